Background: an optimization exercise with open tools, aiming at small area and a short achievable clock period. Do not read the settings as production practice.
RTL that was checked went through simulation tests only; none was proved equivalent to the original.
The runs stand in the order in which they began. Some may have run side by side, so a run need not build on the results above it, and the first need not be the original design.
Some runs may be left out. An edit can pass the tests and still lose a function that they never use.
For runs 2 to 4, only the layout was checked, not whether the RTL still works.
The flow treats the clock pin as an ideal source, which a real chip does not have.
Power figures rest on the tool's default switching activity, not on a simulated workload.

File: design/flow/design.v
`default_nettype none
package coeff_regs_pkg;
  localparam int ADDR_W = 8;
  localparam int DATA_W = 16;
  localparam int IIR_STAGES = 8;
  localparam int FIR_TAPS   = 32;
  localparam int STAGE_W = $clog2(IIR_STAGES);
  localparam int INDEX_W = $clog2(FIR_TAPS);
  localparam logic [ADDR_W-1:0] A1_BASE = 8'h00;
  localparam logic [ADDR_W-1:0] A2_BASE = 8'h10;
  localparam logic [ADDR_W-1:0] B0_BASE = 8'h20;
  localparam logic [ADDR_W-1:0] B1_BASE = 8'h30;
  localparam logic [ADDR_W-1:0] B2_BASE = 8'h40;
  localparam logic [ADDR_W-1:0] FIR_BASE = 8'h50;
  localparam logic [ADDR_W-1:0] CTRL_ADDR = 8'hF0;
  typedef logic [DATA_W-1:0] coeff_t;
  typedef enum logic [2:0] {
    REGION_A1,
    REGION_A2,
    REGION_B0,
    REGION_B1,
    REGION_B2,
    REGION_FIR,
    REGION_CTRL,
    REGION_NONE
  } coeff_region_e;
endpackage
`default_nettype wire
`timescale 1ns/100ps
`default_nettype none
module coeff_addr_decode (
  input  logic [coeff_regs_pkg::ADDR_W-1:0]  address,
  output coeff_regs_pkg::coeff_region_e      region,
  output logic [coeff_regs_pkg::INDEX_W-1:0] index
);
  logic [coeff_regs_pkg::ADDR_W-1:0] section_base;
  logic [coeff_regs_pkg::ADDR_W-1:0] fir_offset;
  assign section_base = {address[coeff_regs_pkg::ADDR_W-1:coeff_regs_pkg::STAGE_W],
                         {coeff_regs_pkg::STAGE_W{1'b0}}};
  assign fir_offset   = address - coeff_regs_pkg::FIR_BASE;
  always_comb begin
    region = coeff_regs_pkg::REGION_NONE;
    index  = '0;
    if (address == coeff_regs_pkg::CTRL_ADDR) begin
      region = coeff_regs_pkg::REGION_CTRL;
    end else if (fir_offset[coeff_regs_pkg::ADDR_W-1:coeff_regs_pkg::INDEX_W] == '0) begin
      region = coeff_regs_pkg::REGION_FIR;
      index  = fir_offset[coeff_regs_pkg::INDEX_W-1:0];
    end else begin
      case (section_base)
        coeff_regs_pkg::A1_BASE: region = coeff_regs_pkg::REGION_A1;
        coeff_regs_pkg::A2_BASE: region = coeff_regs_pkg::REGION_A2;
        coeff_regs_pkg::B0_BASE: region = coeff_regs_pkg::REGION_B0;
        coeff_regs_pkg::B1_BASE: region = coeff_regs_pkg::REGION_B1;
        coeff_regs_pkg::B2_BASE: region = coeff_regs_pkg::REGION_B2;
        default:                 region = coeff_regs_pkg::REGION_NONE;
      endcase
      if (region != coeff_regs_pkg::REGION_NONE) begin
        index = {{(coeff_regs_pkg::INDEX_W - coeff_regs_pkg::STAGE_W){1'b0}},
                 address[coeff_regs_pkg::STAGE_W-1:0]};
      end
    end
  end
endmodule
`default_nettype wire
`timescale 1ns/100ps
`default_nettype none
module coeff_store (
  input  logic                                   clk,
  input  logic                                   rst_n,
  input  logic                                   write_en,
  input  coeff_regs_pkg::coeff_region_e          write_region,
  input  logic [coeff_regs_pkg::INDEX_W-1:0]     write_index,
  input  coeff_regs_pkg::coeff_t                 write_data,
  output coeff_regs_pkg::coeff_t [coeff_regs_pkg::IIR_STAGES-1:0] coeff_a1,
  output coeff_regs_pkg::coeff_t [coeff_regs_pkg::IIR_STAGES-1:0] coeff_a2,
  output coeff_regs_pkg::coeff_t [coeff_regs_pkg::IIR_STAGES-1:0] coeff_b0,
  output coeff_regs_pkg::coeff_t [coeff_regs_pkg::IIR_STAGES-1:0] coeff_b1,
  output coeff_regs_pkg::coeff_t [coeff_regs_pkg::IIR_STAGES-1:0] coeff_b2,
  output coeff_regs_pkg::coeff_t [coeff_regs_pkg::FIR_TAPS-1:0]   fir_coeff,
  output logic                                   filter_select
);
  logic [coeff_regs_pkg::STAGE_W-1:0] stage;
  assign stage = write_index[coeff_regs_pkg::STAGE_W-1:0];
  always_ff @(posedge clk or negedge rst_n) begin
    if (~rst_n) begin
      coeff_a1 <= '0;
      coeff_a2 <= '0;
      coeff_b0 <= '0;
      coeff_b1 <= '0;
      coeff_b2 <= '0;
    end else if (write_en) begin
      case (write_region)
        coeff_regs_pkg::REGION_A1: coeff_a1[stage] <= write_data;
        coeff_regs_pkg::REGION_A2: coeff_a2[stage] <= write_data;
        coeff_regs_pkg::REGION_B0: coeff_b0[stage] <= write_data;
        coeff_regs_pkg::REGION_B1: coeff_b1[stage] <= write_data;
        coeff_regs_pkg::REGION_B2: coeff_b2[stage] <= write_data;
        default: ;
      endcase
    end
  end
  always_ff @(posedge clk or negedge rst_n) begin
    if (~rst_n) begin
      fir_coeff <= '0;
    end else if (write_en && write_region == coeff_regs_pkg::REGION_FIR) begin
      fir_coeff[write_index] <= write_data;
    end
  end
  always_ff @(posedge clk or negedge rst_n) begin
    if (~rst_n) begin
      filter_select <= 1'b0;
    end else if (write_en && write_region == coeff_regs_pkg::REGION_CTRL) begin
      filter_select <= write_data[0];
    end
  end
endmodule
`default_nettype wire
`timescale 1ns/100ps
`default_nettype none
module coeff_readback (
  input  logic                                   clk,
  input  logic                                   rst_n,
  input  coeff_regs_pkg::coeff_region_e          read_region,
  input  logic [coeff_regs_pkg::INDEX_W-1:0]     read_index,
  input  coeff_regs_pkg::coeff_t [coeff_regs_pkg::IIR_STAGES-1:0] coeff_a1,
  input  coeff_regs_pkg::coeff_t [coeff_regs_pkg::IIR_STAGES-1:0] coeff_a2,
  input  coeff_regs_pkg::coeff_t [coeff_regs_pkg::IIR_STAGES-1:0] coeff_b0,
  input  coeff_regs_pkg::coeff_t [coeff_regs_pkg::IIR_STAGES-1:0] coeff_b1,
  input  coeff_regs_pkg::coeff_t [coeff_regs_pkg::IIR_STAGES-1:0] coeff_b2,
  input  coeff_regs_pkg::coeff_t [coeff_regs_pkg::FIR_TAPS-1:0]   fir_coeff,
  input  logic                                   filter_select,
  output coeff_regs_pkg::coeff_t                 read_data
);
  logic [coeff_regs_pkg::STAGE_W-1:0] stage;
  coeff_regs_pkg::coeff_t             read_next;
  assign stage = read_index[coeff_regs_pkg::STAGE_W-1:0];
  always_comb begin
    case (read_region)
      coeff_regs_pkg::REGION_A1:   read_next = coeff_a1[stage];
      coeff_regs_pkg::REGION_A2:   read_next = coeff_a2[stage];
      coeff_regs_pkg::REGION_B0:   read_next = coeff_b0[stage];
      coeff_regs_pkg::REGION_B1:   read_next = coeff_b1[stage];
      coeff_regs_pkg::REGION_B2:   read_next = coeff_b2[stage];
      coeff_regs_pkg::REGION_FIR:  read_next = fir_coeff[read_index];
      coeff_regs_pkg::REGION_CTRL: read_next = {{(coeff_regs_pkg::DATA_W-1){1'b0}},
                                                filter_select};
      default:                     read_next = '0;
    endcase
  end
  always_ff @(posedge clk or negedge rst_n) begin
    if (~rst_n) begin
      read_data <= '0;
    end else begin
      read_data <= read_next;
    end
  end
endmodule
`default_nettype wire
`timescale 1ns/100ps
`default_nettype none
module coeff_ctrl_regs (
  input  logic                                   clk,
  input  logic                                   rst_n,
  input  logic [coeff_regs_pkg::ADDR_W-1:0]      write_address,
  input  coeff_regs_pkg::coeff_t                 write_data,
  input  logic                                   write_en,
  input  logic [coeff_regs_pkg::ADDR_W-1:0]      read_address,
  output coeff_regs_pkg::coeff_t                 read_data,
  output coeff_regs_pkg::coeff_t [coeff_regs_pkg::IIR_STAGES-1:0] coeff_a1,
  output coeff_regs_pkg::coeff_t [coeff_regs_pkg::IIR_STAGES-1:0] coeff_a2,
  output coeff_regs_pkg::coeff_t [coeff_regs_pkg::IIR_STAGES-1:0] coeff_b0,
  output coeff_regs_pkg::coeff_t [coeff_regs_pkg::IIR_STAGES-1:0] coeff_b1,
  output coeff_regs_pkg::coeff_t [coeff_regs_pkg::IIR_STAGES-1:0] coeff_b2,
  output coeff_regs_pkg::coeff_t [coeff_regs_pkg::FIR_TAPS-1:0]   fir_coeff,
  output logic                                   filter_select
);
  coeff_regs_pkg::coeff_region_e          write_region;
  logic [coeff_regs_pkg::INDEX_W-1:0]     write_index;
  coeff_regs_pkg::coeff_region_e          read_region;
  logic [coeff_regs_pkg::INDEX_W-1:0]     read_index;
  coeff_addr_decode u_write_decode (
    .address (write_address),
    .region  (write_region),
    .index   (write_index)
  );
  coeff_addr_decode u_read_decode (
    .address (read_address),
    .region  (read_region),
    .index   (read_index)
  );
  coeff_store u_store (
    .clk           (clk),
    .rst_n         (rst_n),
    .write_en      (write_en),
    .write_region  (write_region),
    .write_index   (write_index),
    .write_data    (write_data),
    .coeff_a1      (coeff_a1),
    .coeff_a2      (coeff_a2),
    .coeff_b0      (coeff_b0),
    .coeff_b1      (coeff_b1),
    .coeff_b2      (coeff_b2),
    .fir_coeff     (fir_coeff),
    .filter_select (filter_select)
  );
  coeff_readback u_readback (
    .clk           (clk),
    .rst_n         (rst_n),
    .read_region   (read_region),
    .read_index    (read_index),
    .coeff_a1      (coeff_a1),
    .coeff_a2      (coeff_a2),
    .coeff_b0      (coeff_b0),
    .coeff_b1      (coeff_b1),
    .coeff_b2      (coeff_b2),
    .fir_coeff     (fir_coeff),
    .filter_select (filter_select),
    .read_data     (read_data)
  );
endmodule
`default_nettype wire
File: design/flow/run.sh
#!/bin/bash
# synth_recipe.tcl (not shown) runs the flow's synth.tcl, then flattens the netlist and writes it again
# the make line also repeats each setting of config.mk as NAME=value (left out here)
make -C /OpenROAD-flow-scripts/flow DESIGN_CONFIG=/design/flow/config.mk WORK_HOME=/design/flow/orfs CLKGATE_MAP_FILE= SYNTH_SCRIPT=/design/flow/synth_recipe.tcl finish
File: design/flow/config.mk
export PLATFORM = sky130hd
export DESIGN_NAME = coeff_ctrl_regs
export DESIGN_NICKNAME = coeff_ctrl_regs
export VERILOG_FILES = /design/flow/design.v
export SDC_FILE = /design/flow/constraint.sdc
export NUM_CORES = 4
export LEC_CHECK = 0
export CAP_MARGIN = 20
export CORE_MARGIN = 2
export CORE_UTILIZATION = 40
export SLEW_MARGIN = 20
File: design/flow/constraint.sdc
create_clock -name core_clock -period 5.0 [get_ports {clk}]
set_input_delay 1.0000 -clock core_clock [delete_from_list [all_inputs] [get_ports {clk}]]
set_output_delay 1.0000 -clock core_clock [all_outputs]
set_load 0.01 [all_outputs]
==> flow_summary_export.csv, run 1 <==
group,metric,value,unit
worst_setup_path,worstPathRequired,5720,ps
final_layout,fin_area,74000,µm²
yosys,yosys.area.top_type_share,55.2,%
routing,routed_wl,314,mm
yosys,synth_comb_area_leader,"compound AO/OA/AOI/OAI gates",
floorplan,die_width,368,µm
global_routing,grt_pass1_wl,423,mm
yosys,synth.avg_cell_area,12.1,µm²
clock_network,htree_levels,4,
clock_network,ctsResizeCount,0,
floorplan,die-area,135000,µm²
sta,rsz0062_at_grt,"no",
yosys,synth.cell_area,53000,µm²
power_and_ir_drop,p_clk_share,46.3,%
power_and_ir_drop,powerDensity,297,nW/µm²
place,hpwl,229,mm
place,gp_congestion,0.977,
yosys,synth_most_common_cell,"dfrtp_1",
yosys,yosys.area_share.adder,0.213,%
routing,drt_first_pass_iters,8,
yosys,synth_edf_count,0,
clock_network,hold_buffers,0,
place,dpl_cell_area,69600,µm²
power_and_ir_drop,finalPower,22000,µW
final_layout,layout-drive-gt1-share,21.7,%
sta,fin_crit,4520,ps
worst_setup_path,crit_path_start_kind,"primary input",
yosys,synth_compound_area_share,19.1,%
routing,viasPerCell,6.70,
power_and_ir_drop,ir_drop,0.000317,V
sta,slew_violations,0,
yosys,async_reset_ff_share,100,%
outcome,status,"complete, no violations",
worst_setup_path,critical_path_class,"in -> reg",
clock_network,cts_root_buffer,"clkbuf_16",
floorplan,coreArea,131000,µm²
place,portBuffers,1203,
worst_setup_path,arrival,5240,ps
worst_setup_path,endpoint_kind,"register",
yosys,synth_fp_nets,4440,
hold_path,holdCritPathClass,"in -> async",
global_routing,grt_usage,45.2,%
clock_network,cts_buffer_depth,3,
power_and_ir_drop,leakage,0.0314,µW
floorplan,die_h,368,µm
clock_network,cts_tree,"built",
global_routing,grt_start_max_net_pins,129,
power_and_ir_drop,power_frac_seq,44.5,%
final_layout,multi_input_area,22200,µm²
sta,final-setup-viol-count,0,
sta,finalClockSkew,28.1,ps
yosys,synth-main-ff-cell,"dfrtp_1",
yosys,ys_seq_area_share,55.2,%
worst_setup_path,cp_max_fo,20,
final_layout,area_delta_synth_final,39.7,%
floorplan,start_util,40.3,%
power_and_ir_drop,pwr-share-comb,9.2,%
sta,setup_ws,481,ps
sta,final.period_utilization,90.4,%
routing,vias,50800,
clock_network,insertion_delay,810,ps
yosys,synth_seq_cells,1169,
power_and_ir_drop,p_int,16200,µW
yosys,synth_common_cells,"1169 x dfrtp_1, 561 x o2bb2ai_1, 509 x mux2_2",
flow_run,cap_violations,0,
power_and_ir_drop,swShare,26.3,%
clock_network,cts_buffers,132,
clock_network,clock_sinks,1169,
yosys,yosys_warnings,3,
yosys,synth_area_leader_cell,"dfrtp_1",
sta,tns,0,ps
final_layout,nFillCells,11200,
yosys,syn_inst,4396,
yosys,synthTopCellsByArea,"dfrtp_1 55%, mux2_2 11%, o2bb2ai_1 9.3%, nand2_1 3.5%, mux2i_1 1.7%",
global_routing,grt.overflow.total,0,
place,post-place-ws,-266,ps
final_layout,regArea,29300,µm²
clock_network,clk_pin_slew,60,ps
routing,drc,0,
sta,fmax,221,MHz
routing,ant_nets,0,
yosys,synth-xor-area-share,0.0165,%
global_routing,grt_pass1_vias,47800,
yosys,ys_types,85,
sta,hold_viol_final,0,
sta,worst_slew_pin_slew,1110,ps
final_layout,nets,5762,
floorplan,ios,1204,
sta,max_slew_margin,26.2,%
floorplan,num_rows,133,
power_and_ir_drop,p_sw,5780,µW
clock_network,cts_setup_buffers,0,
routing,wl_per_cell,41.4,µm
global_routing,antenna_found_initial,21,
routing,drt_iter0_drc,7793,
yosys,muxShareOfSynthArea,14.7,%
yosys,synthSimpleGateAreaFrac,7.31,%
## area by class of cell
cell class / instances / area share [%]
well taps: 1755 / 2.97
clock inverters: 45 / 0.766
repair buffers: 1590 / 21.5
flip-flops and latches: 1169 / 39.5
diodes: 7 / 0.0237
multi-input cells: 2811 / 30.0
inverters: 14 / 0.0710
clock buffers: 190 / 5.21
## cells in the final DEF (no fill, tap or decap), drive strengths merged, types with 8 or more instances in the layout
cell type      instances
clkdlybuf4s50       1183
dfrtp               1169
o2bb2ai              561
mux2                 545
nand2                500
buf                  406
clkbuf               190
a21oi                149
o21ai                148
mux2i                 89
a221oi                85
nand3                 85
nor2                  78
a22o                  57
a22oi                 54
a211oi                39
nor3                  37
nand4                 32
a31oi                 31
clkinv                30
mux4                  29
and3                  25
a222oi                23
a221o                 22
o211ai                19
a2111oi               19
inv                   18
nor4                  17
or3                   10
o22ai                 10
o2111ai               10
bufinv                10
nand2b                10
o221ai                 9
ha                     9
a311oi                 9
and2                   9
nor2b                  8
## path summary, 6_finish.rpt
path / start / end / slack, ps / depth (start not counted)
max: read_address[5] / u_readback.read_data[10] / 480 / 14
min: rst_n / u_store.coeff_b1[123] / 290 / 1
max reg2reg: u_store.coeff_b2[46] / u_readback.read_data[14] / 2240 / 8
min reg2reg: u_store.coeff_b2[70] / u_store.coeff_b2[70] / 510 / 2
max in group asynchronous: rst_n / u_store.fir_coeff[449] / 3250 / 2
min in group core_clock: u_store.coeff_b2[70] / u_store.coeff_b2[70] / 510 / 2
## through the flow
step,instances,hold WS (ps),util [%]
2_1_floorplan,4396,526,-
3_3_place_gp,7338,489,52.9
3_5_place_dp,7339,497,52.9
4_1_cts,7574,309,56.3
5_1_grt,7575,321,56.3
6_report,7581,285,56.3
## power by group through the flow
stage	sequential [µW]	combinational [µW]	clock (µW)
2_1_floorplan	9920	673	0
3_3_place_gp	9920	1960	0
3_5_place_dp	9920	1970	0
4_1_cts	9750	1970	10200
5_1_grt	9760	2080	10500
6_report	9770	2010	10200
## layer usage
| metal | routed length, µm | track usage (%) |
|---|---|---|
| met5 | 196 | 0.570 |
| met4 | 22400 | 26.1 |
| met3 | 38900 | 15.2 |
| met2 | 132000 | 64.8 |
| met1 | 120000 | 59.3 |
## critical path, stage by stage
cell and delay (ps):
clkdlybuf4s50_1 660, inv_1 120, ha_1 300, nor2b_1 270
a41oi_4 210, buf_4 230, a21oi_4 200, buf_12 220
buf_4 300, buf_4 280, a21oi_1 60, a21oi_1 600
o21ai_0 520, nand4b_1 240
## kinds of logic after synthesis
logic type,count (synthesis)
buffers and inverters,416
multiplexers,663
AND/OR/NAND/NOR,839
AO/OA/AOI/OAI,1299
adder cells (fa/ha/maj),9
flip-flops,1169
XOR/XNOR,1
## flip-flops by register name (all words and copies together), names as in the netlist
name and cells:
u_store.coeff_b0 128, u_store.filter_select 1, u_store.coeff_a2 128, u_store.coeff_a1 128
u_store.coeff_b2 128, u_readback.read_data 16, u_store.fir_coeff 512, u_store.coeff_b1 128
==> run 2: changes to the inputs <==
==> design/flow/design.v (replaced) <==
`default_nettype none
package coeff_regs_pkg;
  localparam int ADDR_W = 8;
  localparam int DATA_W = 16;
  localparam int IIR_STAGES = 8;
  localparam int FIR_TAPS   = 32;
  localparam int STAGE_W = $clog2(IIR_STAGES);
  localparam int INDEX_W = $clog2(FIR_TAPS);
  localparam logic [ADDR_W-1:0] A1_BASE = 8'h00;
  localparam logic [ADDR_W-1:0] A2_BASE = 8'h10;
  localparam logic [ADDR_W-1:0] B0_BASE = 8'h20;
  localparam logic [ADDR_W-1:0] B1_BASE = 8'h30;
  localparam logic [ADDR_W-1:0] B2_BASE = 8'h40;
  localparam logic [ADDR_W-1:0] FIR_BASE = 8'h50;
  localparam logic [ADDR_W-1:0] CTRL_ADDR = 8'hF0;
  typedef logic [DATA_W-1:0] coeff_t;
  typedef enum logic [2:0] {
    REGION_A1,
    REGION_A2,
    REGION_B0,
    REGION_B1,
    REGION_B2,
    REGION_FIR,
    REGION_CTRL,
    REGION_NONE
  } coeff_region_e;
endpackage
`default_nettype wire
`timescale 1ns/100ps
`default_nettype none
module coeff_addr_decode (
  input  logic [7:0]  address,
  input  logic        enable,
  output logic [71:0] sel,
  output logic [71:0] sel_n,
  output logic        ctrl,
  output logic        ctrl_n
);
  always_comb begin
    for (int w = 0; w < 72; w++) begin
      if (w < 40) sel[w] = enable && address == 8'((w / 8) * 16 + (w % 8));
      else        sel[w] = enable && address == 8'(8'h50 + (w - 40));
    end
    ctrl = enable && address == 8'hF0;
  end
  assign sel_n  = ~sel;
  assign ctrl_n = ~ctrl;
endmodule
`default_nettype wire
`timescale 1ns/100ps
`default_nettype none
module coeff_store (
  input  logic                clk,
  input  logic                rst_n,
  input  logic [71:0]         we,
  input  logic [71:0]         we_n,
  input  logic                we_ctrl,
  input  logic                we_ctrl_n,
  input  logic [15:0]         write_data,
  output logic [71:0][15:0]   words,
  output logic                filter_select
);
  always_ff @(posedge clk or negedge rst_n) begin
    if (~rst_n) begin
      words <= '0;
    end else begin
      for (int w = 0; w < 72; w++)
        words[w] <= ({16{we[w]}} & write_data) | ({16{we_n[w]}} & words[w]);
    end
  end
  always_ff @(posedge clk or negedge rst_n) begin
    if (~rst_n) begin
      filter_select <= 1'b0;
    end else begin
      filter_select <= (we_ctrl & write_data[0]) | (we_ctrl_n & filter_select);
    end
  end
endmodule
`default_nettype wire
`timescale 1ns/100ps
`default_nettype none
module coeff_rb_aoi3 (
  input  logic [2:0]       sel,
  input  logic [2:0][15:0] words,
  output logic [15:0]      y_n
);
  assign y_n = ~(({16{sel[0]}} & words[0]) |
                 ({16{sel[1]}} & words[1]) |
                 ({16{sel[2]}} & words[2]));
endmodule
module coeff_readback (
  input  logic                clk,
  input  logic                rst_n,
  input  logic [71:0]         sel,
  input  logic                sel_ctrl,
  input  logic [71:0][15:0]   words,
  input  logic                filter_select,
  output logic [15:0]         read_data
);
  logic [23:0][15:0] term_n;
  logic [15:0]       read_next;
  for (genvar g = 0; g < 24; g++) begin : g_aoi
    coeff_rb_aoi3 u_aoi (
      .sel   (sel[3*g+2:3*g]),
      .words (words[3*g+2:3*g]),
      .y_n   (term_n[g])
    );
  end
  always_comb begin
    read_next = {15'b0, sel_ctrl & filter_select};
    for (int g = 0; g < 24; g++)
      read_next = read_next | ~term_n[g];
  end
  always_ff @(posedge clk or negedge rst_n) begin
    if (~rst_n) begin
      read_data <= '0;
    end else begin
      read_data <= read_next;
    end
  end
endmodule
`default_nettype wire
`timescale 1ns/100ps
`default_nettype none
module coeff_ctrl_regs (
  input  logic                                   clk,
  input  logic                                   rst_n,
  input  logic [coeff_regs_pkg::ADDR_W-1:0]      write_address,
  input  coeff_regs_pkg::coeff_t                 write_data,
  input  logic                                   write_en,
  input  logic [coeff_regs_pkg::ADDR_W-1:0]      read_address,
  output coeff_regs_pkg::coeff_t                 read_data,
  output coeff_regs_pkg::coeff_t [coeff_regs_pkg::IIR_STAGES-1:0] coeff_a1,
  output coeff_regs_pkg::coeff_t [coeff_regs_pkg::IIR_STAGES-1:0] coeff_a2,
  output coeff_regs_pkg::coeff_t [coeff_regs_pkg::IIR_STAGES-1:0] coeff_b0,
  output coeff_regs_pkg::coeff_t [coeff_regs_pkg::IIR_STAGES-1:0] coeff_b1,
  output coeff_regs_pkg::coeff_t [coeff_regs_pkg::IIR_STAGES-1:0] coeff_b2,
  output coeff_regs_pkg::coeff_t [coeff_regs_pkg::FIR_TAPS-1:0]   fir_coeff,
  output logic                                   filter_select
);
  logic [71:0]       we, we_n, rsel, rsel_n;
  logic              we_ctrl, we_ctrl_n, rsel_ctrl, rsel_ctrl_n;
  logic [71:0][15:0] words;
  coeff_addr_decode u_write_decode (
    .address (write_address),
    .enable  (write_en),
    .sel     (we),
    .sel_n   (we_n),
    .ctrl    (we_ctrl),
    .ctrl_n  (we_ctrl_n)
  );
  coeff_addr_decode u_read_decode (
    .address (read_address),
    .enable  (1'b1),
    .sel     (rsel),
    .sel_n   (rsel_n),
    .ctrl    (rsel_ctrl),
    .ctrl_n  (rsel_ctrl_n)
  );
  coeff_store u_store (
    .clk           (clk),
    .rst_n         (rst_n),
    .we            (we),
    .we_n          (we_n),
    .we_ctrl       (we_ctrl),
    .we_ctrl_n     (we_ctrl_n),
    .write_data    (write_data),
    .words         (words),
    .filter_select (filter_select)
  );
  coeff_readback u_readback (
    .clk           (clk),
    .rst_n         (rst_n),
    .sel           (rsel),
    .sel_ctrl      (rsel_ctrl),
    .words         (words),
    .filter_select (filter_select),
    .read_data     (read_data)
  );
  assign coeff_a1  = words[7:0];
  assign coeff_a2  = words[15:8];
  assign coeff_b0  = words[23:16];
  assign coeff_b1  = words[31:24];
  assign coeff_b2  = words[39:32];
  assign fir_coeff = words[71:40];
endmodule
`default_nettype wire
==> design/flow/flow/run.sh (new file) <==
#!/bin/bash
# Standard layout, with the port buffers made from the smallest plain buffer.
set -euo pipefail
export BUFFER_PORTS_ARGS="-buffer_cell sky130_fd_sc_hd__buf_1"
bash standard.sh "BUFFER_PORTS_ARGS=$BUFFER_PORTS_ARGS" finish > standard.log 2>&1
==> design/flow/standard.sh (new file) <==
#!/bin/bash
# synth_recipe.tcl (not shown) runs the flow's synth.tcl, then flattens the netlist and writes it again
# the make line also repeats each setting of config.mk as NAME=value (left out here)
make -C /OpenROAD-flow-scripts/flow DESIGN_CONFIG=/design/flow/config.mk WORK_HOME=/design/flow/orfs CLKGATE_MAP_FILE= SYNTH_SCRIPT=/design/flow/synth_recipe.tcl "${@:-finish}"
--- a/design/flow/config.mk
+++ b/design/flow/config.mk
@@ -9,3 +9,4 @@
 export CORE_MARGIN = 2
 export CORE_UTILIZATION = 40
 export SLEW_MARGIN = 20
+export SYNTH_HIERARCHICAL = 1
removed: design/flow/run.sh
==> run 2 against run 1 <==
  * Die area decreased by 4.6%
  * Register-to-register slack gained 50 ps
  * Non-clock buffer count down 197
  * Final cell count is 16% lower
  * Critical path type unchanged
  * Utilization down 9.4 points
  * Setup slack improved by 450 ps
==> flow_summary_export.csv, run 2 <==
group,metric,value,unit
worst_setup_path,crit_path_start_kind,"primary input",
power_and_ir_drop,pwr-share-comb,8.7,%
final_layout,fin_util,47.0,%
sta,max_slew_margin,14.5,%
clock_network,hold_buffers,0,
floorplan,die_h,359,µm
global_routing,antenna_found_initial,14,
worst_setup_path,worstPathRequired,5610,ps
power_and_ir_drop,swShare,27.7,%
place,post-place-ws,280,ps
clock_network,cts_buffer_depth,3,
global_routing,grtUsageMet1,51.3,%
final_layout,reg_top3,"u_store.words x1152, u_readback.read_data x16, u_store.filter_select x1",
yosys,syn_inst,3684,
floorplan,die_width,359,µm
worst_setup_path,cp_max_fo,16,
sta,final.period_utilization,81.3,%
routing,ant_nets,0,
sta,final-setup-viol-count,0,
power_and_ir_drop,finalPower,21900,µW
global_routing,grt_pass1_vias,42900,
worst_setup_path,crit_buf_inv,3,
clock_network,cts_setup_buffers,0,
final_layout,area_delta_synth_final,16.7,%
worst_setup_path,path_cells,"buf_1 > nand2b_2 > buf_4 > buf_4 > nor3_2 > a222oi_1 > nand4_1 > nor4_1 > nand2_1",
power_and_ir_drop,powerDensity,372,nW/µm²
final_layout,top_register,"u_store.words",
clock_network,insertion_delay,790,ps
worst_setup_path,worstReg2RegEnd,"u_readback.read_data[7]",
global_routing,grt_usage,41.9,%
final_layout,regArea,29300,µm²
routing,vias,46500,
clock_network,cts_buffers,119,
routing,drt_iter0_drc,9455,
final_layout,multi_input_area,17400,µm²
worst_setup_path,reg2reg_slack,2290,ps
global_routing,grt_pass1_wl,381,mm
floorplan,start_util,40.2,%
worst_setup_path,arrival,4670,ps
worst_setup_path,r2r_cells,4,
sta,rsz0062_at_grt,"no",
routing,drt_first_pass_iters,17,
worst_setup_path,critical_path_class,"in -> reg",
final_layout,layout_commonest_cell,"buf_1",
place,hpwl,206,mm
clock_network,ctsResizeCount,0,
floorplan,ios,1204,
power_and_ir_drop,leakage,0.0263,µW
power_and_ir_drop,p_clk_share,43.2,%
sta,tns,0,ps
routing,routed_wl,281,mm
hold_path,holdCritPathClass,"in -> async",
final_layout,largest_reg_flops,1152,
worst_setup_path,cp_common_cell,"buf_4",
yosys,synth.avg_cell_area,13.7,µm²
power_and_ir_drop,power_frac_seq,48.1,%
global_routing,met3_usage,10.5,%
global_routing,grtUsageMet2,66.4,%
power_and_ir_drop,p_int,15800,µW
outcome,status,"complete, no violations",
global_routing,grt_start_max_net_pins,126,
yosys,yosys_warnings,9,
yosys,synth_fp_nets,3719,
clock_network,clock_sinks,1169,
flow_run,cap_violations,0,
yosys,synth.cell_area,50500,µm²
worst_setup_path,rr_startpoint,"u_store.words[167]",
place,gp_congestion,1.01,
floorplan,num_rows,130,
clock_network,cts_tree,"built",
sta,slew_violations,0,
worst_setup_path,crit_slowest_cell,"nor4_1",
sta,worst_slew_pin_slew,1280,ps
worst_setup_path,critPathTopFamily,"simple AND/OR/NAND/NOR gates",
sta,fmax,246,MHz
worst_setup_path,endpoint_kind,"register",
floorplan,die-area,129000,µm²
final_layout,nFillCells,11600,
clock_network,cts_root_buffer,"clkbuf_16",
final_layout,nets,4666,
power_and_ir_drop,ir_drop,0.000328,V
sta,fin_crit,4070,ps
clock_network,clk_pin_slew,60,ps
power_and_ir_drop,p_sw,6070,µW
final_layout,layout-drive-gt1-share,12.1,%
routing,wl_per_cell,43.9,µm
global_routing,grt-busiest-layer,"met2",
routing,viasPerCell,7.28,
worst_setup_path,cpPeakStageDelay,720,ps
clock_network,htree_levels,3,
sta,finalClockSkew,39.5,ps
floorplan,coreArea,126000,µm²
routing,drc,0,
final_layout,mostFrequentLayoutCells,"1186 x buf_1, 1169 x dfrtp_1, 1153 x a22o_1, 384 x a222oi_1, 178 x buf_4",
place,portBuffers,1203,
sta,hold_viol_final,0,
global_routing,grt.overflow.total,0,
sta,setup_ws,933,ps
==> run 2: power by group through the flow <==
stage | logic (µW) | clock network (µW) | registers, µW
final | 1910 | 9460 | 10500
after global routing | 2000 | 9840 | 10500
after floorplan | 711 | 0 | 10600
after CTS | 1900 | 9460 | 10500
after global placement | 1860 | 0 | 10700
after detailed placement | 1890 | 0 | 10700
==> run 2: layout make-up <==
class	count	share of cell area (%)
diodes	13	0.0552
clock buffers	177	5.95
clock inverters	44	1.01
multi-input cells	1948	29.5
flip-flops and latches	1169	49.6
well taps	1650	3.50
repair buffers	1393	10.4
==> run 2: worst reg2reg max path: stages, from the launching register on <==
cell      delay [ps]
dfrtp_1          500
a222oi_1         640
nand4_1          560
nor4_1           720
nand2_1          120
==> run 2: through the flow <==
stage | instances | cell area (µm²) | hold slack, ps
after floorplan | 3684 | 50500 | 550
after global placement | 6153 | 54500 | 504
after detailed placement | 6158 | 54700 | 506
after CTS | 6379 | 58800 | 360
after global routing | 6387 | 58900 | 370
final | 6394 | 59000 | 408
==> run 2: how the worst max path moves through the flow <==
stage / endpoint / start / cells past startpoint / slack (ps)
after floorplan: u_readback.read_data[10] / read_address[0] / 9 / 2090
after global placement: u_readback.read_data[6] / read_address[0] / 9 / 300
after detailed placement: u_readback.read_data[7] / read_address[0] / 9 / 280
after CTS: u_readback.read_data[7] / read_address[0] / 9 / 1070
after global routing: u_readback.read_data[7] / read_address[0] / 9 / 850
final: u_readback.read_data[7] / read_address[0] / 9 / 930
==> run 2: layer usage <==
layer  vias to the layer above  routed length [µm]
met5                         -                  95
met4                        14               23000
met3                       953               33000
met2                      4485              128000
met1                     24000               97000
li1                      17100                   -
==> run 3: changes to the inputs <==
--- a/design/flow/config.mk
+++ b/design/flow/config.mk
@@ -7,6 +7,7 @@
 export LEC_CHECK = 0
 export CAP_MARGIN = 20
 export CORE_MARGIN = 2
-export CORE_UTILIZATION = 40
+export CORE_UTILIZATION = 55
+export SETUP_SLACK_MARGIN = 2.5
 export SLEW_MARGIN = 20
 export SYNTH_HIERARCHICAL = 1
==> run 3 against run 2 <==
  * The flow now stops in I/O pin placement
  * Synthesized area is the same
  * Synthesized cell count is the same
==> flow_summary_export.csv, run 3 <==
group,metric,value,unit
outcome,status,"aborted with a tool error",
yosys,yosys_warnings,9,
floorplan,die_width,307,µm
floorplan,start_util,55.3,%
yosys,synth_fp_nets,3719,
floorplan,die_h,307,µm
yosys,synth.avg_cell_area,13.7,µm²
floorplan,num_rows,111,
yosys,syn_inst,3684,
outcome,stop_stage,"I/O pin placement",
yosys,synth.cell_area,50500,µm²
outcome,tool.error,"[ERROR PPL-0024] Number of IO pins (1204) exceeds maximum number of available positions (1108). Increase the die perimeter from 1228.50um to 1637.44um.",
==> run 4: changes to the inputs <==
--- a/design/flow/config.mk
+++ b/design/flow/config.mk
@@ -7,7 +7,7 @@
 export LEC_CHECK = 0
 export CAP_MARGIN = 20
 export CORE_MARGIN = 2
-export CORE_UTILIZATION = 55
+export CORE_UTILIZATION = 40
 export SETUP_SLACK_MARGIN = 2.5
 export SLEW_MARGIN = 20
 export SYNTH_HIERARCHICAL = 1
==> run 4 against run 3 <==
  * Synthesized cell count unchanged
  * Now clean on timing, DRC and antenna
  * Synthesized area unchanged
==> flow_summary_export.csv, run 4 <==
group,metric,value,unit
outcome,status,"complete, no violations",
final_layout,mostFrequentLayoutCells,"1153 x a22o_1, 1132 x dfrtp_1, 1056 x buf_1, 384 x a222oi_1, 261 x buf_4",
sta,slew_violations,0,
power_and_ir_drop,powerDensity,352,nW/µm²
final_layout,top_register,"u_store.words",
final_layout,nFillCells,11300,
final_layout,nets,4863,
clock_network,htree_levels,3,
hold_path,holdCritPathClass,"in -> async",
global_routing,grt_start_max_net_pins,140,
flow_run,cap_violations,0,
worst_setup_path,endpoint_kind,"register",
routing,wl_per_cell,43.3,µm
floorplan,start_util,40.2,%
place,portBuffers,1203,
final_layout,largest_reg_flops,1152,
yosys,synth.avg_cell_area,13.7,µm²
global_routing,grt_usage,42.7,%
sta,worst_slew_pin_slew,1300,ps
routing,viasPerCell,7.18,
worst_setup_path,cp_common_cell,"buf_6",
clock_network,clock_sinks,1169,
worst_setup_path,rr_startpoint,"u_store.words[588]",
worst_setup_path,worstReg2RegEnd,"u_readback.read_data[12]",
worst_setup_path,crit_slowest_cell,"a222oi_1",
clock_network,clk_pin_slew,60,ps
clock_network,cts_root_buffer,"clkbuf_16",
yosys,synth.cell_area,50500,µm²
worst_setup_path,crit_path_start_kind,"primary input",
yosys,syn_inst,3684,
sta,final.period_utilization,70.6,%
global_routing,grt.overflow.total,0,
final_layout,fin_util,49.8,%
place,hpwl,206,mm
sta,fmax,283,MHz
final_layout,layout_commonest_cell,"a22o_1",
yosys,yosys_warnings,9,
routing,drt_first_pass_iters,13,
sta,final-setup-viol-count,0,
floorplan,die_h,359,µm
worst_setup_path,cpPeakStageDelay,690,ps
worst_setup_path,cp_max_fo,8,
final_layout,reg_top3,"u_store.words x1152, u_readback.read_data x16, u_store.filter_select x1",
sta,rsz0062_at_grt,"yes",
worst_setup_path,reg2reg_slack,2080,ps
floorplan,coreArea,126000,µm²
sta,fin_crit,3530,ps
sta,hold_viol_final,0,
clock_network,cts_buffer_depth,3,
routing,drc,0,
worst_setup_path,critical_path_class,"in -> reg",
final_layout,fin_area,62500,µm²
place,dpl_cell_area,54900,µm²
worst_setup_path,arrival,4140,ps
sta,finalClockSkew,31.6,ps
floorplan,die_width,359,µm
worst_setup_path,crit_path_start,"read_address[6]",
final_layout,layout-drive-gt1-share,20.6,%
global_routing,grt_pass1_wl,387,mm
floorplan,ios,1204,
power_and_ir_drop,leakage,0.0286,µW
global_routing,antenna_found_initial,14,
clock_network,cts_tree,"built",
routing,drt_iter0_drc,9984,
clock_network,insertion_delay,780,ps
final_layout,area_delta_synth_final,23.7,%
routing,routed_wl,285,mm
routing,ant_nets,0,
yosys,synth_fp_nets,3719,
floorplan,die-area,129000,µm²
sta,max_slew_margin,13.5,%
worst_setup_path,endpoint,"u_readback.read_data[12]",
power_and_ir_drop,ir_drop,0.000280,V
clock_network,cts_buffers,121,
floorplan,num_rows,130,
place,gp_congestion,1.10,
worst_setup_path,r2r_cells,4,
worst_setup_path,path_cells,"buf_12 > buf_4 > buf_6 > nand4bb_4 > buf_6 > nor3_4 > buf_6 > a222oi_1 > nand4_1 > nor4_4 > nand2_1",
global_routing,grt_pass1_vias,44000,
worst_setup_path,worstPathRequired,5610,ps
routing,vias,47400,
[run 4: critical path: cells and delay by family]
| family | cells | cell delay, ps |
|---|---|---|
| buf+inv | 5 | 660 |
| simple gates | 5 | 1740 |
| compound gates | 1 | 690 |
[run 4: area by class of cell]
type                    instances  area, µm²  area share (%)
flip-flops and latches       1169      29300            46.9
multi-input cells            1953      18300            29.2
repair buffers               1583       8760            14.0
clock buffers                 186       3580            5.73
well taps                    1650       2060            3.30
clock inverters                41        495           0.793
diodes                         12       30.0          0.0480
[run 4: worst min-delay path by stage]
stage / from / to / slack, ps / cells past startpoint
6_report: rst_n / u_store.words[216] / 480 / 1
3_3_place_gp: u_store.words[926] / u_store.words[926] / 500 / 1
5_1_grt: rst_n / u_store.words[216] / 480 / 1
4_1_cts: rst_n / u_store.words[204] / 460 / 1
2_1_floorplan: u_store.words[1022] / u_store.words[1022] / 550 / 1
3_5_place_dp: u_store.words[1109] / u_store.words[1109] / 510 / 1
[run 4: timing repair]
action | CTS | global route
setup buffers | 148 | 30
hold buffers | 0 | 0
gates cloned | 6 | 1
setup endpoints to repair | 1223 | 406
pin swaps | 126 | 60
gates resized for setup | 395 | 30
[run 4: stage by stage]
step | total power [µW] | std cells | hold slack (ps) | setup slack, ps | setup TNS [ps]
finish | 22000 | 6594 | 482 | 1470 | 0
global route | 22500 | 6590 | 477 | 1620 | 0
CTS | 21900 | 6550 | 459 | 1740 | 0
detailed placement | 12500 | 6169 | 506 | -333 | -769
global placement | 12500 | 6161 | 503 | -491 | -1960
floorplan | 11300 | 3684 | 550 | 2400 | 0
[run 4: report_power, final]
| group | leakage, µW | total [µW] | switching (µW) | internal, µW |
|---|---|---|---|---|
| Combinational | 0.0105 | 2080 | 1420 | 661 |
| Sequential | 0.0161 | 10500 | 598 | 9910 |
| Clock | 0.00200 | 9430 | 4040 | 5390 |
| Total | 0.0286 | 22000 | 6060 | 16000 |
[run 4: per-layer routing]
layer / global-route usage (%) / up-vias / routed length, µm
li1: - / 17500 / -
met1: 53.1 / 24200 / 98800
met2: 65.2 / 4667 / 126000
met3: 10.8 / 954 / 34400
met4: 30.1 / 6 / 25900
met5: 0 / - / 43
==> run 5: changes to the inputs <==
--- a/design/flow/design.v
+++ b/design/flow/design.v
@@ -88,6 +88,18 @@
                  ({16{sel[1]}} & words[1]) |
                  ({16{sel[2]}} & words[2]));
 endmodule
+module coeff_rb_nand3 (
+  input  logic [2:0][15:0] a_n,
+  output logic [15:0]      y
+);
+  assign y = ~(a_n[0] & a_n[1] & a_n[2]);
+endmodule
+module coeff_rb_nor2 (
+  input  logic [1:0][15:0] a,
+  output logic [15:0]      y_n
+);
+  assign y_n = ~(a[0] | a[1]);
+endmodule
 module coeff_readback (
   input  logic                clk,
   input  logic                rst_n,
@@ -97,19 +109,32 @@
   input  logic                filter_select,
   output logic [15:0]         read_data
 );
-  logic [23:0][15:0] term_n;
+  logic [23:0][15:0] t1_n;
+  logic [7:0][15:0]  t2;
+  logic [3:0][15:0]  t3_n;
   logic [15:0]       read_next;
-  for (genvar g = 0; g < 24; g++) begin : g_aoi
+  for (genvar g = 0; g < 24; g++) begin : g_l1
     coeff_rb_aoi3 u_aoi (
       .sel   (sel[3*g+2:3*g]),
       .words (words[3*g+2:3*g]),
-      .y_n   (term_n[g])
+      .y_n   (t1_n[g])
     );
   end
+  for (genvar g = 0; g < 8; g++) begin : g_l2
+    coeff_rb_nand3 u_nand (
+      .a_n (t1_n[3*g+2:3*g]),
+      .y   (t2[g])
+    );
+  end
+  for (genvar g = 0; g < 4; g++) begin : g_l3
+    coeff_rb_nor2 u_nor (
+      .a   (t2[2*g+1:2*g]),
+      .y_n (t3_n[g])
+    );
+  end
   always_comb begin
-    read_next = {15'b0, sel_ctrl & filter_select};
-    for (int g = 0; g < 24; g++)
-      read_next = read_next | ~term_n[g];
+    read_next    = ~(t3_n[0] & t3_n[1] & t3_n[2] & t3_n[3]);
+    read_next[0] = read_next[0] | (sel_ctrl & filter_select);
   end
   always_ff @(posedge clk or negedge rst_n) begin
     if (~rst_n) begin
--- a/design/flow/config.mk
+++ b/design/flow/config.mk
@@ -8,6 +8,6 @@
 export CAP_MARGIN = 20
 export CORE_MARGIN = 2
 export CORE_UTILIZATION = 40
-export SETUP_SLACK_MARGIN = 2.5
+export SETUP_SLACK_MARGIN = 2.3
 export SLEW_MARGIN = 20
 export SYNTH_HIERARCHICAL = 1
==> run 5 against run 4 <==
  * Synthesized area rose by 0.31%
  * Setup slack improved by 660 ps
  * Sequential cell count did not move
  * Sequential share of layout area rose by 1.2 points
  * Total power rose by 1.7%
  * Wire length fell by 6.1%
  * Worst hold slack got worse by 200 ps
  * Synthesized cell count rose by 1.8%
  * Highest routed layer unchanged
==> flow_summary_export.csv, run 5 <==
group,metric,value,unit
outcome,status,"complete, no violations",
yosys,yosys_warnings,9,
final_layout,top_register,"u_store.words",
routing,wl_per_cell,41.1,µm
power_and_ir_drop,finalPower,22400,µW
place,hpwl,192,mm
worst_setup_path,crit_slowest_cell,"nor3_2",
clock_network,cts_root_buffer,"clkbuf_16",
final_layout,fin_util,48.4,%
worst_setup_path,reg2reg_slack,2830,ps
power_and_ir_drop,ir_drop,0.000289,V
worst_setup_path,endpoint_kind,"register",
routing,ant_nets,0,
worst_setup_path,crit_path_start_kind,"primary input",
worst_setup_path,critPathTopFamily,"simple AND/OR/NAND/NOR gates",
clock_network,cts_buffers,120,
final_layout,nets,4788,
routing,viasPerCell,7.13,
worst_setup_path,cpPeakStageDelay,830,ps
place,gp_congestion,0.992,
worst_setup_path,path_cells,"buf_1 > nand2_2 > nor3_2 > buf_4 > a22o_1",
yosys,synth.avg_cell_area,13.5,µm²
power_and_ir_drop,leakage,0.0275,µW
final_layout,reg_top3,"u_store.words x1152, u_readback.read_data x16, u_store.filter_select x1",
yosys,synth.cell_area,50700,µm²
worst_setup_path,critical_path_class,"in -> reg",
sta,max_slew_margin,18.2,%
place,portBuffers,1203,
sta,rsz0062_at_grt,"yes",
clock_network,clk_pin_slew,60,ps
sta,fmax,349,MHz
worst_setup_path,r2r_cells,4,
global_routing,grt_start_max_net_pins,155,
clock_network,insertion_delay,770,ps
global_routing,antenna_found_initial,13,
routing,drt_first_pass_iters,13,
routing,drc,0,
global_routing,grt_pass1_wl,366,mm
hold_path,holdCritPathClass,"in -> async",
clock_network,cts_buffer_depth,3,
final_layout,final_cell_count_no_fill,6519,
yosys,syn_inst,3749,
sta,fin_crit,2870,ps
clock_network,hold_buffers,0,
sta,slew_violations,0,
place,post-place-ws,533,ps
yosys,synth_fp_nets,3784,
final_layout,layout-drive-gt1-share,15.5,%
clock_network,htree_levels,3,
routing,vias,46500,
floorplan,die_h,360,µm
final_layout,mostFrequentLayoutCells,"1173 x buf_1, 1169 x dfrtp_1, 1153 x a22o_1, 384 x a222oi_1, 196 x buf_4",
flow_run,cap_violations,0,
floorplan,die-area,130000,µm²
floorplan,ios,1204,
worst_setup_path,worstReg2RegEnd,"u_readback.read_data[10]",
floorplan,die_width,360,µm
worst_setup_path,arrival,3550,ps
clock_network,clock_sinks,1169,
worst_setup_path,crit_buf_inv,2,
final_layout,layout_commonest_cell,"buf_1",
sta,final-setup-viol-count,0,
final_layout,area_delta_synth_final,20.1,%
sta,tns,0,ps
worst_setup_path,worstPathRequired,5690,ps
sta,hold_viol_final,0,
sta,worst_slew_pin_slew,1220,ps
routing,drt_iter0_drc,10100,
worst_setup_path,rr_startpoint,"u_store.words[298]",
final_layout,largest_reg_flops,1152,
global_routing,grt.overflow.total,0,
worst_setup_path,cp_max_fo,18,
floorplan,coreArea,126000,µm²
global_routing,grt_pass1_vias,42900,
power_and_ir_drop,powerDensity,368,nW/µm²
place,dpl.cell_count,6195,
sta,final.period_utilization,57.4,%
sta,setup_ws,2130,ps
sta,finalClockSkew,25.7,ps
routing,routed_wl,268,mm
global_routing,grt_usage,39.8,%
clock_network,cts_tree,"built",
floorplan,num_rows,130,
floorplan,start_util,40.3,%
[run 5: worst max path at each step]
stage	cells after the start	from	end
floorplan	9	read_address[2]	u_readback.read_data[4]
global placement	8	read_address[1]	u_readback.read_data[2]
detailed placement	8	read_address[1]	u_readback.read_data[10]
CTS	4	write_address[4]	u_store.words[389]
global route	4	write_address[0]	u_store.words[798]
finish	5	write_address[1]	u_store.words[1075]
[run 5: layout make-up]
class / count / area [µm²]
Clock buffer: 166 / 3490
Antenna cell: 10 / 25.0
Clock inverter: 62 / 830
Multi-Input combinational cell: 2014 / 18200
Tap cell: 1650 / 2060
Sequential cell: 1169 / 29300
Fill cell: 11500 / 64800
Timing Repair Buffer: 1448 / 7030
[run 5: layer usage]
layer  routed length (µm)  vias up  track usage, %
met2               120000     4430            60.6
met3                33700      793            11.7
met5                   45        -           0.296
met1                94000    23800            49.7
met4                20700        6            25.3
li1                     -    17400               -
[run 5: stage by stage]
step,hold slack [ps],area (µm²)
3_5_place_dp,505,54500
4_1_cts,266,60000
5_1_grt,303,60900
3_3_place_gp,506,54400
2_1_floorplan,537,50800
6_report,279,60900
[run 5: timing repair]
item | CTS | global route
gates cloned | 1 | 1
setup endpoints to repair | 786 | 493
gates resized for setup | 142 | 71
setup buffers | 41 | 42
pin swaps | 22 | 33
[run 5: power by group]
part	total [µW]	internal, µW	switching, µW
clock network	9870	5850	4030
logic	1990	624	1370
registers	10500	9900	615
total	22400	16400	6010
==> run 6: changes to the inputs <==
==> design/flow/flow/run.sh (replaced) <==
#!/bin/bash
# Standard layout, with the port buffers made from the smallest plain buffer,
# pins allowed on every routing track, and one more setup repair pass after
# clock tree synthesis.
set -euo pipefail
HERE=$(cd "$(dirname "${BASH_SOURCE[0]}")" && pwd)
export BUFFER_PORTS_ARGS="-buffer_cell sky130_fd_sc_hd__buf_1"
export PLACE_PINS_ARGS="-min_distance 1 -min_distance_in_tracks"
export POST_CTS_TCL="$HERE/post_cts.tcl"
bash standard.sh "BUFFER_PORTS_ARGS=$BUFFER_PORTS_ARGS" "PLACE_PINS_ARGS=$PLACE_PINS_ARGS" \
  "POST_CTS_TCL=$POST_CTS_TCL" finish > standard.log 2>&1
==> design/flow/flow/post_cts.tcl (new file) <==
# Extra setup repair after clock tree synthesis, free to change cell footprints.
log_cmd repair_timing -setup -setup_margin $::env(SETUP_SLACK_MARGIN) -repair_tns 100 -verbose
detailed_placement
check_placement -verbose
==> design/flow/config.mk (replaced) <==
export PLATFORM = sky130hd
export DESIGN_NAME = coeff_ctrl_regs
export DESIGN_NICKNAME = coeff_ctrl_regs
export VERILOG_FILES = /design/flow/design.v
export SDC_FILE = /design/flow/constraint.sdc
export NUM_CORES = 4
export LEC_CHECK = 0
export CAP_MARGIN = 50
export CORE_MARGIN = 2
export CORE_UTILIZATION = 40
export SETUP_SLACK_MARGIN = 2.4
export SLEW_MARGIN = 70
export SYNTH_HIERARCHICAL = 1
==> run 6 against run 5 <==
  * The flow now stops in global routing
  * Synthesized area did not move
  * Synthesized cell count did not move
==> flow_summary_export.csv, run 6 <==
group,metric,value,unit
place,dpl_cell_area,58900,µm²
global_routing,grt_pass1_vias,48000,
place,gp_congestion,1.04,
floorplan,die_width,360,µm
place,portBuffers,1203,
place,hpwl,188,mm
floorplan,start_util,40.3,%
outcome,status,"aborted with a tool error",
floorplan,die_h,360,µm
floorplan,num_rows,130,
global_routing,grt_usage,38.8,%
yosys,syn_inst,3749,
outcome,tool.error,"[ERROR GRT-0116] Global routing finished with congestion. Check the congestion regions in the DRC Viewer.",
yosys,synth.cell_area,50700,µm²
outcome,stop_stage,"global routing",
global_routing,grt.overflow.total,2,
yosys,yosys_warnings,9,
yosys,synth_fp_nets,3784,
yosys,synth.avg_cell_area,13.5,µm²
floorplan,ios,1204,
global_routing,grt_start_max_net_pins,73,
global_routing,grt_pass1_wl,361,mm
[run 6: layer usage]
layer	overflow	GRT usage, %
met5	0	0.740
met3	0	16.3
met2	2	56.2
met4	0	25.8
met1	0	47.0
[run 6: worst max-delay path by stage]
| stage | start | to | slack, ps |
|---|---|---|---|
| after global placement | read_address[6] | u_readback.read_data[7] | 490 |
| after detailed placement | read_address[0] | u_readback.read_data[0] | 520 |
| after floorplan | read_address[5] | u_readback.read_data[4] | 2400 |
[run 6: stage by stage]
step / cells / setup WS [ps]
after floorplan: 3749 / 2400
after global placement: 6151 / 488
after detailed placement: 6546 / 524
[run 6: power groups by stage]
stage          combinational [µW]  sequential (µW)  clock, µW
3_5_place_dp                 2070            10600          0
3_3_place_gp                 1840            10600          0
2_1_floorplan                 733            10600          0
==> run 7: changes to the inputs <==
==> design/flow/flow/run.sh (replaced) <==
#!/bin/bash
# Standard layout, with the port buffers made from the smallest plain buffer
# and one more setup repair pass after clock tree synthesis.
set -euo pipefail
HERE=$(cd "$(dirname "${BASH_SOURCE[0]}")" && pwd)
export BUFFER_PORTS_ARGS="-buffer_cell sky130_fd_sc_hd__buf_1"
export POST_CTS_TCL="$HERE/post_cts.tcl"
bash standard.sh "BUFFER_PORTS_ARGS=$BUFFER_PORTS_ARGS" "POST_CTS_TCL=$POST_CTS_TCL" finish > standard.log 2>&1
--- a/design/flow/config.mk
+++ b/design/flow/config.mk
@@ -8,6 +8,8 @@
 export CAP_MARGIN = 50
 export CORE_MARGIN = 2
 export CORE_UTILIZATION = 40
-export SETUP_SLACK_MARGIN = 2.4
+export CTS_CLUSTER_DIAMETER = 100
+export CTS_CLUSTER_SIZE = 20
+export SETUP_SLACK_MARGIN = 2.5
 export SLEW_MARGIN = 70
 export SYNTH_HIERARCHICAL = 1
==> run 7 against run 6 <==
  * Now clean on timing, DRC and antenna
  * Synthesized cell count unchanged
  * Synthesized area unchanged
==> flow_summary_export.csv, run 7 <==
group,metric,value,unit
sta,final.period_utilization,53.6,%
floorplan,coreArea,126000,µm²
floorplan,start_util,40.3,%
floorplan,die_width,360,µm
power_and_ir_drop,leakage,0.0293,µW
final_layout,top_register,"u_store.words",
clock_network,insertion_delay,700,ps
final_layout,nets,5160,
final_layout,fin_util,50.7,%
floorplan,num_rows,130,
routing,drt_iter0_drc,9838,
routing,vias,48700,
global_routing,grt_usage,41.5,%
yosys,yosys_warnings,9,
sta,rsz0062_at_grt,"yes",
sta,hold_slack,235,ps
routing,drt_first_pass_iters,14,
worst_setup_path,endpoint_kind,"register",
sta,finalClockSkew,34.4,ps
power_and_ir_drop,ir_drop,0.000274,V
sta,fmax,373,MHz
final_layout,fin_area,63800,µm²
flow_run,cap_violations,0,
yosys,synth.cell_area,50700,µm²
floorplan,die-area,130000,µm²
worst_setup_path,arrival,3230,ps
outcome,status,"complete, no violations",
place,dpl_cell_area,58800,µm²
floorplan,ios,1204,
power_and_ir_drop,powerDensity,295,nW/µm²
hold_path,holdCritPathClass,"in -> async",
global_routing,grt_pass1_wl,382,mm
sta,slew_violations,0,
clock_network,clk_pin_slew,90,ps
final_layout,largest_reg_flops,1152,
worst_setup_path,worstPathRequired,5540,ps
place,hpwl,209,mm
worst_setup_path,critical_path_class,"in -> reg",
yosys,synth_fp_nets,3784,
final_layout,area_delta_synth_final,25.9,%
sta,fin_crit,2680,ps
sta,worst_slew_pin_slew,557,ps
routing,viasPerCell,7.16,
worst_setup_path,crit_path_start_kind,"primary input",
place,post-place-ws,539,ps
yosys,synth.avg_cell_area,13.5,µm²
clock_network,cts_tree,"built",
clock_network,clock_sinks,1169,
sta,hold_viol_final,0,
routing,routed_wl,280,mm
routing,ant_nets,0,
worst_setup_path,cp_max_fo,8,
final_layout,nFillCells,11300,
global_routing,grt_start_max_net_pins,67,
global_routing,grt.overflow.total,0,
final_layout,layout-drive-gt1-share,20.6,%
global_routing,grt_pass1_vias,44700,
global_routing,antenna_found_initial,25,
final_layout,reg_top3,"u_store.words x1152, u_readback.read_data x16, u_store.filter_select x1",
routing,drc,0,
sta,setup_ws,2320,ps
final_layout,layout_commonest_cell,"buf_1",
yosys,syn_inst,3749,
sta,max_slew_margin,62.9,%
routing,wl_per_cell,41.1,µm
sta,final-setup-viol-count,0,
place,gp_congestion,1.07,
floorplan,die_h,360,µm
final_layout,mostFrequentLayoutCells,"1219 x buf_1, 1153 x a22o_1, 1149 x dfrtp_1, 384 x a222oi_1, 246 x buf_4",
place,portBuffers,1203,
sta,tns,0,ps
[run 7: final cells by class]
cell class	instances	area (µm²)	area share, %
Tap cell	1650	2060	3.24
Sequential cell	1169	29300	45.9
Antenna cell	14	35.0	0.0549
Clock inverter	10	123	0.192
Clock buffer	73	1830	2.86
Timing Repair Buffer	1869	11000	17.2
Multi-Input combinational cell	2014	19500	30.5
[run 7: power breakdown]
part,internal [µW],switching [µW],leakage (µW)
clock network,2660,3460,0.000958
registers,9890,706,0.0161
logic,749,1390,0.0122
[run 7: per-layer routing]
layer / global-route usage [%] / vias up / routed length (µm)
met5: 0 / - / 122
met4: 26.5 / 18 / 24800
met3: 11.5 / 1021 / 34600
met2: 63.9 / 4729 / 124000
met1: 51.6 / 24900 / 96300
li1: - / 18100 / -
[run 7: stage by stage]
step | total power [µW] | cells
after floorplan | 11300 | 3749
after global placement | 12600 | 6186
after detailed placement | 12800 | 6528
after global routing | 19300 | 6792
final | 18900 | 6799
[run 7: final timing paths]
kind,from,end,slack [ps],depth (start not counted)
setup / recovery,read_address[3],u_readback.read_data[13],2320,11
setup reg to reg,u_store.words[251],u_readback.read_data[11],3010,4
max in group asynchronous,rst_n,u_store.words[682],3630,4
hold / removal,rst_n,u_store.words[251],230,1
hold reg to reg,u_store.words[332],u_store.words[332],530,1
min in group core_clock,u_store.words[332],u_store.words[332],530,1
[run 7: worst max-delay path: stages]
cell,delay (ps)
buf_8,90
or3b_4,240
buf_12,180
buf_12,140
nor3_4,60
buf_6,130
buf_6,120
a222oi_1,470
nand3_1,280
nor2_4,350
nand4_1,140
==> run 8: changes to the inputs <==
==> design/flow/flow/post_cts.tcl (replaced) <==
# Extra setup repair after clock tree synthesis, free to change cell footprints.
log_cmd repair_timing -setup -setup_margin $::env(SETUP_SLACK_MARGIN) -repair_tns $::env(TNS_END_PERCENT) -verbose
detailed_placement
check_placement -verbose
--- a/design/flow/config.mk
+++ b/design/flow/config.mk
@@ -5,11 +5,12 @@
 export SDC_FILE = /design/flow/constraint.sdc
 export NUM_CORES = 4
 export LEC_CHECK = 0
-export CAP_MARGIN = 50
+export CAP_MARGIN = 30
 export CORE_MARGIN = 2
 export CORE_UTILIZATION = 40
 export CTS_CLUSTER_DIAMETER = 100
 export CTS_CLUSTER_SIZE = 20
 export SETUP_SLACK_MARGIN = 2.5
-export SLEW_MARGIN = 70
+export SLEW_MARGIN = 50
 export SYNTH_HIERARCHICAL = 1
+export TNS_END_PERCENT = 0
==> run 8 against run 7 <==
  * Non-clock buffer count is 384 lower
  * Clock skew is 8.7 ps lower
  * Sequential cell count stayed put
  * Via count is 4.9% lower
  * Utilization is 3.6 points lower
  * First-iteration DRC count is 0.60% lower
  * Die area stayed put
  * Sequential share of layout area is 3.5 points higher
==> flow_summary_export.csv, run 8 <==
group,metric,value,unit
final_layout,largest_reg_flops,1152,
global_routing,grt_pass1_vias,42800,
floorplan,coreArea,126000,µm²
sta,final-setup-viol-count,0,
outcome,status,"complete, no violations",
routing,viasPerCell,7.23,
worst_setup_path,endpoint_kind,"register",
power_and_ir_drop,finalPower,18500,µW
sta,finalClockSkew,25.7,ps
power_and_ir_drop,ir_drop,0.000276,V
final_layout,layout-drive-gt1-share,14.6,%
clock_network,insertion_delay,670,ps
clock_network,clk_pin_slew,90,ps
floorplan,ios,1204,
clock_network,clock_sinks,1169,
final_layout,mostFrequentLayoutCells,"1176 x buf_1, 1169 x dfrtp_1, 1153 x a22o_1, 384 x a222oi_1, 201 x buf_4",
worst_setup_path,critPathTopFamily,"simple AND/OR/NAND/NOR gates",
yosys,syn_inst,3749,
final_layout,area_delta_synth_final,17.0,%
sta,fmax,351,MHz
final_layout,reg_top3,"u_store.words x1152, u_readback.read_data x16, u_store.filter_select x1",
global_routing,grt_pass1_wl,372,mm
yosys,synth.cell_area,50700,µm²
global_routing,grt.overflow.total,0,
sta,hold_viol_final,0,
worst_setup_path,path_cells,"buf_2 > or3b_4 > buf_12 > buf_4 > nor3_4 > buf_4 > a222oi_1 > nand3_2 > nor2_4 > nand4_1",
worst_setup_path,cpPeakStageDelay,610,ps
power_and_ir_drop,power_frac_seq,57.2,%
clock_network,cts_tree,"built",
sta,rsz0062_at_grt,"yes",
hold_path,holdCritPathClass,"in -> async",
final_layout,nets,4773,
sta,final.period_utilization,57.0,%
worst_setup_path,critical_path_class,"in -> reg",
power_and_ir_drop,p_int,13100,µW
worst_setup_path,arrival,3400,ps
final_layout,nFillCells,11700,
power_and_ir_drop,swShare,29.1,%
routing,drc,0,
routing,vias,46300,
floorplan,die_width,360,µm
flow_run,cap_violations,0,
sta,max_slew_margin,46.9,%
routing,routed_wl,272,mm
final_layout,multi_input_area,18700,µm²
worst_setup_path,crit_path_start_kind,"primary input",
power_and_ir_drop,pwr-share-comb,10.7,%
final_layout,top_register,"u_store.words",
routing,ant_nets,0,
yosys,synth_fp_nets,3784,
place,hpwl,200,mm
routing,drt_first_pass_iters,11,
worst_setup_path,cp_common_cell,"buf_4",
yosys,yosys_warnings,9,
final_layout,layout_commonest_cell,"buf_1",
power_and_ir_drop,p_clk_share,32.2,%
yosys,synth.avg_cell_area,13.5,µm²
global_routing,antenna_found_initial,21,
sta,slew_violations,0,
place,gp_congestion,1.05,
power_and_ir_drop,powerDensity,312,nW/µm²
power_and_ir_drop,p_sw,5380,µW
worst_setup_path,cp_max_fo,15,
place,portBuffers,1203,
sta,tns,0,ps
floorplan,die_h,360,µm
routing,drt_iter0_drc,9779,
floorplan,num_rows,130,
final_layout,regArea,29300,µm²
worst_setup_path,crit_buf_inv,4,
global_routing,grt_start_max_net_pins,129,
power_and_ir_drop,leakage,0.0271,µW
sta,fin_crit,2850,ps
sta,worst_slew_pin_slew,796,ps
worst_setup_path,worstPathRequired,5550,ps
global_routing,grt_usage,40.6,%
floorplan,die-area,130000,µm²
floorplan,start_util,40.3,%
worst_setup_path,crit_slowest_cell,"a222oi_1",
routing,wl_per_cell,42.5,µm
-- run 8: cell types whose count changed in the layout (fill, tap and decap cells not counted), moves of 43 or more --
| cell | before | now |
|---|---|---|
| buf_2 | 134 | 14 |
| buf_4 | 246 | 201 |
| nand3_2 | 32 | 79 |
| buf_6 | 81 | 19 |
| buf_1 | 1219 | 1176 |
| nand3_4 | 79 | 2 |
-- run 8: metrics by stage --
step / util (%) / cell area (µm²) / worst slack [ps] / cells / hold WS [ps]
floorplan: - / 51400 / 2440 / 3749 / 537
global placement: 43.5 / 54600 / 461 / 6164 / 503
detailed placement: 44.5 / 55900 / 616 / 6235 / 502
global route: 47.1 / 59300 / 2250 / 6408 / 305
finish: 47.2 / 59300 / 2150 / 6410 / 306
-- run 8: final cells by class --
type | count | area share, %
clock buffer | 72 | 3.02
timing repair buffer | 1485 | 12.4
tap | 1650 | 3.48
antenna | 14 | 0.0591
clock inverter | 7 | 0.141
multi-input combinational | 2013 | 31.6
sequential | 1169 | 49.3
-- run 8: power by group through the flow --
stage	registers, µW	clock network, µW	logic, µW
final	10600	5940	1980
after global routing	10600	6270	2080
after detailed placement	10700	0	1910
after global placement	10700	0	1840
after floorplan	10600	0	747
-- run 8: metal layers --
metal | GRT usage, % | vias to the layer above | wire length (µm)
met5 | 0.407 | - | 140
met4 | 26.3 | 12 | 22700
met3 | 9.80 | 829 | 31800
met2 | 60.9 | 4252 | 119000
met1 | 52.5 | 24000 | 98300
li1 | - | 17200 | -
-- run 8: final timing paths --
check                      slack, ps                       end               start  depth (start not counted)
max in group asynchronous       3410        u_store.words[175]               rst_n                          3
max                             2150  u_readback.read_data[11]     read_address[2]                         10
max reg2reg                     2770   u_readback.read_data[0]  u_store.words[288]                          5
min in group core_clock          520        u_store.words[447]  u_store.words[447]                          1
min reg2reg                      520        u_store.words[447]  u_store.words[447]                          1
min                              310        u_store.words[688]               rst_n                          1
==> run 9: changes to the inputs <==
--- a/design/flow/config.mk
+++ b/design/flow/config.mk
@@ -10,7 +10,7 @@
 export CORE_UTILIZATION = 40
 export CTS_CLUSTER_DIAMETER = 100
 export CTS_CLUSTER_SIZE = 20
-export SETUP_SLACK_MARGIN = 2.5
+export SETUP_SLACK_MARGIN = 2.7
 export SLEW_MARGIN = 50
 export SYNTH_HIERARCHICAL = 1
 export TNS_END_PERCENT = 0
==> run 9 against run 8 <==
  * Largest power group unchanged
  * Critical path depth stayed put
  * Largest cell class unchanged
  * Critical endpoint unchanged
  * Wire length grew 0.23%
  * Setup slack gained 11 ps
==> flow_summary_export.csv, run 9 <==
group,metric,value,unit
sta,final.period_utilization,56.7,%
flow_run,cap_violations,0,
worst_setup_path,crit_slowest_cell,"a222oi_1",
final_layout,multi_input_area,18800,µm²
final_layout,reg_top3,"u_store.words x1152, u_readback.read_data x16, u_store.filter_select x1",
place,portBuffers,1203,
clock_network,clk_pin_slew,90,ps
global_routing,grt_pass1_wl,373,mm
sta,hold_viol_final,0,
global_routing,antenna_found_initial,17,
final_layout,layout-drive-gt1-share,15.5,%
final_layout,top_register,"u_store.words",
power_and_ir_drop,powerDensity,309,nW/µm²
place,hpwl,200,mm
global_routing,grt-busiest-layer,"met2",
sta,final-setup-viol-count,0,
power_and_ir_drop,power_frac_seq,57.1,%
floorplan,die-area,130000,µm²
yosys,syn_inst,3749,
worst_setup_path,reg2reg_slack,2810,ps
final_layout,layout_commonest_cell,"buf_1",
yosys,synth_fp_nets,3784,
sta,max_slew_margin,43.8,%
global_routing,grt_start_max_net_pins,129,
yosys,synth.avg_cell_area,13.5,µm²
sta,tns,0,ps
sta,fin_crit,2840,ps
sta,slew_violations,0,
routing,vias,46800,
worst_setup_path,cpPeakStageDelay,600,ps
worst_setup_path,crit_path_start_kind,"primary input",
outcome,status,"complete, no violations",
routing,ant_nets,0,
power_and_ir_drop,swShare,29.1,%
clock_network,cts_tree,"built",
power_and_ir_drop,p_int,13100,µW
final_layout,regArea,29300,µm²
worst_setup_path,critical_path_class,"in -> reg",
final_layout,fin_util,47.7,%
power_and_ir_drop,leakage,0.0273,µW
power_and_ir_drop,p_sw,5390,µW
worst_setup_path,cp_common_cell,"buf_4",
floorplan,die_width,360,µm
clock_network,insertion_delay,680,ps
worst_setup_path,rr_startpoint,"u_store.words[841]",
routing,drt_iter0_drc,9928,
routing,wl_per_cell,42.3,µm
yosys,yosys_warnings,9,
final_layout,area_delta_synth_final,18.2,%
worst_setup_path,crit_buf_inv,4,
final_layout,nFillCells,11600,
power_and_ir_drop,p_clk_share,32.1,%
routing,viasPerCell,7.25,
worst_setup_path,endpoint_kind,"register",
worst_setup_path,arrival,3380,ps
global_routing,grt_usage,40.7,%
global_routing,met3_usage,9.32,%
global_routing,grtUsageMet2,61.3,%
floorplan,num_rows,130,
global_routing,grt.overflow.total,0,
power_and_ir_drop,pwr-share-comb,10.8,%
worst_setup_path,r2r_cells,4,
clock_network,clock_sinks,1169,
floorplan,coreArea,126000,µm²
worst_setup_path,worstReg2RegEnd,"u_readback.read_data[9]",
worst_setup_path,worstPathRequired,5550,ps
worst_setup_path,critPathTopFamily,"simple AND/OR/NAND/NOR gates",
worst_setup_path,path_cells,"buf_4 > or3b_4 > buf_8 > buf_4 > nor3_4 > buf_4 > a222oi_1 > nand3_2 > nor2_4 > nand4_1",
power_and_ir_drop,ir_drop,0.000280,V
worst_setup_path,cp_max_fo,15,
floorplan,die_h,360,µm
sta,finalClockSkew,27.9,ps
final_layout,mostFrequentLayoutCells,"1175 x buf_1, 1169 x dfrtp_1, 1153 x a22o_1, 384 x a222oi_1, 219 x buf_4",
global_routing,grt_pass1_vias,43000,
sta,fmax,353,MHz
sta,worst_slew_pin_slew,843,ps
hold_path,holdCritPathClass,"in -> async",
routing,routed_wl,273,mm
place,gp_congestion,1.05,
routing,drt_first_pass_iters,11,
yosys,synth.cell_area,50700,µm²
final_layout,largest_reg_flops,1152,
routing,drc,0,
floorplan,ios,1204,
floorplan,start_util,40.3,%
global_routing,grtUsageMet1,52.9,%
final_layout,nets,4813,
sta,rsz0062_at_grt,"yes",
-- run 9: through the flow --
step                      area [µm²]  power [µW]  hold slack [ps]  setup slack [ps]  instances
after floorplan                51400       11300              537              2440       3749
after global placement         54600       12500              503               461       6164
after detailed placement       55900       12600              502               616       6235
after global routing           59900       18900              303              2310       6445
final                          59900       18500              311              2160       6452
-- run 9: cell type report --
class	count	area share, %
Tap cell	1650	3.45
Sequential cell	1169	48.8
Multi-Input combinational cell	2013	31.3
Clock buffer	72	2.99
Antenna cell	16	0.0668
Clock inverter	7	0.140
Timing Repair Buffer	1525	13.2
-- run 9: worst max-delay path by stage --
stage | from | end | slack, ps | depth (start not counted)
after floorplan | read_address[2] | u_readback.read_data[10] | 2440 | 10
after global placement | read_address[7] | u_readback.read_data[12] | 460 | 7
after detailed placement | read_address[3] | u_readback.read_data[10] | 620 | 9
after global routing | write_address[2] | u_store.words[975] | 2310 | 5
final | read_address[2] | u_readback.read_data[11] | 2160 | 10
-- run 9: power groups by stage --
stage / combinational (µW) / sequential [µW] / clock (µW)
floorplan: 747 / 10600 / 0
global placement: 1840 / 10700 / 0
detailed placement: 1910 / 10700 / 0
global route: 2100 / 10600 / 6270
finish: 1990 / 10600 / 5950
-- run 9: per-layer routing --
| metal | vias up | wire [µm] |
|---|---|---|
| met5 | - | 105 |
| met4 | 6 | 22300 |
| met3 | 813 | 32200 |
| met2 | 4348 | 120000 |
| met1 | 24300 | 98600 |
| li1 | 17300 | - |
==> run 10: changes to the inputs <==
==> design/flow/flow/run.sh (replaced) <==
#!/bin/bash
# Standard layout, with the output port buffers made from the smallest plain
# buffer and the input port buffers from buf_4, and one more setup repair pass
# after clock tree synthesis.
set -euo pipefail
HERE=$(cd "$(dirname "${BASH_SOURCE[0]}")" && pwd)
export BUFFER_PORTS_ARGS="-outputs -buffer_cell sky130_fd_sc_hd__buf_1"
export POST_GLOBAL_PLACE_TCL="$HERE/post_gpl.tcl"
export POST_CTS_TCL="$HERE/post_cts.tcl"
bash standard.sh "BUFFER_PORTS_ARGS=$BUFFER_PORTS_ARGS" "POST_GLOBAL_PLACE_TCL=$POST_GLOBAL_PLACE_TCL" \
  "POST_CTS_TCL=$POST_CTS_TCL" finish > standard.log 2>&1
==> design/flow/flow/post_gpl.tcl (new file) <==
# Input ports get a stronger buffer than the output ports: each input fans out
# across the whole block.
buffer_ports -inputs -buffer_cell sky130_fd_sc_hd__buf_4
--- a/design/flow/config.mk
+++ b/design/flow/config.mk
@@ -10,7 +10,7 @@
 export CORE_UTILIZATION = 40
 export CTS_CLUSTER_DIAMETER = 100
 export CTS_CLUSTER_SIZE = 20
-export SETUP_SLACK_MARGIN = 2.7
+export SETUP_SLACK_MARGIN = 2.5
 export SLEW_MARGIN = 50
 export SYNTH_HIERARCHICAL = 1
 export TNS_END_PERCENT = 0
==> run 10 against run 9 <==
  * Final cell count fell by 0.79%
  * Worst hold slack worse by 150 ps
  * Via count shrank 0.83%
  * Wire length down 0.67%
  * First-iteration DRC count fell by 5.6%
  * Final area about the same
  * Sequential power about the same
  * Total power increased by 0.35%
  * Maximum frequency increased by 2.4%
  * Critical path depth down 1
  * Highest routed layer unchanged
==> flow_summary_export.csv, run 10 <==
group,metric,value,unit
outcome,status,"complete, no violations",
final_layout,regArea,29300,µm²
worst_setup_path,critical_path_class,"in -> reg",
floorplan,coreArea,126000,µm²
place,dpl.cell_count,6222,
sta,fmax,361,MHz
worst_setup_path,r2r_cells,5,
floorplan,num_rows,130,
routing,drt_first_pass_iters,11,
global_routing,grt_pass1_vias,42900,
routing,viasPerCell,7.25,
final_layout,top_register,"u_store.words",
flow_run,cap_violations,0,
global_routing,grt.overflow.total,0,
yosys,synth.avg_cell_area,13.5,µm²
floorplan,start_util,40.3,%
final_layout,mostFrequentLayoutCells,"1169 x buf_1, 1169 x dfrtp_1, 1153 x a22o_1, 384 x a222oi_1, 165 x buf_4",
clock_network,clock_sinks,1169,
floorplan,die_width,360,µm
routing,drc,0,
sta,max_slew_margin,44.5,%
final_layout,reg_top3,"u_store.words x1152, u_readback.read_data x16, u_store.filter_select x1",
final_layout,nFillCells,11600,
global_routing,grt_pass1_wl,371,mm
global_routing,antenna_found_initial,14,
worst_setup_path,arrival,3320,ps
sta,fin_crit,2770,ps
worst_setup_path,crit_path_start_kind,"primary input",
final_layout,nets,4773,
clock_network,cts_tree,"built",
final_layout,fin_area,60000,µm²
worst_setup_path,worstPathRequired,5550,ps
sta,finalClockSkew,32.6,ps
clock_network,clk_pin_slew,90,ps
sta,final.period_utilization,55.4,%
routing,routed_wl,271,mm
floorplan,die_h,360,µm
sta,worst_slew_pin_slew,833,ps
final_layout,multi_input_area,18700,µm²
global_routing,grt_usage,40.3,%
final_layout,largest_reg_flops,1152,
global_routing,grt_start_max_net_pins,93,
final_layout,layout-drive-gt1-share,14.9,%
place,hpwl,201,mm
routing,vias,46400,
power_and_ir_drop,leakage,0.0273,µW
routing,wl_per_cell,42.4,µm
sta,tns,0,ps
sta,final-setup-viol-count,0,
power_and_ir_drop,powerDensity,310,nW/µm²
worst_setup_path,cp_max_fo,8,
sta,hold_viol_final,0,
worst_setup_path,endpoint_kind,"register",
place,dpl_cell_area,56400,µm²
power_and_ir_drop,ir_drop,0.000217,V
place,portBuffers,1203,
hold_path,holdCritPathClass,"in -> async",
final_layout,final_cell_count_no_fill,6401,
yosys,syn_inst,3749,
sta,slew_violations,0,
routing,ant_nets,0,
yosys,synth_fp_nets,3784,
routing,drt_iter0_drc,9371,
floorplan,ios,1204,
floorplan,die-area,130000,µm²
yosys,synth.cell_area,50700,µm²
yosys,yosys_warnings,9,
clock_network,insertion_delay,690,ps
final_layout,area_delta_synth_final,18.3,%
sta,rsz0062_at_grt,"yes",
==> run 10: changes by cell type in the layout (fill, tap and decap cells not counted), sizes merged, moves of 2 or more <==
cell | before | now
buf | 1497 | 1467
diode | 16 | 4
clkbuf | 93 | 82
dlymetal6s2s | 2 | 0
==> run 10: through the flow <==
| stage | hold slack, ps | setup slack (ps) | power, µW | utilization (%) |
|---|---|---|---|---|
| 2_1_floorplan | 537 | 2440 | 11300 | - |
| 3_3_place_gp | 505 | 801 | 12000 | 42.9 |
| 3_5_place_dp | 508 | 676 | 12600 | 44.8 |
| 5_1_grt | 145 | 2360 | 19000 | 47.7 |
| 6_report | 158 | 2230 | 18600 | 47.7 |
==> run 10: final timing paths <==
check,endpoint,start,slack (ps)
setup reg to reg,u_readback.read_data[0],u_store.words[288],2840
max in group asynchronous,u_store.words[935],rst_n,2700
hold reg to reg,u_store.words[1047],u_store.words[1047],530
min in group core_clock,u_store.words[1047],u_store.words[1047],530
setup / recovery,u_readback.read_data[8],read_address[7],2230
hold / removal,u_store.words[314],rst_n,160
==> run 10: metal layers <==
metal / track usage [%] / routed length [µm] / vias to the layer above
met4: 23.5 / 20300 / 18
li1: - / - / 17200
met2: 61.3 / 121000 / 4156
met5: 0.888 / 262 / -
met3: 11.2 / 32800 / 823
met1: 51.5 / 96600 / 24100
==> run 10: where the power goes <==
| part | internal (µW) | switching (µW) |
|---|---|---|
| clock | 2620 | 3360 |
| sequential | 9890 | 647 |
| combinational | 677 | 1380 |
| total | 13200 | 5390 |
==> run 10: layout make-up <==
type	instances	area share (%)
diodes	4	0.0167
clock buffers	71	2.96
clock inverters	9	0.196
multi-input cells	2014	31.2
flip-flops and latches	1169	48.8
well taps	1650	3.44
repair buffers	1484	13.4
==> run 10: worst max-delay path, cell delays in order <==
cell	delay, ps
buf_6	140
nand4bb_4	240
buf_4	150
nor3_4	80
clkbuf_4	210
a222oi_1	710
nand3_2	320
nor2_4	290
nand4_1	150
==> run 11: changes to the inputs <==
--- a/design/flow/design.v
+++ b/design/flow/design.v
@@ -126,16 +126,17 @@
       .y   (t2[g])
     );
   end
-  for (genvar g = 0; g < 4; g++) begin : g_l3
+  for (genvar g = 1; g < 4; g++) begin : g_l3
     coeff_rb_nor2 u_nor (
       .a   (t2[2*g+1:2*g]),
       .y_n (t3_n[g])
     );
   end
   always_comb begin
-    read_next    = ~(t3_n[0] & t3_n[1] & t3_n[2] & t3_n[3]);
-    read_next[0] = read_next[0] | (sel_ctrl & filter_select);
-  end
+    t3_n[0]    = ~(t2[0] | t2[1]);
+    t3_n[0][0] = ~(t2[0][0] | t2[1][0] | (sel_ctrl & filter_select));
+  end
+  assign read_next = ~(t3_n[0] & t3_n[1] & t3_n[2] & t3_n[3]);
   always_ff @(posedge clk or negedge rst_n) begin
     if (~rst_n) begin
       read_data <= '0;
==> run 11 against run 10 <==
  * Worst hold slack lost 33 ps
  * Via count rose by 0.90%
  * Synthesized cell count unchanged
  * Sequential cell count unchanged
==> flow_summary_export.csv, run 11 <==
group,metric,value,unit
clock_network,cts_tree,"built",
floorplan,die_width,360,µm
yosys,synth_fp_nets,3784,
routing,ant_nets,0,
worst_setup_path,reg2reg_slack,2840,ps
worst_setup_path,endpoint_kind,"register",
worst_setup_path,cpPeakStageDelay,660,ps
sta,slew_violations,0,
power_and_ir_drop,powerDensity,305,nW/µm²
worst_setup_path,worstPathRequired,5550,ps
routing,vias,46800,
floorplan,start_util,40.3,%
sta,fmax,354,MHz
worst_setup_path,critical_path_class,"in -> reg",
power_and_ir_drop,ir_drop,0.000221,V
worst_setup_path,worstReg2RegEnd,"u_readback.read_data[2]",
worst_setup_path,cp_max_fo,13,
outcome,status,"complete, no violations",
worst_setup_path,crit_path_start_kind,"primary input",
sta,tns,0,ps
flow_run,cap_violations,0,
final_layout,mostFrequentLayoutCells,"1169 x buf_1, 1169 x dfrtp_1, 1153 x a22o_1, 384 x a222oi_1, 173 x buf_4",
global_routing,grt_usage,39.9,%
final_layout,regArea,29300,µm²
final_layout,multi_input_area,18800,µm²
sta,fin_crit,2820,ps
place,dpl.cell_count,6178,
final_layout,nets,4814,
routing,wl_per_cell,41.7,µm
worst_setup_path,cp_common_cell,"buf_12",
global_routing,grt_pass1_vias,43100,
global_routing,antenna_found_initial,12,
global_routing,grt_pass1_wl,368,mm
yosys,synth.avg_cell_area,13.5,µm²
sta,worst_slew_pin_slew,889,ps
routing,drt_first_pass_iters,14,
routing,drc,0,
final_layout,layout-drive-gt1-share,15.4,%
yosys,yosys_warnings,9,
final_layout,reg_top3,"u_store.words x1152, u_readback.read_data x16, u_store.filter_select x1",
place,portBuffers,1203,
global_routing,grt_start_max_net_pins,94,
routing,routed_wl,269,mm
hold_path,holdCritPathClass,"in -> async",
routing,drt_iter0_drc,9843,
floorplan,die_h,360,µm
floorplan,ios,1204,
final_layout,top_register,"u_store.words",
sta,final-setup-viol-count,0,
final_layout,area_delta_synth_final,20.4,%
final_layout,fin_util,48.6,%
worst_setup_path,crit_path_start,"read_address[5]",
sta,max_slew_margin,40.7,%
worst_setup_path,path_cells,"buf_4 > or4b_1 > buf_12 > nor3_4 > buf_12 > a222oi_1 > nand3_2 > nor2_4 > nand4_1",
worst_setup_path,rr_startpoint,"u_store.words[1106]",
worst_setup_path,r2r_cells,4,
floorplan,coreArea,126000,µm²
final_layout,final_cell_count_no_fill,6447,
final_layout,largest_reg_flops,1152,
final_layout,nFillCells,11300,
clock_network,clock_sinks,1169,
floorplan,num_rows,130,
sta,finalClockSkew,27.1,ps
sta,rsz0062_at_grt,"yes",
power_and_ir_drop,leakage,0.0279,µW
worst_setup_path,crit_slowest_cell,"a222oi_1",
yosys,synth.cell_area,50700,µm²
sta,hold_viol_final,0,
yosys,syn_inst,3749,
clock_network,clk_pin_slew,90,ps
clock_network,insertion_delay,700,ps
floorplan,die-area,130000,µm²
routing,viasPerCell,7.26,
place,hpwl,193,mm
power_and_ir_drop,finalPower,18600,µW
worst_setup_path,arrival,3370,ps
sta,final.period_utilization,56.5,%
global_routing,grt.overflow.total,0,
==> run 11: report_power, final <==
part | switching (µW) | internal, µW
registers | 627 | 9890
logic | 1400 | 731
clock network | 3380 | 2620
total | 5400 | 13200
==> run 11: through the flow <==
stage	hold slack (ps)	instance area [µm²]	setup slack, ps
after detailed placement	503	56100	409
after global routing	112	61000	2300
after floorplan	550	51300	2430
after global placement	504	54000	461
final	125	61000	2180
==> run 11: layout make-up <==
| type | instances | area share, % |
|---|---|---|
| flip-flops and latches | 1169 | 47.9 |
| multi-input cells | 2017 | 30.8 |
| repair buffers | 1522 | 14.8 |
| well taps | 1650 | 3.38 |
| clock buffers | 71 | 2.91 |
| clock inverters | 8 | 0.182 |
| diodes | 10 | 0.0410 |
==> run 11: metal layers <==
layer | global-route usage (%) | wire length, µm | share of wire, % | up-vias
met4 | 25.6 | 23100 | 8.6 | 10
met2 | 61.1 | 119000 | 44 | 4533
met5 | 0.814 | 201 | 0.075 | -
li1 | - | - | - | 17300
met3 | 10.9 | 34500 | 13 | 990
met1 | 49.8 | 91700 | 34 | 24000
==> run 11: worst max path at each step <==
stage                     slack [ps]  cells past startpoint                 endpoint
after global routing            2300                     11  u_readback.read_data[0]
after global placement           460                      5       u_store.words[930]
after detailed placement         410                      9       u_store.words[937]
final                           2180                      9  u_readback.read_data[8]
after floorplan                 2430                     10  u_readback.read_data[0]
==> run 11: critical path, delay by kind of cell <==
| kind | cells | cell delay (ps) |
|---|---|---|
| buffers and inverters | 3 | 510 |
| and+or+nand+nor | 5 | 1170 |
| AOI/OAI and AO/OA | 1 | 660 |
==> run 12: changes to the inputs <==
--- a/design/flow/design.v
+++ b/design/flow/design.v
@@ -126,17 +126,16 @@
       .y   (t2[g])
     );
   end
-  for (genvar g = 1; g < 4; g++) begin : g_l3
+  for (genvar g = 0; g < 4; g++) begin : g_l3
     coeff_rb_nor2 u_nor (
       .a   (t2[2*g+1:2*g]),
       .y_n (t3_n[g])
     );
   end
   always_comb begin
-    t3_n[0]    = ~(t2[0] | t2[1]);
-    t3_n[0][0] = ~(t2[0][0] | t2[1][0] | (sel_ctrl & filter_select));
-  end
-  assign read_next = ~(t3_n[0] & t3_n[1] & t3_n[2] & t3_n[3]);
+    read_next    = ~(t3_n[0] & t3_n[1] & t3_n[2] & t3_n[3]);
+    read_next[0] = read_next[0] | (sel_ctrl & filter_select);
+  end
   always_ff @(posedge clk or negedge rst_n) begin
     if (~rst_n) begin
       read_data <= '0;
--- a/design/flow/config.mk
+++ b/design/flow/config.mk
@@ -5,12 +5,12 @@
 export SDC_FILE = /design/flow/constraint.sdc
 export NUM_CORES = 4
 export LEC_CHECK = 0
-export CAP_MARGIN = 30
+export CAP_MARGIN = 20
 export CORE_MARGIN = 2
 export CORE_UTILIZATION = 40
 export CTS_CLUSTER_DIAMETER = 100
 export CTS_CLUSTER_SIZE = 20
 export SETUP_SLACK_MARGIN = 2.5
-export SLEW_MARGIN = 50
+export SLEW_MARGIN = 30
 export SYNTH_HIERARCHICAL = 1
 export TNS_END_PERCENT = 0
==> run 12 against run 11 <==
  * Still clean
  * Final cell count shrank 2.4%
  * First-iteration DRC count down 4.0%
  * Final area is 4.6% lower
  * Clock power decreased by 1%
  * Critical path depth unchanged
  * Setup slack worse by 160 ps
  * Clock skew is 12 ps higher
  * Sequential share of layout area is 2.3 points higher
  * Utilization fell by 2.2 points
  * Worst hold slack gained 64 ps
  * Sequential cell count is the same
  * Synthesized cell count did not move
  * Largest power group unchanged
==> flow_summary_export.csv, run 12 <==
group,metric,value,unit
global_routing,met3_usage,11.4,%
sta,worst_slew_pin_slew,1140,ps
global_routing,grt_pass1_vias,42100,
outcome,status,"complete, no violations",
worst_setup_path,critical_path_class,"in -> reg",
final_layout,largest_reg_flops,1152,
yosys,synth.cell_area,50700,µm²
routing,vias,45700,
global_routing,grt_start_max_net_pins,127,
worst_setup_path,r2r_cells,4,
global_routing,antenna_found_initial,11,
routing,drt_first_pass_iters,14,
clock_network,clock_sinks,1169,
floorplan,ios,1204,
clock_network,clk_pin_slew,90,ps
global_routing,grt_usage,40.0,%
sta,rsz0062_at_grt,"yes",
routing,routed_wl,270,mm
final_layout,area_delta_synth_final,14.9,%
final_layout,nets,4667,
worst_setup_path,worstReg2RegEnd,"u_readback.read_data[12]",
place,portBuffers,1203,
worst_setup_path,endpoint_kind,"register",
floorplan,coreArea,126000,µm²
place,hpwl,191,mm
floorplan,die_h,360,µm
worst_setup_path,rr_startpoint,"u_store.words[1116]",
final_layout,layout-drive-gt1-share,12.1,%
worst_setup_path,cpPeakStageDelay,990,ps
power_and_ir_drop,ir_drop,0.000228,V
yosys,synth_fp_nets,3784,
routing,drt_iter0_drc,9446,
worst_setup_path,worstPathRequired,5530,ps
worst_setup_path,cp_common_cell,"buf_12",
sta,hold_slack,189,ps
sta,final.period_utilization,59.6,%
global_routing,grt-busiest-layer,"met2",
sta,tns,0,ps
global_routing,grtUsageMet2,60.0,%
worst_setup_path,reg2reg_slack,2560,ps
hold_path,holdCritPathClass,"in -> async",
sta,max_slew_margin,23.8,%
worst_setup_path,crit_path_start_kind,"primary input",
final_layout,reg_top3,"u_store.words x1152, u_readback.read_data x16, u_store.filter_select x1",
worst_setup_path,arrival,3510,ps
worst_setup_path,critPathTopFamily,"simple AND/OR/NAND/NOR gates",
worst_setup_path,crit_buf_inv,3,
final_layout,top_register,"u_store.words",
global_routing,grtUsageMet1,50.9,%
clock_network,cts_tree,"built",
routing,wl_per_cell,42.9,µm
floorplan,num_rows,130,
yosys,syn_inst,3749,
floorplan,die-area,130000,µm²
final_layout,fin_util,46.3,%
yosys,yosys_warnings,9,
worst_setup_path,path_cells,"buf_12 > nand4bb_4 > buf_6 > nor3_4 > buf_12 > a222oi_1 > nand3_1 > nor2_4 > nand4_1",
sta,hold_viol_final,0,
yosys,synth.avg_cell_area,13.5,µm²
routing,viasPerCell,7.26,
clock_network,insertion_delay,680,ps
sta,slew_violations,0,
floorplan,die_width,360,µm
sta,fmax,335,MHz
sta,finalClockSkew,39.5,ps
sta,final-setup-viol-count,0,
flow_run,cap_violations,0,
global_routing,grt.overflow.total,0,
power_and_ir_drop,powerDensity,316,nW/µm²
worst_setup_path,crit_slowest_cell,"a222oi_1",
routing,drc,0,
final_layout,final_cell_count_no_fill,6293,
worst_setup_path,cp_max_fo,14,
final_layout,mostFrequentLayoutCells,"1169 x buf_1, 1169 x dfrtp_1, 1153 x a22o_1, 384 x a222oi_1, 145 x nand3_1",
place,dpl.cell_count,6134,
global_routing,grt_pass1_wl,367,mm
routing,ant_nets,0,
power_and_ir_drop,leakage,0.0263,µW
floorplan,start_util,40.3,%
sta,fin_crit,2980,ps
run 12: power breakdown:
group | total, µW | internal, µW | switching (µW)
Combinational | 1980 | 623 | 1360
Sequential | 10500 | 9890 | 645
Clock | 5910 | 2540 | 3370
Total | 18400 | 13000 | 5370
run 12: cell type report:
cell class / instances / area (µm²)
fill: 11700 / 67500
sequential: 1169 / 29300
multi-input combinational: 2016 / 18400
timing repair buffer: 1376 / 6650
tap: 1650 / 2060
clock buffer: 70 / 1750
clock inverter: 9 / 98.8
antenna: 3 / 7.51
run 12: how the worst max path moves through the flow:
| stage | to | cells after the start | start | slack (ps) |
|---|---|---|---|---|
| after floorplan | u_readback.read_data[10] | 10 | read_address[2] | 2440 |
| after global placement | u_readback.read_data[12] | 6 | read_address[2] | 800 |
| after detailed placement | u_readback.read_data[12] | 9 | read_address[7] | 660 |
| after global routing | u_readback.read_data[11] | 10 | read_address[1] | 2180 |
| final | u_readback.read_data[12] | 9 | read_address[4] | 2020 |
run 12: through the flow:
| stage | worst slack, ps | total power (µW) | area (µm²) |
|---|---|---|---|
| after floorplan | 2440 | 11300 | 51400 |
| after global routing | 2180 | 18900 | 58200 |
| after detailed placement | 656 | 12600 | 54900 |
| after global placement | 801 | 12000 | 54000 |
| final | 2020 | 18400 | 58200 |
run 12: layer usage:
metal  part of all wire [%]  wire (µm)  up-vias
li1                       -          -    17000
met4                    7.9      21400       12
met2                     44     119000     4239
met3                     12      33300      816
met1                     36      95900    23600
met5                  0.030         80        -

what the ideal ports hide:
How much do the figures lean on ideal ports? The routed layouts below were timed once more, with nothing changed but the port constraints. Step 1 assumes that a clkbuf_16 drives the clock port and a buf_2 every other input. Step 2 moves the port delays by t, midway between the first and last clock arrival at a register: inputs arrive t later, outputs are due t later. That takes back most of the time a late clock gives input paths. Three values: ideal ports, drivers, drivers and shift; two values: the first two.
| run | t (ns) | slack for setup (ns) | worst setup path after step 2 | slew at the worst register clock pin (ns) | worst slew at a driven data input, ns |
|---|---|---|---|---|---|
| run 1 | 0.877 | 0.481 / 0.523 / -0.354 | input to register | 0.07 / 0.07 | 0.17 |
| run 2 | 0.853 | 0.933 / 0.991 / 0.138 | input to register | 0.07 / 0.07 | 0.20 |
| run 4 | 0.850 | 1.470 / 1.477 / 0.627 | input to register | 0.07 / 0.07 | 0.19 |
| run 5 | 0.836 | 2.131 / 2.098 / 1.262 | input to register | 0.07 / 0.07 | 0.14 |
| run 7 | 0.774 | 2.318 / 2.334 / 1.561 | input to register | 0.10 / 0.10 | 0.17 |
| run 8 | 0.752 | 2.152 / 2.121 / 1.369 | input to register | 0.09 / 0.09 | 0.15 |
| run 9 | 0.750 | 2.164 / 2.133 / 1.383 | input to register | 0.09 / 0.09 | 0.17 |
| run 10 | 0.758 | 2.232 / 2.272 / 1.514 | input to register | 0.10 / 0.10 | 0.08 |
| run 11 | 0.762 | 2.177 / 2.231 / 1.470 | input to register | 0.10 / 0.10 | 0.06 |
| run 12 | 0.746 | 2.018 / 2.036 / 1.290 | input to register | 0.09 / 0.09 | 0.08 |
With both steps, setup timing fails in run 1, where it was met with ideal ports. The setup slack of run 5, which loses most, moves by -0.033 ns with the drivers and by -0.869 ns with both steps.
